From an optimization exercise on the open Yosys and OpenROAD flow, aimed at small area; shortcuts taken in it are not production practice.
In this exercise RTL edits were held to simulation tests only and were not proved equivalent to the original.
Order is by start time. A run may have started before the one above it ended, and the first run may already hold edits.
Some runs may be left out. An edit can pass the tests and still lose a function that they never use.

File: config.mk
export PLATFORM = sky130hd
export DESIGN_NAME = dual_axis_pd_velocity_loop
export DESIGN_NICKNAME = dual_axis_pd_velocity_loop
export VERILOG_FILES = /design/flow/design.v
export SDC_FILE = /design/flow/constraint.sdc
export NUM_CORES = 4
export LEC_CHECK = 0
export CAP_MARGIN = 20
export CORE_MARGIN = 2
export CORE_UTILIZATION = 40
export SLEW_MARGIN = 20
File: constraint.sdc
create_clock -name core_clock -period 11.0 [get_ports {clock}]
set_input_delay 2.2000 -clock core_clock [delete_from_list [all_inputs] [get_ports {clock}]]
set_output_delay 2.2000 -clock core_clock [all_outputs]
set_load 0.01 [all_outputs]
File: design.v
package pdvl_pkg;
   localparam int CmdW     = 16;
   localparam int VelW     = 16;
   localparam int GainW    = 24;
   localparam int ScaleW   = 32;
   localparam int FracW    = 16;
   localparam int MulAW    = 32;
   localparam int MulBW    = 17;
   localparam int ProdW    = MulAW + MulBW;
   localparam int AccW     = 43;
   localparam int WideW    = 34;
   localparam int StepW    = 4;
   localparam int CsrIdxW  = 3;
   localparam int CsrDataW = 32;
   localparam logic [StepW-1:0] StepOutX = 4'd5;
   localparam logic [StepW-1:0] StepOutY = 4'd11;
   typedef enum logic [1:0] {
      MUL_NONE,
      MUL_SCALE,
      MUL_KP,
      MUL_KD
   } mul_sel_type;
   typedef enum logic [1:0] {
      ACC_HOLD,
      ACC_LOAD,
      ACC_ADD
   } acc_op_type;
   typedef enum logic [CsrIdxW-1:0] {
      CSR_KP_X,
      CSR_KP_Y,
      CSR_KD_X,
      CSR_KD_Y,
      CSR_SCALE_X,
      CSR_SCALE_Y,
      CSR_DERIV_EN
   } csr_idx_type;
   typedef struct packed {
      mul_sel_type      mul_sel;
      acc_op_type       acc_op;
      logic             err_load;
      logic             prev_load;
      logic             out_load;
      logic             axis;
      logic             jmp_nod;
      logic [StepW-1:0] target;
      logic             last;
   } ctl_type;
   typedef struct packed {
      logic busy;
      logic done;
   } seq_stat_type;
endpackage
import pdvl_pkg::*;
module pdvl_seq (
   input  logic         clock,
   input  logic         reset,
   input  logic         start,
   input  logic         deriv_en,
   input  logic         can_finish,
   output pdvl_pkg::ctl_type      ctl,
   output pdvl_pkg::seq_stat_type stat
);
   function automatic pdvl_pkg::ctl_type ucode(input logic [StepW-1:0] step);
      pdvl_pkg::ctl_type w;
      w = '0;
      case (step)
         4'd0: begin
            w.mul_sel = MUL_SCALE;
         end
         4'd1: begin
            w.err_load = 1'b1;
            w.acc_op   = ACC_LOAD;
         end
         4'd2: begin
            w.mul_sel = MUL_KP;
         end
         4'd3: begin
            w.acc_op  = ACC_ADD;
            w.mul_sel = MUL_KD;
            w.jmp_nod = 1'b1;
            w.target  = StepOutX;
         end
         4'd4: begin
            w.acc_op    = ACC_ADD;
            w.prev_load = 1'b1;
         end
         4'd5: begin
            w.out_load = 1'b1;
         end
         4'd6: begin
            w.axis    = 1'b1;
            w.mul_sel = MUL_SCALE;
         end
         4'd7: begin
            w.axis     = 1'b1;
            w.err_load = 1'b1;
            w.acc_op   = ACC_LOAD;
         end
         4'd8: begin
            w.axis    = 1'b1;
            w.mul_sel = MUL_KP;
         end
         4'd9: begin
            w.axis    = 1'b1;
            w.acc_op  = ACC_ADD;
            w.mul_sel = MUL_KD;
            w.jmp_nod = 1'b1;
            w.target  = StepOutY;
         end
         4'd10: begin
            w.axis      = 1'b1;
            w.acc_op    = ACC_ADD;
            w.prev_load = 1'b1;
         end
         4'd11: begin
            w.axis     = 1'b1;
            w.out_load = 1'b1;
         end
         default: begin
            w.last = 1'b1;
         end
      endcase
      ucode = w;
   endfunction
   logic [StepW-1:0] step_ff, step_in;
   logic             busy_ff, busy_in;
   pdvl_pkg::ctl_type word;
   always_comb word = ucode(step_ff);
   always_comb begin
      step_in   = step_ff;
      busy_in   = busy_ff;
      stat.busy = busy_ff;
      stat.done = 1'b0;
      if (start) begin
         busy_in = 1'b1;
         step_in = '0;
      end else if (busy_ff) begin
         if (word.last) begin
            if (can_finish) begin
               busy_in   = 1'b0;
               stat.done = 1'b1;
            end
         end else if (word.jmp_nod && !deriv_en) begin
            step_in = word.target;
         end else begin
            step_in = step_ff + 1'b1;
         end
      end
   end
   always_comb ctl = busy_ff ? word : '0;
   always_ff @(posedge clock) begin
      if (reset) begin
         step_ff <= '0;
         busy_ff <= 1'b0;
      end else begin
         step_ff <= step_in;
         busy_ff <= busy_in;
      end
   end
endmodule
import pdvl_pkg::*;
module pdvl_dp (
   input  logic                     clock,
   input  logic                     reset,
   input  logic                     start,
   input  pdvl_pkg::ctl_type                 ctl,
   input  logic signed [CmdW-1:0]   cmd_x,
   input  logic signed [CmdW-1:0]   cmd_y,
   input  logic signed [VelW-1:0]   vel_x,
   input  logic signed [VelW-1:0]   vel_y,
   input  logic signed [GainW-1:0]  kp_x,
   input  logic signed [GainW-1:0]  kp_y,
   input  logic signed [GainW-1:0]  kd_x,
   input  logic signed [GainW-1:0]  kd_y,
   input  logic signed [ScaleW-1:0] scale_x,
   input  logic signed [ScaleW-1:0] scale_y,
   output logic signed [CmdW-1:0]   out_x,
   output logic signed [CmdW-1:0]   out_y,
   output logic                     clipped
);
   localparam logic signed [WideW-1:0] SatHi = 32767;
   localparam logic signed [WideW-1:0] SatLo = -32768;
   function automatic logic [CmdW:0] sat16(input logic signed [WideW-1:0] v);
      if (v > SatHi) begin
         sat16 = {1'b1, 16'h7fff};
      end else if (v < SatLo) begin
         sat16 = {1'b1, 16'h8000};
      end else begin
         sat16 = {1'b0, v[CmdW-1:0]};
      end
   endfunction
   logic signed [CmdW-1:0]  cmd_ff [2];
   logic signed [VelW-1:0]  vel_ff [2];
   logic signed [CmdW-1:0]  prev_ff [2];
   logic signed [CmdW-1:0]  out_ff [2];
   logic signed [CmdW-1:0]  err_ff;
   logic signed [ProdW-1:0] prod_ff;
   logic signed [AccW-1:0]  acc_ff;
   logic                    clip_ff;
   logic signed [CmdW-1:0]   cmd_sel, prev_sel;
   logic signed [GainW-1:0]  kp_sel, kd_sel;
   logic signed [ScaleW-1:0] scale_sel;
   logic signed [MulAW-1:0]  mul_a;
   logic signed [MulBW-1:0]  mul_b, diff;
   logic signed [ProdW-1:0]  prod_in, prod_rnd;
   logic signed [AccW-1:0]   acc_rnd;
   logic signed [WideW-1:0]  err_wide, out_wide;
   logic [CmdW:0]            err_sat, out_sat;
   always_comb begin
      cmd_sel   = cmd_ff[ctl.axis];
      prev_sel  = prev_ff[ctl.axis];
      kp_sel    = ctl.axis ? kp_y : kp_x;
      kd_sel    = ctl.axis ? kd_y : kd_x;
      scale_sel = ctl.axis ? scale_y : scale_x;
      diff      = {err_ff[CmdW-1], err_ff} - {prev_sel[CmdW-1], prev_sel};
   end
   always_comb begin
      case (ctl.mul_sel)
         MUL_SCALE: begin
            mul_a = scale_sel;
            mul_b = {vel_ff[ctl.axis][VelW-1], vel_ff[ctl.axis]};
         end
         MUL_KP: begin
            mul_a = {{(MulAW-GainW){kp_sel[GainW-1]}}, kp_sel};
            mul_b = {err_ff[CmdW-1], err_ff};
         end
         MUL_KD: begin
            mul_a = {{(MulAW-GainW){kd_sel[GainW-1]}}, kd_sel};
            mul_b = diff;
         end
         default: begin
            mul_a = '0;
            mul_b = '0;
         end
      endcase
   end
   always_comb begin
      prod_in  = mul_a * mul_b;
      prod_rnd = prod_ff + (ProdW'(1) <<< (FracW - 1));
      err_wide = {{(WideW-CmdW){cmd_sel[CmdW-1]}}, cmd_sel}
               - {prod_rnd[ProdW-1], prod_rnd[ProdW-1:FracW]};
      err_sat  = sat16(err_wide);
      acc_rnd  = acc_ff + (AccW'(1) <<< (FracW - 1));
      out_wide = {{(WideW-AccW+FracW){acc_rnd[AccW-1]}}, acc_rnd[AccW-1:FracW]};
      out_sat  = sat16(out_wide);
   end
   always_ff @(posedge clock) begin
      if (start) begin
         cmd_ff[0] <= cmd_x;
         cmd_ff[1] <= cmd_y;
         vel_ff[0] <= vel_x;
         vel_ff[1] <= vel_y;
      end
      if (ctl.mul_sel != MUL_NONE) begin
         prod_ff <= prod_in;
      end
      if (ctl.err_load) begin
         err_ff <= err_sat[CmdW-1:0];
      end
      case (ctl.acc_op)
         ACC_LOAD: acc_ff <= {{(AccW-CmdW-FracW){cmd_sel[CmdW-1]}}, cmd_sel, {FracW{1'b0}}};
         ACC_ADD:  acc_ff <= acc_ff + prod_ff[AccW-1:0];
         default:  acc_ff <= acc_ff;
      endcase
      if (ctl.out_load) begin
         out_ff[ctl.axis] <= out_sat[CmdW-1:0];
      end
   end
   always_ff @(posedge clock) begin
      if (reset) begin
         prev_ff[0] <= '0;
         prev_ff[1] <= '0;
         clip_ff    <= 1'b0;
      end else begin
         if (ctl.prev_load) begin
            prev_ff[ctl.axis] <= err_ff;
         end
         if (start) begin
            clip_ff <= 1'b0;
         end else if (ctl.err_load) begin
            clip_ff <= clip_ff | err_sat[CmdW];
         end else if (ctl.out_load) begin
            clip_ff <= clip_ff | out_sat[CmdW];
         end
      end
   end
   assign out_x   = out_ff[0];
   assign out_y   = out_ff[1];
   assign clipped = clip_ff;
endmodule
import pdvl_pkg::*;
module dual_axis_pd_velocity_loop (
   input  logic                   clock,
   input  logic                   reset,
   input  logic                   req_valid,
   output logic                   req_ready,
   input  logic [CmdW-1:0]        req_cmd_x,
   input  logic [CmdW-1:0]        req_cmd_y,
   input  logic [VelW-1:0]        req_vel_x,
   input  logic [VelW-1:0]        req_vel_y,
   output logic                   rsp_valid,
   input  logic                   rsp_ready,
   output logic [CmdW-1:0]        rsp_out_x,
   output logic [CmdW-1:0]        rsp_out_y,
   output logic                   rsp_clipped,
   input  logic                   csr_valid,
   output logic                   csr_ready,
   input  logic [CsrIdxW-1:0]     csr_index,
   input  logic [CsrDataW-1:0]    csr_data
);
   logic signed [GainW-1:0]  kp_x_ff, kp_y_ff, kd_x_ff, kd_y_ff;
   logic signed [ScaleW-1:0] scale_x_ff, scale_y_ff;
   logic                     deriv_en_ff;
   logic                     rsp_valid_ff;
   logic signed [CmdW-1:0]   rsp_x_ff, rsp_y_ff;
   logic                     rsp_clip_ff;
   logic                   start, can_finish;
   pdvl_pkg::ctl_type      ctl;
   pdvl_pkg::seq_stat_type stat;
   logic signed [CmdW-1:0] dp_x, dp_y;
   logic                   dp_clip;
   assign req_ready  = !stat.busy;
   assign start      = req_valid && req_ready;
   assign can_finish = !rsp_valid_ff || rsp_ready;
   assign csr_ready  = 1'b1;
   pdvl_seq u_seq (
      .clock      (clock),
      .reset      (reset),
      .start      (start),
      .deriv_en   (deriv_en_ff),
      .can_finish (can_finish),
      .ctl        (ctl),
      .stat       (stat)
   );
   pdvl_dp u_dp (
      .clock   (clock),
      .reset   (reset),
      .start   (start),
      .ctl     (ctl),
      .cmd_x   (req_cmd_x),
      .cmd_y   (req_cmd_y),
      .vel_x   (req_vel_x),
      .vel_y   (req_vel_y),
      .kp_x    (kp_x_ff),
      .kp_y    (kp_y_ff),
      .kd_x    (kd_x_ff),
      .kd_y    (kd_y_ff),
      .scale_x (scale_x_ff),
      .scale_y (scale_y_ff),
      .out_x   (dp_x),
      .out_y   (dp_y),
      .clipped (dp_clip)
   );
   always_ff @(posedge clock) begin
      if (reset) begin
         kp_x_ff     <= '0;
         kp_y_ff     <= '0;
         kd_x_ff     <= '0;
         kd_y_ff     <= '0;
         scale_x_ff  <= '0;
         scale_y_ff  <= '0;
         deriv_en_ff <= 1'b1;
      end else if (csr_valid && csr_ready) begin
         case (csr_index)
            CSR_KP_X:     kp_x_ff     <= csr_data[GainW-1:0];
            CSR_KP_Y:     kp_y_ff     <= csr_data[GainW-1:0];
            CSR_KD_X:     kd_x_ff     <= csr_data[GainW-1:0];
            CSR_KD_Y:     kd_y_ff     <= csr_data[GainW-1:0];
            CSR_SCALE_X:  scale_x_ff  <= csr_data[ScaleW-1:0];
            CSR_SCALE_Y:  scale_y_ff  <= csr_data[ScaleW-1:0];
            CSR_DERIV_EN: deriv_en_ff <= csr_data[0];
            default: ;
         endcase
      end
   end
   always_ff @(posedge clock) begin
      if (reset) begin
         rsp_valid_ff <= 1'b0;
      end else if (stat.done) begin
         rsp_valid_ff <= 1'b1;
      end else if (rsp_ready) begin
         rsp_valid_ff <= 1'b0;
      end
   end
   always_ff @(posedge clock) begin
      if (stat.done) begin
         rsp_x_ff    <= dp_x;
         rsp_y_ff    <= dp_y;
         rsp_clip_ff <= dp_clip;
      end
   end
   assign rsp_valid   = rsp_valid_ff;
   assign rsp_out_x   = rsp_x_ff;
   assign rsp_out_y   = rsp_y_ff;
   assign rsp_clipped = rsp_clip_ff;
endmodule
File: run.sh
#!/bin/bash
# synth_recipe.tcl (not shown) runs the flow's synth.tcl, then flattens the netlist and writes it again
# the make line also repeats each setting of config.mk as NAME=value (left out here)
make -C /OpenROAD-flow-scripts/flow DESIGN_CONFIG=/design/flow/config.mk WORK_HOME=/design/flow/orfs CLKGATE_MAP_FILE= SYNTH_SCRIPT=/design/flow/synth_recipe.tcl finish
==> summary.txt, run 1 <==
Finish
  – Final Net Count: 5,543
  – # diodes: 0
  – Area of all sequential standard cells: 11,660 um^2
  – Proportion of layout cells with a drive suffix above 1: 5.276%
  – Area of the multi-input gates: 27,770 um^2
  – Layout overhead on the synthesized area: 11.45%
  – Number of fill cells: 10,250

Clock network
  – Clock latency on the worst-skew pair: ~0.64 ns
  – Clock transition time at the flip-flop clock pins of the worst setup and hold paths: 0.06 ns
  – Number of buffers inserted to repair setup after CTS: 0
  – Num Clock Sinks: 448
  – H-Tree Depth: 2
  – Clock buffer count from CTS: 51
  – CTS tree: done
  – Maximum clock path buffer count: 3
  – Library cell used as clock root buffer: clkbuf_16

Yosys
  – Synthesized instance count: 4,623
  – Most used flip-flop cell after synthesis: edfxtp_1
  – Cell type contributing the most total cell area after synthesis: fa_1
  – Count of cell types in the netlist: 87
  – Number of synthesized register bits: 448
  – Area share of the leading cell type in the synthesized netlist: between 20% and 30%
  – Synth top cells by count: nand2_1 (770), inv_1 (637), fa_1 (524)
  – Library cell with the highest instance count after synthesis: nand2_1
  – Number of enable flip-flop cells after synthesis: about 270
  – Post-synthesis instance area: 42,320 um^2
  – Net count after synthesis: 5,465
  – Post-synthesis average cell area: 9.153 um^2
  – Proportion of synthesized flip-flops having asynchronous set or reset: 0%
  – Synthesis warning total: 5
  – Seq/Total Area, Yosys: 27.56%
  – Top area cells in the synthesized netlist: fa_1 (25%), edfxtp_1 (19%), dfxtp_1 (8.5%)

GRT
  – Number of global-route vias before repair: 33,070
  – Global-route track usage on met2: 37.77%
  – Maximum number of pins on one net before global-route repair: 127
  – Most used routing layer: met2
  – Met3 global-route usage: 3.432%
  – Global-route wire length before repair: 192.7 mm
  – GR Util met1: 30.48%
  – Antenna violations before repair: 1
  – Overall overflow remaining after global route: 0
  – Global-route usage over all layers: 22.86%

STA
  – Fin. Hold Viols: 0
  – Final worst-path cycle share: 93.39%
  – Final setup skew: roughly 0.036 ns
  – Summed negative setup slack over all endpoints: 0 ns
  – Count of pins over their slew limit: 0
  – Unrepaired setup endpoints after global routing: no
  – Slew at the pin closest to its max-slew limit: 1.079 ns
  – Minimum clock period after layout: 10.27 ns
  – Remaining max-slew budget at the tightest pin: 27.88%
  – Achievable Freq: 97.34 MHz
  – Setup violation total in the final timing report: 0

Floorplanning
  – Standard cell core area: 105,100 um^2
  – Die area: 108,400 um^2
  – Overall die height: 329.3 um
  – Boundary pin count: 140
  – Starting utilization of the core area: 40.26%
  – Die boundary width: 329.3 um
  – # rows: between 100 and 150

Drt
  – Drt first-iter violations: 2,275
  – Wire length per cell after detailed routing: 20.18 um
  – Total number of vias: 32,920
  – Drt pass-1 iters: 5
  – Antenna viol nets, final: 0
  – Vias per inst: 5.371
  – Post-route DRC: 0
  – Total Routed Length: between 100 and 150 mm

Critical path
  – Stage delay of the slowest cell on the critical path: 0.65 ns
  – Worst flop-to-flop path startpoint: u_seq.word[6]$_DFF_P_
  – Kind of capture point of the worst setup path: flop
  – Worst setup path startpoint: u_seq.word[6]$_DFF_P_
  – Library cell appearing most often on the critical path: fa_1
  – Cell depth of the worst flop-to-flop path: 36
  – Maximum net fanout on the critical path: 32
  – Worst setup path category: flop to flop
  – Worst flop-to-flop path endpoint: u_dp.prod_ff[42]$_DFFE_PP_
  – Critical path required time: between 10 and 15 ns
  – Standard cell with the maximum stage delay on the critical path: mux2_2
  – Setup slack of the worst register-to-register path: 0.73 ns
  – Kind of start point of the critical path: flop
  – Data arrival time of the worst path: 10.63 ns

Placed design
  – HPWL after detailed placement: roughly 97 mm
  – Number of input and output port buffers inserted: 138
  – Final weighted congestion in routability-driven placement: roughly 0.94

Flow run
  – # Max-Cap Violations: 0

Min path
  – Hold Path Class: flop to flop
  – Number of cells traversed by the worst hold path: 0
  – Sink of the worst hold path: rsp_out_y[2]$_DFFE_PP_
  – Min-Delay Startpoint: u_dp.out_ff[1][2]$_DFFE_PP_

Outcome
  – Status: finished clean
==> worst max-delay path by stage <==
stage / endpoint / slack (ns) / cells after the start
floorplan: u_dp.prod_ff[42]$_DFFE_PP_ / 0.43 / 41
global placement: u_dp.prod_ff[48]$_DFFE_PP_ / 0.80 / 34
detailed placement: u_dp.prod_ff[48]$_DFFE_PP_ / 0.61 / 36
CTS: u_dp.prod_ff[48]$_DFFE_PP_ / 0.62 / 31
global route: u_dp.prod_ff[47]$_DFFE_PP_ / 0.03 / 33
finish: u_dp.prod_ff[42]$_DFFE_PP_ / 0.73 / 36
==> stage by stage <==
stage | instance area (um^2) | hold WS [ns] | util [%] | setup slack, ns | instances
after floorplan | 42320 | 0.4003 | - | 0.4283 | 4623
after global placement | 45510 | 0.4015 | 43.30 | 0.7999 | 6036
after detailed placement | 45580 | 0.4045 | 43.36 | 0.6066 | 6039
after CTS | 47130 | 0.4178 | 44.84 | 0.6246 | 6129
after global routing | 47160 | 0.4283 | 44.87 | 0.03242 | 6129
final | 47160 | 0.4163 | 44.87 | 0.7268 | 6129
==> cell families after synthesis <==
kind of cell,after synthesis,synth area share [%]
AOI/OAI and AO/OA,881,13.60
xor gates and xnor gates,154,3.187
adders and majority gates,738,31.12
buffers and inverters,830,7.428
DFF,448,27.56
muxes,61,1.455
other,1,0.008862
and+or+nand+nor,1510,15.64
==> state kept, by name, indices dropped and copies added, names as in the netlist, 4 cells and up <==
name and flops:
u_dp.prod_ff 49, u_dp.acc_ff 43, scale_x_ff 32, scale_y_ff 32, u_dp.cmd_ff 32, u_dp.out_ff 32
u_dp.prev_ff 32, u_dp.vel_ff 32, kd_x_ff 24, kd_y_ff 24, kp_x_ff 24, kp_y_ff 24
rsp_out_x 16, rsp_out_y 16, u_dp.err_ff 16, u_seq.word 11, u_seq.step_ff 4
==> worst max-delay path: cells and delay by family (launching register included) <==
kind                       cells  cell delay, ns
AOI/OAI and AO/OA             16            3.75
adders and majority gates      9            4.10
buffers and inverters          4            0.22
muxes                          1            0.65
DFF                            1            0.38
and+or+nand+nor                6            0.82
==> cell type report <==
type	instances	area share, %
Timing Repair Buffer	217	4.346
Inverter	638	5.078
Multi-Input combinational cell	3345	58.87
Clock inverter	30	0.4881
Clock buffer	60	2.799
Tap cell	1391	3.690
Sequential cell	448	24.73
==> layout by cell type (no fill, tap or decap), drive strengths merged, types with 11 or more instances in the layout <==
master | Yosys | layout
clkinv | 1 | 25
and2 | 77 | 77
clkdlybuf4s50 | 0 | 137
a22o | 23 | 23
a211oi | 21 | 21
ha | 214 | 214
a221oi | 11 | 11
nand4 | 22 | 22
o21ai | 144 | 144
a22oi | 27 | 27
edfxtp | 269 | 269
o221ai | 29 | 29
xor2 | 68 | 68
or2 | 11 | 11
inv | 637 | 638
and4 | 14 | 14
nand2 | 770 | 770
a21oi | 327 | 327
dfxtp | 179 | 179
nand3 | 69 | 69
xnor2 | 86 | 86
o31ai | 18 | 18
clkbuf | 173 | 60
o221a | 24 | 24
nor2 | 357 | 357
mux2i | 57 | 57
o21bai | 25 | 25
buf | 19 | 80
and3 | 42 | 42
nand2b | 38 | 38
o211ai | 17 | 17
a31oi | 19 | 19
a21o | 77 | 77
nor2b | 28 | 28
nor3 | 37 | 37
o21a | 38 | 38
fa | 524 | 524
==> per-layer routing <==
metal | share of wire [%] | wire length [um]
met3 | 6.0 | 7437
met1 | 44 | 53840
met5 | 0.011 | 13
met4 | 3.9 | 4858
met2 | 47 | 57530
==> repair_timing <==
item                                    CTS  global route
hold buffers                              0             0
resized for setup                         0             3
endpoints found under the setup margin    0             5
endpoints found under the hold margin     0             0
Power of run 1 is not shown: the default activity estimate is doubtful for this run.
==> run 2, diff against run 1 <==
==> design.v (replaced) <==
package pdvl_pkg;
   localparam int CmdW     = 16;
   localparam int VelW     = 16;
   localparam int GainW    = 24;
   localparam int ScaleW   = 32;
   localparam int CsrIdxW  = 3;
   localparam int CsrDataW = 32;
endpackage
import pdvl_pkg::*;
module dual_axis_pd_velocity_loop (
   input  logic                   clock,
   input  logic                   reset,
   input  logic                   req_valid,
   output logic                   req_ready,
   input  logic [CmdW-1:0]        req_cmd_x,
   input  logic [CmdW-1:0]        req_cmd_y,
   input  logic [VelW-1:0]        req_vel_x,
   input  logic [VelW-1:0]        req_vel_y,
   output logic                   rsp_valid,
   input  logic                   rsp_ready,
   output logic [CmdW-1:0]        rsp_out_x,
   output logic [CmdW-1:0]        rsp_out_y,
   output logic                   rsp_clipped,
   input  logic                   csr_valid,
   output logic                   csr_ready,
   input  logic [CsrIdxW-1:0]     csr_index,
   input  logic [CsrDataW-1:0]    csr_data
);
   localparam int W = 26;
   typedef enum logic [2:0] {
      S_IDLE,    
      S_AW,      
      S_A0,      
      S_AI,      
      S_A1,      
      S_BI,      
      S_B,       
      S_O        
   } state_t;
   logic signed [GainW-1:0]  kp_x, kp_y, kd_x, kd_y;
   logic [ScaleW-1:0]        sc_x, sc_y;
   logic [4:0]               ph_x, ph_y;
   logic                     den;
   state_t                   st;
   logic                     axis, lap, first;
   logic [4:0]               g;
   logic [31:0]              ring;
   logic                     prev_ok;
   logic signed [W-1:0]      acc;
   logic                     ovf_e, brw;
   logic [CmdW-1:0]          rsp_x_q, rsp_y_q;
   logic                     clip_q, rsp_v_q;
   logic [CsrDataW-1:0] wdat;
   logic [7:0]          wld;
   assign csr_ready = 1'b1;
   assign wdat      = reset ? '0 : csr_data;
   always_comb begin
      for (int i = 0; i < 8; i++)
         wld[i] = reset | (csr_valid && csr_index == 3'(i));
   end
   always_ff @(posedge clock) begin
      if (wld[0]) kp_x <= wdat[GainW-1:0];
      if (wld[1]) kp_y <= wdat[GainW-1:0];
      if (wld[2]) kd_x <= wdat[GainW-1:0];
      if (wld[3]) kd_y <= wdat[GainW-1:0];
      if (wld[6]) den  <= reset | csr_data[0];
      sc_x <= wld[4] ? wdat : {sc_x[0], sc_x[ScaleW-1:1]};
      sc_y <= wld[5] ? wdat : {sc_y[0], sc_y[ScaleW-1:1]};
      ph_x <= wld[4] ? 5'd0 : ph_x + 5'd1;
      ph_y <= wld[5] ? 5'd0 : ph_y + 5'd1;
   end
   logic [4:0]              ph;
   logic                    sbit;
   logic signed [CmdW-1:0]  cmd, vel;
   logic signed [GainW-1:0] kp, kd;
   assign ph   = axis ? ph_y : ph_x;
   assign sbit = axis ? sc_y[0] : sc_x[0];
   assign cmd  = axis ? req_cmd_y : req_cmd_x;
   assign vel  = axis ? req_vel_y : req_vel_x;
   assign kp   = axis ? kp_y : kp_x;
   assign kd   = axis ? kd_y : kd_x;
   logic [3:0] j;
   logic       op_kd, ej, pj, dj, bnext, b16;
   assign j     = g[4:1];
   assign op_kd = (g[0] == axis);
   assign ej    = (ovf_e && !lap && j != 4'd15) ? ~rsp_y_q[15] : rsp_y_q[0];
   assign pj    = ring[0] & prev_ok;
   assign dj    = lap ? brw : (ej ^ pj ^ brw);
   assign bnext = (~ej & pj) | (~(ej ^ pj) & brw);
   assign b16   = ej ^ pj ^ bnext;
   logic signed [W-1:0] m, madd, sum;
   logic                en, neg, shift;
   always_comb begin
      m     = '0;
      en    = 1'b0;
      neg   = 1'b0;
      shift = 1'b0;
      case (st)
         S_A0: begin
            if (!ph[4]) begin
               m     = W'(vel);
               en    = sbit;
               neg   = 1'b1;
               shift = 1'b1;
            end else begin
               m  = W'(cmd);
               en = 1'b1;
            end
         end
         S_A1: begin
            m     = W'(vel);
            en    = sbit;
            neg   = (ph != 5'd31);
            shift = 1'b1;
         end
         S_B: begin
            if (lap && g[1]) begin
               m  = W'(cmd);
               en = 1'b1;
            end else if (op_kd) begin
               m   = W'(kd);
               en  = dj & den;
               neg = lap;
            end else begin
               m   = W'(kp);
               en  = ej;
               neg = lap;
            end
            shift = g[0] & !lap;
         end
         default: ;
      endcase
      madd = en ? (neg ? ~m : m) : '0;
      sum  = acc + madd + W'(en & neg);
   end
   logic        hi_same, ovf_a, ovf_o;
   logic [CmdW-1:0] osat;
   assign hi_same = (acc[W-1:15] == '0) || (acc[W-1:15] == '1);
   assign ovf_a   = (acc != {W{rsp_y_q[CmdW-1]}});
   assign ovf_o   = !hi_same;
   assign osat    = ovf_o ? {acc[W-1], {(CmdW-1){~acc[W-1]}}} : acc[CmdW-1:0];
   logic accept;
   assign accept    = (st == S_O) && axis;
   assign req_ready = accept;
   always_ff @(posedge clock) begin
      if (reset) begin
         st      <= S_IDLE;
         g       <= '0;
         rsp_v_q <= 1'b0;
         prev_ok <= 1'b0;
      end else begin
         g <= g + 5'd1;
         if (accept) rsp_v_q <= 1'b1;
         else if (rsp_ready) rsp_v_q <= 1'b0;
         if (accept && den) prev_ok <= 1'b1;
         case (st)
            S_IDLE: if (req_valid && !rsp_v_q) st <= S_AW;
            S_AW:   if (ph == 5'd31) st <= S_A0;
            S_A0:   if (ph == 5'd16) st <= S_AI;
            S_AI:   if (ph == 5'd15) st <= S_A1;
            S_A1:   if (ph == 5'd31) st <= S_BI;
            S_BI:   if (g == 5'd31) st <= S_B;
            S_B:    if (lap && g[1]) st <= S_O;
            default: st <= axis ? S_IDLE : S_AW;
         endcase
      end
   end
   always_ff @(posedge clock) begin
      if (st == S_IDLE) axis <= 1'b0;
      else if (st == S_O) axis <= 1'b1;
      if (st == S_BI) lap <= 1'b0;
      else if (st == S_B && g == 5'd31) lap <= 1'b1;
      first <= (st == S_A1);
      if (st == S_AW) acc <= W'(16'h7fff);
      else if (st == S_BI) acc <= W'(32'h8000);
      else if (shift) acc <= sum >>> 1;
      else acc <= sum;
      if (st == S_BI && first) ovf_e <= ovf_a;
      if (st == S_BI) brw <= 1'b0;
      else if (st == S_B && op_kd && !lap) brw <= (j == 4'd15) ? b16 : bnext;
      ring <= {(st == S_B && op_kd && !lap && den) ? ej : ring[0], ring[31:1]};
      if (st == S_O && !axis) rsp_x_q <= osat;
      if (st == S_A1) rsp_y_q <= {sum[0], rsp_y_q[CmdW-1:1]};
      else if (st == S_BI && first) rsp_y_q[CmdW-1] <= acc[W-1];
      else if (st == S_B && g[0] && !lap) rsp_y_q <= {rsp_y_q[CmdW-1], rsp_y_q[CmdW-1:1]};
      else if (accept) rsp_y_q <= osat;
      if (st == S_IDLE && !rsp_v_q) clip_q <= 1'b0;
      else if (st == S_BI && first) clip_q <= clip_q | ovf_a;
      else if (st == S_O) clip_q <= clip_q | ovf_o;
   end
   assign rsp_valid   = rsp_v_q;
   assign rsp_out_x   = rsp_x_q;
   assign rsp_out_y   = rsp_y_q;
   assign rsp_clipped = clip_q;
endmodule
==> run 2 against run 1 <==
  * Still clean
  * Via count decreased by 72%
  * Cell area decreased by 67%
  * Count of clock-buffer cells in the layout decreased by 21
  * Setup slack improved by 4.7 ns
  * Flip-flop and latch count decreased by 171
==> summary.txt, run 2 <==
Outcome
  – Status: finished clean

Clock network
  – Library cell used as clock root buffer: clkbuf_16
  – Num Clock Sinks: 277 (-38%)
  – Maximum clock path buffer count: 3 (unchanged)
  – Clock latency on the worst-skew pair: 0.56 ns (-0.08 ns)
  – H-Tree Depth: 1 (-1)
  – Cts repair resizes: 0 (unchanged)
  – Clock transition time at the flip-flop clock pins of the worst setup and hold paths: 0.06 ns (about the same)
  – Cts-stage hold buffer count: 0 (unchanged)
  – Clock buffer count from CTS: 29 (-43%)
  – Number of buffers inserted to repair setup after CTS: 0 (unchanged)
  – CTS tree: done

Yosys
  – Synthesis warning total: 1 (-4)
  – Post-synthesis average cell area: 10.72 um^2 (+17%)
  – Number of enable flip-flop cells after synthesis: 130 (-52%)
  – Count of cell types in the netlist: 72 (-17%)
  – Most used flip-flop cell after synthesis: dfxtp_1
  – Number of synthesized register bits: 277 (-38%)
  – Library cell with the highest instance count after synthesis: nand2_1
  – Post-synthesis instance area: 12,640 um^2 (-70%)
  – Top area cells in the synthesized netlist: edfxtp_1 (31%), dfxtp_1 (23%), nand2_1 (6.0%)
  – Area share of the leading cell type in the synthesized netlist: 30.89% (+6.1 points)
  – Seq/Total Area, Yosys: 54.17% (+27 points)
  – Synth top cells by count: nand2_1 (201), dfxtp_1 (147), a21oi_1 (130), edfxtp_1 (130), nor2_1 (59)
  – Synthesized instance count: 1,179 (-74%)
  – Net count after synthesis: 1,315 (-76%)
  – Cell type contributing the most total cell area after synthesis: edfxtp_1
  – Proportion of synthesized flip-flops having asynchronous set or reset: 0% (unchanged)

STA
  – Count of pins over their slew limit: 0 (unchanged)
  – Remaining max-slew budget at the tightest pin: 27.01% (-0.87 points)
  – Slew at the pin closest to its max-slew limit: 1.095 ns (+0.01556 ns)
  – Final worst-path cycle share: 51.11% (-42 points)
  – Setup violation total in the final timing report: 0 (unchanged)
  – Fin. Hold Viols: 0 (unchanged)
  – Final setup skew: 0.008486 ns (-0.02801 ns)
  – Minimum clock period after layout: 5.622 ns (-4.651 ns)
  – Achievable Freq: 177.9 MHz (+83%)
  – Unrepaired setup endpoints after global routing: no
  – Summed negative setup slack over all endpoints: 0 ns (unchanged)

Critical path
  – Setup slack of the worst register-to-register path: 5.38 ns (+4.65 ns)
  – Critical Path End: acc[21]$_SDFF_PP0_
  – Number of stages on the worst setup path: 17 (-53%)
  – Stage delay of the slowest cell on the critical path: 0.68 ns (+0.03 ns)
  – Worst path cell trace: buf_4 > mux2_4 > a2bb2oi_4 > o22ai_1 > a21oi_1 > xnor2_1 > nand2_1 > fa_1 > fa_1 > nor2b_1 > o31a_1 > o21a_1 > o2111ai_2 > a2111o_1 > nand3_1 > or3b_1 > a21oi_1
  – Critical path required time: 11.49 ns (+0.13 ns)
  – Worst flop-to-flop path startpoint: axis$_SDFFE_PP0N_
  – Standard cell with the maximum stage delay on the critical path: buf_4
  – Kind of cell adding the most delay to the critical path: compound AO/OA/AOI/OAI gates
  – Count of buffer and inverter cells on the critical path: 1 (-3)
  – Data arrival time of the worst path: 6.11 ns (-4.52 ns)
  – Kind of capture point of the worst setup path: flop
  – Worst flop-to-flop path endpoint: acc[21]$_SDFF_PP0_
  – Worst setup path category: flop to flop
  – Cell depth of the worst flop-to-flop path: 17 (-53%)
  – Maximum net fanout on the critical path: 53 (+66%)
  – Worst setup path startpoint: axis$_SDFFE_PP0N_
  – Kind of start point of the critical path: flop

Floorplanning
  – Die boundary width: 181.8 um (-45%)
  – # rows: 65 (-45%)
  – Boundary pin count: 140 (unchanged)
  – Starting utilization of the core area: 40.36% (+0.11 points)
  – Overall die height: 181.8 um (-45%)
  – Die area: 33,030 um^2 (-70%)
  – Standard cell core area: 31,310 um^2 (-70%)

Drt
  – Drt pass-1 iters: 4 (-1)
  – Antenna viol nets, final: 0 (unchanged)
  – Wire length per cell after detailed routing: 17.08 um (-15%)
  – Total Routed Length: 29.34 mm (-76%)
  – Vias per inst: 5.320 (-0.95%)
  – Total number of vias: 9,139 (-72%)
  – Drt first-iter violations: 651 (-71%)
  – Post-route DRC: 0 (unchanged)

GRT
  – Overall overflow remaining after global route: 0 (unchanged)
  – Global-route wire length before repair: 46.94 mm (-76%)
  – Antenna violations before repair: 0 (-1)
  – Maximum number of pins on one net before global-route repair: 83 (-35%)
  – Number of global-route vias before repair: 8,739 (-74%)
  – Global-route usage over all layers: 17.64% (-5.2 points)

Finish
  – Largest registers: ring (32), sc_x (32), sc_y (32)
  – Commonest non-fill, non-tap cells in the layout: nand2_1 (200), dfxtp_1 (145), clkdlybuf4s50_1 (137), edfxtp_1 (130), a21oi_1 (129)
  – Proportion of layout cells with a drive suffix above 1: 10.56% (+5.3 points)
  – Post-route cell area: 15,450 um^2 (-67%)
  – Number of fill cells: 2,823 (-72%)
  – Area of all sequential standard cells: 6852 um^2 (-41%)
  – Final Net Count: 1,429 (-74%)
  – # diodes: 0 (unchanged)
  – Layout overhead on the synthesized area: 22.22%
  – Most common cell after layout, fill and taps aside: nand2_1
  – Area of the multi-input gates: 5465 um^2 (-80%)

Min path
  – Hold Path Class: flop to flop

Placed design
  – Number of input and output port buffers inserted: 138 (unchanged)
  – DP Area: 14,350 um^2 (-69%)
  – HPWL after detailed placement: 20.50 mm (-79%)
  – Final weighted congestion in routability-driven placement: 0.9312 (-1.1%)

Flow run
  – # Max-Cap Violations: 0 (unchanged)
-- run 2: cell count changes after synthesis, moves of 139 or more --
cell,previous run,this run
inv_1,637,16
nand2_1,770,201
fa_1,524,4
nor2_1,357,59
a21oi_1,327,130
ha_1,214,28
edfxtp_1,269,130
-- run 2: worst min-delay path by stage --
stage                      from               end  slack [ns]  cells after the start
6_report        ring[2]$_DFF_P_   ring[1]$_DFF_P_        0.32                      0
5_1_grt         ring[9]$_DFF_P_   ring[8]$_DFF_P_        0.33                      0
4_1_cts         ring[5]$_DFF_P_   ring[4]$_DFF_P_        0.33                      0
3_5_place_dp   ring[24]$_DFF_P_  ring[23]$_DFF_P_        0.31                      0
3_3_place_gp   ring[20]$_DFF_P_  ring[19]$_DFF_P_        0.31                      0
2_1_floorplan   ring[1]$_DFF_P_   ring[0]$_DFF_P_        0.31                      0
-- run 2: logic make-up (layout without fill, tap and decap cells) --
logic type	count (synthesis)	count (layout)	synth area share, %
xor+xnor	37	37	2.564
simple gates	397	397	14.27
fa+ha+maj	32	32	3.406
buf+inv	84	221	2.772
compound gates	271	271	13.82
flops	277	277	54.17
other cells	1	1	0.02967
mux	80	80	8.969
-- run 2: area by class of cell --
type                    count  share of cell area, %
well taps                 402                  3.256
clock inverters            15                  1.450
repair buffers            151                  9.656
multi-input cells         818                  35.38
clock buffers              39                  5.508
flip-flops and latches    277                  44.36
inverters                  16                 0.3888
-- run 2: worst register-to-register path: stages (launching register included) --
cell and delay (ns):
dfxtp_4 0.53, buf_4 0.69, mux2_4 0.43, a2bb2oi_4 0.49
o22ai_1 0.26, a21oi_1 0.22, xnor2_1 0.14, nand2_1 0.10
fa_1 0.45, fa_1 0.43, nor2b_1 0.16, o31a_1 0.19
o21a_1 0.19, o2111ai_2 0.20, a2111o_1 0.47, nand3_1 0.11
or3b_1 0.35, a21oi_1 0.15
-- run 2: metrics by stage --
step	worst slack (ns)	cells	hold slack [ns]	util, %
2_1_floorplan	5.770	1179	0.3096	-
3_3_place_gp	4.837	1662	0.3130	45.79
3_5_place_dp	4.796	1663	0.3121	45.83
4_1_cts	5.284	1717	0.3260	49.27
5_1_grt	5.040	1718	0.3301	49.33
6_report	5.378	1718	0.3239	49.33
-- run 2: metal layers --
metal / up-vias / part of all wire, % / GRT usage (%)
met4: 0 / 2.7 / 5.106
met2: 232 / 46 / 28.40
li1: 4509 / - / -
met1: 4348 / 46 / 24.60
met3: 50 / 4.9 / 2.928
met5: - / 0 / 0
Power of run 2 is not shown: the default activity estimate is doubtful for this run.
==> run 3, diff against run 2 <==
--- a/design.v
+++ b/design.v
@@ -73,15 +73,52 @@
    logic                    sbit;
-   logic signed [CmdW-1:0]  cmd, vel;
-   logic signed [GainW-1:0] kp, kd;
    assign ph   = axis ? ph_y : ph_x;
    assign sbit = axis ? sc_y[0] : sc_x[0];
-   assign cmd  = axis ? req_cmd_y : req_cmd_x;
-   assign vel  = axis ? req_vel_y : req_vel_x;
-   assign kp   = axis ? kp_y : kp_x;
-   assign kd   = axis ? kd_y : kd_x;
-   logic [3:0] j;
-   logic       op_kd, ej, pj, dj, bnext, b16;
-   assign j     = g[4:1];
-   assign op_kd = (g[0] == axis);
-   assign ej    = (ovf_e && !lap && j != 4'd15) ? ~rsp_y_q[15] : rsp_y_q[0];
+   state_t     st_n;
+   logic       axis_n, lap_n;
+   logic [4:0] g_n, ph_n;
+   logic       q_avel, q_cmd, q_bkd, q_bkp, q_neg, q_shift, q_sat, q_j15;
+   assign g_n = g + 5'd1;
+   always_comb begin
+      st_n   = st;
+      axis_n = axis;
+      lap_n  = lap;
+      case (st)
+         S_IDLE: begin
+            axis_n = 1'b0;
+            if (req_valid && !rsp_v_q) st_n = S_AW;
+         end
+         S_AW:   if (ph == 5'd31) st_n = S_A0;
+         S_A0:   if (ph == 5'd16) st_n = S_AI;
+         S_AI:   if (ph == 5'd15) st_n = S_A1;
+         S_A1:   if (ph == 5'd31) st_n = S_BI;
+         S_BI: begin
+            lap_n = 1'b0;
+            if (g == 5'd31) st_n = S_B;
+         end
+         S_B: begin
+            if (g == 5'd31) lap_n = 1'b1;
+            if (lap && g[1]) st_n = S_O;
+         end
+         default: begin
+            axis_n = 1'b1;
+            st_n   = axis ? S_IDLE : S_AW;
+         end
+      endcase
+      if (reset) st_n = S_IDLE;
+      ph_n = (axis_n ? ph_y : ph_x) + 5'd1;
+   end
+   always_ff @(posedge clock) begin
+      q_avel  <= (st_n == S_A0 && !ph_n[4]) || st_n == S_A1;
+      q_cmd   <= (st_n == S_A0 && ph_n[4]) || (st_n == S_B && lap_n && g_n[1]);
+      q_bkd   <= st_n == S_B && !(lap_n && g_n[1]) && (g_n[0] == axis_n);
+      q_bkp   <= st_n == S_B && !(lap_n && g_n[1]) && (g_n[0] != axis_n);
+      q_neg   <= (st_n == S_A0 && !ph_n[4]) || (st_n == S_A1 && ph_n != 5'd31) ||
+                 (st_n == S_B && lap_n && !g_n[1]);
+      q_shift <= (st_n == S_A0 && !ph_n[4]) || st_n == S_A1 ||
+                 (st_n == S_B && !lap_n && g_n[0]);
+      q_sat   <= g_n[4:1] != 4'd15 && !lap_n;
+      q_j15   <= g_n[4:1] == 4'd15;
+   end
+   logic       ej, pj, dj, bnext, b16;
+   assign ej    = (ovf_e && q_sat) ? ~rsp_y_q[15] : rsp_y_q[0];
    assign pj    = ring[0] & prev_ok;
@@ -90,46 +127,37 @@
    assign b16   = ej ^ pj ^ bnext;
-   logic signed [W-1:0] m, madd, sum;
-   logic                en, neg, shift;
-   always_comb begin
-      m     = '0;
-      en    = 1'b0;
-      neg   = 1'b0;
-      shift = 1'b0;
-      case (st)
-         S_A0: begin
-            if (!ph[4]) begin
-               m     = W'(vel);
-               en    = sbit;
-               neg   = 1'b1;
-               shift = 1'b1;
-            end else begin
-               m  = W'(cmd);
-               en = 1'b1;
-            end
-         end
-         S_A1: begin
-            m     = W'(vel);
-            en    = sbit;
-            neg   = (ph != 5'd31);
-            shift = 1'b1;
-         end
-         S_B: begin
-            if (lap && g[1]) begin
-               m  = W'(cmd);
-               en = 1'b1;
-            end else if (op_kd) begin
-               m   = W'(kd);
-               en  = dj & den;
-               neg = lap;
-            end else begin
-               m   = W'(kp);
-               en  = ej;
-               neg = lap;
-            end
-            shift = g[0] & !lap;
-         end
-         default: ;
-      endcase
-      madd = en ? (neg ? ~m : m) : '0;
-      sum  = acc + madd + W'(en & neg);
+   logic signed [W-1:0] madd, sum;
+   logic [W:0]          cy;
+   logic                s_vel, s_cmd, s_kp, s_kd, neg, shift;
+   assign s_vel = q_avel & sbit;
+   assign s_cmd = q_cmd;
+   assign s_kd  = q_bkd & dj & den;
+   assign s_kp  = q_bkp & ej;
+   assign neg   = q_neg;
+   assign shift = q_shift;
+   logic sx_vel, sx_cmd, sx_kp, sx_kd, sy_vel, sy_cmd, sy_kp, sy_kd;
+   logic signed [W-1:0] vx_w, vy_w, cx_w, cy_w, kpx_w, kpy_w, kdx_w, kdy_w;
+   assign sx_vel = s_vel & !axis;
+   assign sy_vel = s_vel &  axis;
+   assign sx_cmd = s_cmd & !axis;
+   assign sy_cmd = s_cmd &  axis;
+   assign sx_kp  = s_kp  & !axis;
+   assign sy_kp  = s_kp  &  axis;
+   assign sx_kd  = s_kd  & !axis;
+   assign sy_kd  = s_kd  &  axis;
+   assign vx_w   = {{(W-CmdW){req_vel_x[CmdW-1]}}, req_vel_x};
+   assign vy_w   = {{(W-CmdW){req_vel_y[CmdW-1]}}, req_vel_y};
+   assign cx_w   = {{(W-CmdW){req_cmd_x[CmdW-1]}}, req_cmd_x};
+   assign cy_w   = {{(W-CmdW){req_cmd_y[CmdW-1]}}, req_cmd_y};
+   assign kpx_w  = W'(kp_x);
+   assign kpy_w  = W'(kp_y);
+   assign kdx_w  = W'(kd_x);
+   assign kdy_w  = W'(kd_y);
+   assign madd = (({W{sx_vel}} & vx_w)  | ({W{sy_vel}} & vy_w)  |
+                  ({W{sx_cmd}} & cx_w)  | ({W{sy_cmd}} & cy_w)  |
+                  ({W{sx_kp}}  & kpx_w) | ({W{sy_kp}}  & kpy_w) |
+                  ({W{sx_kd}}  & kdx_w) | ({W{sy_kd}}  & kdy_w)) ^ {W{neg}};
+   assign cy[0] = neg;
+   for (genvar i = 0; i < W; i++) begin : g_add
+      assign sum[i]   = acc[i] ^ madd[i] ^ cy[i];
+      assign cy[i+1]  = (acc[i] & madd[i]) | (acc[i] & cy[i]) | (madd[i] & cy[i]);
    end
@@ -145,4 +173,6 @@
    always_ff @(posedge clock) begin
+      st   <= st_n;
+      axis <= axis_n;
+      lap  <= lap_n;
       if (reset) begin
-         st      <= S_IDLE;
          g       <= '0;
@@ -151,3 +181,3 @@
       end else begin
-         g <= g + 5'd1;
+         g <= g_n;
          if (accept) rsp_v_q <= 1'b1;
@@ -155,12 +185,2 @@
          if (accept && den) prev_ok <= 1'b1;
-         case (st)
-            S_IDLE: if (req_valid && !rsp_v_q) st <= S_AW;
-            S_AW:   if (ph == 5'd31) st <= S_A0;
-            S_A0:   if (ph == 5'd16) st <= S_AI;
-            S_AI:   if (ph == 5'd15) st <= S_A1;
-            S_A1:   if (ph == 5'd31) st <= S_BI;
-            S_BI:   if (g == 5'd31) st <= S_B;
-            S_B:    if (lap && g[1]) st <= S_O;
-            default: st <= axis ? S_IDLE : S_AW;
-         endcase
       end
@@ -168,6 +188,2 @@
    always_ff @(posedge clock) begin
-      if (st == S_IDLE) axis <= 1'b0;
-      else if (st == S_O) axis <= 1'b1;
-      if (st == S_BI) lap <= 1'b0;
-      else if (st == S_B && g == 5'd31) lap <= 1'b1;
       first <= (st == S_A1);
@@ -179,4 +195,4 @@
       if (st == S_BI) brw <= 1'b0;
-      else if (st == S_B && op_kd && !lap) brw <= (j == 4'd15) ? b16 : bnext;
-      ring <= {(st == S_B && op_kd && !lap && den) ? ej : ring[0], ring[31:1]};
+      else if (q_bkd && !lap) brw <= q_j15 ? b16 : bnext;
+      ring <= {(q_bkd && !lap && den) ? ej : ring[0], ring[31:1]};
       if (st == S_O && !axis) rsp_x_q <= osat;
@@ -184,3 +200,3 @@
       else if (st == S_BI && first) rsp_y_q[CmdW-1] <= acc[W-1];
-      else if (st == S_B && g[0] && !lap) rsp_y_q <= {rsp_y_q[CmdW-1], rsp_y_q[CmdW-1:1]};
+      else if (st == S_B && q_shift) rsp_y_q <= {rsp_y_q[CmdW-1], rsp_y_q[CmdW-1:1]};
       else if (accept) rsp_y_q <= osat;
==> flow/run.sh (new file) <==
#!/bin/bash
# Layout flow: the standard ORFS flow, with two changes:
#  - port buffers use sky130_fd_sc_hd__buf_1 (every port still gets a buffer);
#  - clock tree sinks are clustered in larger groups and no dummy loads are
#    added, so the tree needs fewer buffers.
# make's full output goes to flow_make.log; ORFS keeps each step's log under
# orfs/logs/.
set -euo pipefail
bash standard.sh \
   "BUFFER_PORTS_ARGS=-buffer_cell sky130_fd_sc_hd__buf_1" \
   "CTS_ARGS=-sink_clustering_enable -repair_clock_nets -dont_use_dummy_load -sink_clustering_size 30 -sink_clustering_max_diameter 120" \
   finish > flow_make.log 2>&1
==> standard.sh (new file) <==
#!/bin/bash
# synth_recipe.tcl (not shown) runs the flow's synth.tcl, then flattens the netlist and writes it again
# the make line also repeats each setting of config.mk as NAME=value (left out here)
make -C /OpenROAD-flow-scripts/flow DESIGN_CONFIG=/design/flow/config.mk WORK_HOME=/design/flow/orfs CLKGATE_MAP_FILE= SYNTH_SCRIPT=/design/flow/synth_recipe.tcl "${@:-finish}"
removed: run.sh
==> run 3 against run 2 <==
  * Cell count down 12%
  * Flip-flop and latch count grew 8
  * Die area decreased by 6.6%
  * Sequential share of layout area up 8.8 points
  * Synthesized area is 6.7% lower
  * Still clean on timing, DRC and antenna
  * First-iteration DRC count shrank 38%
  * Synthesized cell count is 13% lower
==> summary.txt, run 3 <==
Finish
  – Most common cell after layout, fill and taps aside: nand2_1
  – Layout overhead on the synthesized area: 11.84%
  – Largest registers: ring (32), sc_x (32), sc_y (32)
  – Finished Layout Cells: 1,516 (-12%)
  – # diodes: 0 (unchanged)
  – Post-layout util: 45.69% (-3.6 points)
  – Final Net Count: 1,268 (-11%)
  – Proportion of layout cells with a drive suffix above 1: 10.42% (-0.14 points)
  – Commonest non-fill, non-tap cells in the layout: nand2_1 (160), dfxtp_1 (155), buf_1 (137), edfxtp_1 (130), a21oi_1 (90)

Drt
  – Total Routed Length: 25.88 mm (-12%)
  – Drt pass-1 iters: 5 (+1)
  – Total number of vias: 7,860 (-14%)
  – Vias per inst: 5.185 (-2.5%)
  – Drt first-iter violations: 401 (-38%)
  – Wire length per cell after detailed routing: 17.07 um (about the same)
  – Antenna viol nets, final: 0 (unchanged)
  – Post-route DRC: 0 (unchanged)

STA
  – Final setup skew: 0.03263 ns (+0.02415 ns)
  – Unrepaired setup endpoints after global routing: yes
  – Summed negative setup slack over all endpoints: 0 ns (unchanged)
  – Final worst slack: 0.2223 ns (-5.155 ns)
  – Remaining max-slew budget at the tightest pin: 37.34% (+10 points)
  – Slew at the pin closest to its max-slew limit: 0.9399 ns (-0.1549 ns)
  – Fin. Hold Viols: 0 (unchanged)
  – Minimum clock period after layout: 10.78 ns (+5.155 ns)
  – Final worst-path cycle share: 97.98% (+47 points)
  – Achievable Freq: 92.78 MHz (-48%)
  – Count of pins over their slew limit: 0 (unchanged)
  – Setup violation total in the final timing report: 0 (unchanged)

Critical path
  – Kind of cell adding the most delay to the critical path: adder cells
  – Kind of start point of the critical path: input pin
  – Kind of capture point of the worst setup path: flop
  – Worst setup path startpoint: req_cmd_x[0]
  – Stage delay of the slowest cell on the critical path: 0.37 ns (-0.31 ns)
  – Maximum net fanout on the critical path: 2 (-96%)
  – Worst flop-to-flop path startpoint: rsp_y_q[0]$_DFFE_PP_
  – Critical path required time: 11.39 ns (-0.10 ns)
  – Data arrival time of the worst path: 11.17 ns (+5.06 ns)
  – Standard cell with the maximum stage delay on the critical path: fa_2
  – Worst setup path category: input pin to flop
  – Count of buffer and inverter cells on the critical path: 4 (+3)
  – Library cell appearing most often on the critical path: fa_2

Clock network
  – Num Clock Sinks: 285 (+2.9%)
  – Library cell used as clock root buffer: clkbuf_16
  – Clock transition time at the flip-flop clock pins of the worst setup and hold paths: 0.11 ns (+0.05 ns)
  – Clock buffer count from CTS: 13 (-55%)
  – Cts-stage hold buffer count: 0 (unchanged)
  – H-Tree Depth: 1 (unchanged)
  – Clock latency on the worst-skew pair: 0.48 ns (-0.08 ns)
  – CTS tree: done
  – Maximum clock path buffer count: 3 (unchanged)

Min path
  – Min-Delay Startpoint: ring[15]$_DFF_P_
  – Hold Path Class: flop to flop

Yosys
  – Most used flip-flop cell after synthesis: dfxtp_1
  – Post-synthesis average cell area: 11.55 um^2 (+7.7%)
  – Seq/Total Area, Yosys: 59.43% (+5.3 points)
  – Number of synthesized register bits: 285 (+2.9%)
  – Post-synthesis instance area: 11,790 um^2 (-6.7%)
  – Number of enable flip-flop cells after synthesis: 130 (unchanged)
  – Cell type contributing the most total cell area after synthesis: edfxtp_1
  – Synthesized instance count: 1,021 (-13%)
  – Synth top cells by count: nand2_1 (161), dfxtp_1 (155), edfxtp_1 (130)
  – Count of cell types in the netlist: 55 (-24%)
  – Library cell with the highest instance count after synthesis: nand2_1
  – Area share of the leading cell type in the synthesized netlist: 33.11% (+2.2 points)
  – Net count after synthesis: 1,155 (-12%)
  – Proportion of synthesized flip-flops having asynchronous set or reset: 0% (unchanged)
  – Top area cells in the synthesized netlist: edfxtp_1 (33%), dfxtp_1 (26%), nand2_1 (5.1%)
  – Synthesis warning total: 1 (unchanged)

Outcome
  – Status: finished clean

Placed design
  – Worst slack at placement: -0.5002 ns (-5.296 ns)
  – DP Cell Count: 1,502 (-9.7%)
  – Final weighted congestion in routability-driven placement: 0.7763 (-17%)
  – HPWL after detailed placement: 18.21 mm (-11%)
  – Number of input and output port buffers inserted: 138 (unchanged)

Floorplanning
  – # rows: 62 (-4.6%)
  – Die area: 30,870 um^2 (-6.6%)
  – Overall die height: 175.7 um (-3.3%)
  – Boundary pin count: 140 (unchanged)
  – Starting utilization of the core area: 40.86% (+0.49 points)
  – Die boundary width: 175.7 um (-3.3%)
  – Standard cell core area: 28,860 um^2 (-7.8%)

GRT
  – Antenna violations before repair: 1 (+1)
  – Global-route usage over all layers: 16.81% (-0.82 points)
  – Number of global-route vias before repair: 7,785 (-11%)
  – Maximum number of pins on one net before global-route repair: 95 (+14%)
  – Overall overflow remaining after global route: 0 (unchanged)
  – Global-route wire length before repair: 41.62 mm (-11%)

Flow run
  – # Max-Cap Violations: 0 (unchanged)
run 3: layout make-up:
class / count / area (um^2)
Multi-Input combinational cell: 645 / 4547
Fill cell: 2766 / 15670
Clock buffer: 13 / 325.3
Tap cell: 384 / 480.5
Timing Repair Buffer: 163 / 729.5
Sequential cell: 285 / 7007
Inverter: 26 / 97.59
run 3: worst reg2reg max path: cells and delay by family, from the launching register on:
family	cells	cell delay, ns
fa+ha+maj	25	7.38
compound gates	4	1.06
simple gates	3	0.61
flops	1	0.44
buf+inv	4	0.41
xor+xnor	2	0.40
mux	1	0.19
run 3: what timing repair did:
action                                  in CTS  in global routing
setup buffers                                0                  0
gates resized for setup                      0                  8
endpoints found under the setup margin       0                  4
run 3: cells by family (layout without fill, tap and decap cells):
kind of cell	Yosys count	in the layout	share of synthesized area, %
other	1	1	0.03181
AOI/OAI and AO/OA	209	209	12.13
DFF	285	285	59.43
xor gates and xnor gates	37	37	2.865
buffers and inverters	91	202	3.067
adders and majority gates	30	30	4.839
muxes	55	55	5.073
and+or+nand+nor	313	313	12.56
run 3: final timing paths:
kind / endpoint / slack (ns) / cells past startpoint
setup / recovery: acc[24]$_SDFF_PP0_ / 0.22 / 36
hold / removal: ring[14]$_DFF_P_ / 0.33 / 0
setup reg to reg: acc[24]$_SDFF_PP0_ / 0.41 / 39
hold reg to reg: ring[14]$_DFF_P_ / 0.33 / 0
run 3: metrics by stage:
stage / hold WS (ns) / area (um^2)
after floorplan: 0.3096 / 11850
after global placement: 0.3129 / 12800
after detailed placement: 0.3121 / 12800
after CTS: 0.3380 / 13120
after global routing: 0.3461 / 13190
final: 0.3350 / 13190
run 3: per-layer routing:
layer	up-vias	track usage, %	part of all wire, %
met5	-	0	0.054
met3	27	2.511	4.8
met4	2	4.132	2.3
li1	3857	-	-
met1	3802	24.01	47
met2	172	26.98	46
Power of run 3 is not shown: the default activity estimate is doubtful for this run.
==> run 4, diff against run 3 <==
--- a/flow/run.sh
+++ b/flow/run.sh
@@ -1,3 +1,5 @@
 #!/bin/bash
-# Layout flow: the standard ORFS flow, with two changes:
+# Layout flow: the standard ORFS flow (standard.sh), with three changes:
+#  - synthesis is synth_recipe.tcl with ABC's script swapped for an
+#    area-oriented one (flow/synth_area.tcl, flow/area.abc);
 #  - port buffers use sky130_fd_sc_hd__buf_1 (every port still gets a buffer);
@@ -8,3 +10,5 @@
 set -euo pipefail
+export FLOW_WORK="$PWD"
 bash standard.sh \
+   "SYNTH_SCRIPT=$PWD/flow/synth_area.tcl" \
    "BUFFER_PORTS_ARGS=-buffer_cell sky130_fd_sc_hd__buf_1" \
==> flow/area.abc (new file) <==
strash
&get -n
&fraig -x
&put
dc2
strash
&get -n
&dch -f
&nf -R 1000
&put
==> flow/synth_area.tcl (new file) <==
# The standard synthesis (synth_recipe.tcl, sourced unchanged), with one
# change: ABC maps the combinational logic with an area-oriented script
# (area.abc) instead of ORFS's speed script. Flip-flops are mapped before ABC
# runs, so the registers are the standard synthesis's.
proc abc {args} {
  set i [lsearch $args -script]
  if {$i >= 0} {
    lset args [expr {$i + 1}] [file join $::env(FLOW_WORK) flow area.abc]
  }
  yosys abc {*}$args
}
source [file join $::env(FLOW_WORK) synth_recipe.tcl]
==> run 4 against run 3 <==
  * Still clean on timing, DRC and antenna
  * Sequential share of layout area is 2.6 points higher
  * Cell area down 4.7%
  * Non-clock buffer count rose by 3
  * Clock skew rose by 0.031 ns
  * First-iteration DRC count rose by 71%
  * Count of clock-buffer cells in the layout unchanged
  * Cell count down 12%
  * Die area fell by 6.5%
  * Setup slack better by 0.082 ns
  * Largest cell class unchanged
==> summary.txt, run 4 <==
Finish
  – Final Net Count: 1,123 (-11%)
  – Commonest non-fill, non-tap cells in the layout: dfxtp_1 (155), buf_1 (137), edfxtp_1 (130), a22o_1 (64), nor2b_1 (50)
  – Most common cell after layout, fill and taps aside: dfxtp_1
  – Layout overhead on the synthesized area: 14.25%
  – # diodes: 0 (unchanged)
  – Largest registers: ring (32), sc_x (32), sc_y (32)
  – Proportion of layout cells with a drive suffix above 1: 7.700% (-2.7 points)

STA
  – Final worst-path cycle share: 97.23% (-0.74 points)
  – Worst hold slack across all endpoints: 0.3284 ns (-0.006559 ns)
  – Slew at the pin closest to its max-slew limit: 0.9504 ns (+0.01049 ns)
  – Remaining max-slew budget at the tightest pin: 35.97% (-1.4 points)
  – Final setup skew: 0.06371 ns (+0.03108 ns)
  – Unrepaired setup endpoints after global routing: yes
  – Minimum clock period after layout: 10.70 ns (-0.08188 ns)
  – Setup violation total in the final timing report: 0 (unchanged)
  – Achievable Freq: 93.49 MHz (+0.77%)
  – Count of pins over their slew limit: 0 (unchanged)
  – Fin. Hold Viols: 0 (unchanged)
  – Final worst slack: 0.3042 ns (+0.08187 ns)
  – Summed negative setup slack over all endpoints: 0 ns (unchanged)

Drt
  – Drt pass-1 iters: 6 (+1)
  – Wire length per cell after detailed routing: 19.41 um (+14%)
  – Vias per inst: 5.428 (+4.7%)
  – Total number of vias: 7,209 (-8.3%)
  – Drt first-iter violations: 685 (+71%)
  – Post-route DRC: 0 (unchanged)
  – Antenna viol nets, final: 0 (unchanged)
  – Total Routed Length: 25.78 mm (-0.41%)

Critical path
  – Worst setup path category: input pin to flop
  – Cell depth of the worst flop-to-flop path: 38 (-2.6%)
  – Stage delay of the slowest cell on the critical path: 0.43 ns (+0.06 ns)
  – Critical Path End: acc[24]$_SDFF_PP0_
  – Kind of capture point of the worst setup path: flop
  – Kind of start point of the critical path: input pin
  – Worst flop-to-flop path endpoint: acc[24]$_SDFF_PP0_
  – Library cell appearing most often on the critical path: fa_2
  – Standard cell with the maximum stage delay on the critical path: fa_2
  – Worst flop-to-flop path startpoint: rsp_y_q[15]$_DFFE_PP_
  – Maximum net fanout on the critical path: 2 (unchanged)
  – Worst setup path startpoint: req_vel_y[0]
  – Critical path required time: 11.42 ns (+0.03 ns)
  – Data arrival time of the worst path: 11.11 ns (-0.06 ns)
  – Setup slack of the worst register-to-register path: 0.41 ns (about the same)

Yosys
  – Cell type contributing the most total cell area after synthesis: edfxtp_1
  – Most used flip-flop cell after synthesis: dfxtp_1
  – Number of enable flip-flop cells after synthesis: 130 (unchanged)
  – Synth top cells by count: dfxtp_1 (155), edfxtp_1 (130), a22o_1 (64)
  – Post-synthesis average cell area: 13.59 um^2 (+18%)
  – Synthesized instance count: 810 (-21%)
  – Library cell with the highest instance count after synthesis: dfxtp_1
  – Proportion of synthesized flip-flops having asynchronous set or reset: 0% (unchanged)
  – Area share of the leading cell type in the synthesized netlist: 35.47% (+2.4 points)
  – Number of synthesized register bits: 285 (unchanged)
  – Top area cells in the synthesized netlist: edfxtp_1 (35%), dfxtp_1 (28%), a22o_1 (5.1%)
  – Count of cell types in the netlist: 44 (-20%)
  – Seq/Total Area, Yosys: 63.67% (+4.2 points)
  – Net count after synthesis: 944 (-18%)
  – Synthesis warning total: 1 (unchanged)
  – Post-synthesis instance area: 11,000 um^2 (-6.7%)

Outcome
  – Status: finished clean

Clock network
  – CTS tree: done
  – Num Clock Sinks: 285 (unchanged)
  – H-Tree Depth: 1 (unchanged)
  – Clock buffer count from CTS: 13 (unchanged)
  – Clock latency on the worst-skew pair: 0.49 ns (about the same)
  – Clock transition time at the flip-flop clock pins of the worst setup and hold paths: 0.12 ns (about the same)
  – Maximum clock path buffer count: 3 (unchanged)
  – Library cell used as clock root buffer: clkbuf_16

Flow run
  – # Max-Cap Violations: 0 (unchanged)

Min path
  – Hold Path Class: flop to flop
  – Number of cells traversed by the worst hold path: 0 (unchanged)

Placed design
  – Worst slack at placement: -0.4566 ns (+0.04362 ns)
  – Final weighted congestion in routability-driven placement: 0.8685 (+12%)
  – HPWL after detailed placement: 18.10 mm (-0.58%)
  – Number of input and output port buffers inserted: 138 (unchanged)

Floorplanning
  – # rows: 60 (-3.2%)
  – Die area: 28,850 um^2 (-6.5%)
  – Overall die height: 169.9 um (-3.3%)
  – Standard cell core area: 26,950 um^2 (-6.6%)
  – Die boundary width: 169.9 um (-3.3%)
  – Boundary pin count: 140 (unchanged)
  – Starting utilization of the core area: 40.83% (about the same)

GRT
  – Global-route wire length before repair: 40.03 mm (-3.8%)
  – Maximum number of pins on one net before global-route repair: 54 (-43%)
  – Number of global-route vias before repair: 6,968 (-10%)
  – Antenna violations before repair: 0 (-1)
  – Global-route usage over all layers: 17.98% (+1.2 points)
  – Overall overflow remaining after global route: 0 (unchanged)
run 4: changes by cell type after synthesis, sizes merged, moves of 11 or more:
cell and delta:
a21oi -71, a221o -11, a222oi +30, a22o +49
clkbuf -55, clkinv +28, inv -26, mux2 -16
nand2 -131, nor2b +13, o21ai +24, xnor2 +18
xor2 -23
run 4: metal layers:
layer	routed length (um)	track usage [%]	vias up	share of wire [%]
li1	-	-	3483	-
met1	12480	26.76	3481	48
met2	11220	27.31	210	44
met3	1405	2.698	35	5.5
met4	673	5.203	0	2.6
met5	0	0	-	0
run 4: layout make-up:
type | count | area, um^2
Inverter | 28 | 105.1
Tap cell | 341 | 426.7
Sequential cell | 285 | 7007
Clock buffer | 13 | 325.3
Multi-Input combinational cell | 495 | 3979
Fill cell | 2483 | 14380
Timing Repair Buffer | 166 | 729.5
run 4: per-stage QoR:
step	util [%]	instance area, um^2	std cells
2_1_floorplan	-	11030	810
3_3_place_gp	45.20	12180	1313
3_5_place_dp	45.20	12180	1313
4_1_cts	46.41	12510	1326
5_1_grt	46.65	12570	1328
6_report	46.65	12570	1328
run 4: kinds of logic (layout without fill, tap and decap cells):
kind of cell,after synthesis,count (layout),synth area share [%]
flops,285,285,63.67
compound gates,222,222,15.72
simple gates,174,174,8.278
mux,37,37,3.582
xor+xnor,31,31,2.467
fa+ha+maj,30,30,5.185
buf+inv,30,207,1.057
other cells,1,1,0.03408
run 4: repair_timing:
| item | CTS | global route |
|---|---|---|
| setup endpoints to repair | 0 | 4 |
| hold endpoints to repair | 0 | 0 |
| setup buffers | 0 | 2 |
| hold buffers | 0 | 0 |
| gates resized for setup | 0 | 17 |
run 4: worst min path at each step:
stage                           from               end
floorplan            ring[1]$_DFF_P_   ring[0]$_DFF_P_
global placement    ring[31]$_DFF_P_  ring[30]$_DFF_P_
detailed placement   ring[7]$_DFF_P_   ring[6]$_DFF_P_
CTS                 ring[30]$_DFF_P_  ring[29]$_DFF_P_
global route        ring[30]$_DFF_P_  ring[29]$_DFF_P_
finish              ring[30]$_DFF_P_  ring[29]$_DFF_P_
run 4: critical path, delay by kind of cell:
family,cells,cell delay [ns]
adder cells (fa/ha/maj),24,7.38
multiplexers,1,0.22
buffers and inverters,3,0.18
AO/OA/AOI/OAI,3,0.85
AND/OR/NAND/NOR,2,0.27
Power of run 4 is not shown: the default activity estimate is doubtful for this run.
==> run 5, diff against run 4 <==
--- a/design.v
+++ b/design.v
@@ -44,3 +44,3 @@
    state_t                   st;
-   logic                     axis, lap, first;
+   logic                     axis, lap;
    logic [4:0]               g;
@@ -75,50 +75,7 @@
    assign sbit = axis ? sc_y[0] : sc_x[0];
-   state_t     st_n;
-   logic       axis_n, lap_n;
-   logic [4:0] g_n, ph_n;
-   logic       q_avel, q_cmd, q_bkd, q_bkp, q_neg, q_shift, q_sat, q_j15;
-   assign g_n = g + 5'd1;
-   always_comb begin
-      st_n   = st;
-      axis_n = axis;
-      lap_n  = lap;
-      case (st)
-         S_IDLE: begin
-            axis_n = 1'b0;
-            if (req_valid && !rsp_v_q) st_n = S_AW;
-         end
-         S_AW:   if (ph == 5'd31) st_n = S_A0;
-         S_A0:   if (ph == 5'd16) st_n = S_AI;
-         S_AI:   if (ph == 5'd15) st_n = S_A1;
-         S_A1:   if (ph == 5'd31) st_n = S_BI;
-         S_BI: begin
-            lap_n = 1'b0;
-            if (g == 5'd31) st_n = S_B;
-         end
-         S_B: begin
-            if (g == 5'd31) lap_n = 1'b1;
-            if (lap && g[1]) st_n = S_O;
-         end
-         default: begin
-            axis_n = 1'b1;
-            st_n   = axis ? S_IDLE : S_AW;
-         end
-      endcase
-      if (reset) st_n = S_IDLE;
-      ph_n = (axis_n ? ph_y : ph_x) + 5'd1;
-   end
-   always_ff @(posedge clock) begin
-      q_avel  <= (st_n == S_A0 && !ph_n[4]) || st_n == S_A1;
-      q_cmd   <= (st_n == S_A0 && ph_n[4]) || (st_n == S_B && lap_n && g_n[1]);
-      q_bkd   <= st_n == S_B && !(lap_n && g_n[1]) && (g_n[0] == axis_n);
-      q_bkp   <= st_n == S_B && !(lap_n && g_n[1]) && (g_n[0] != axis_n);
-      q_neg   <= (st_n == S_A0 && !ph_n[4]) || (st_n == S_A1 && ph_n != 5'd31) ||
-                 (st_n == S_B && lap_n && !g_n[1]);
-      q_shift <= (st_n == S_A0 && !ph_n[4]) || st_n == S_A1 ||
-                 (st_n == S_B && !lap_n && g_n[0]);
-      q_sat   <= g_n[4:1] != 4'd15 && !lap_n;
-      q_j15   <= g_n[4:1] == 4'd15;
-   end
-   logic       ej, pj, dj, bnext, b16;
-   assign ej    = (ovf_e && q_sat) ? ~rsp_y_q[15] : rsp_y_q[0];
+   logic [3:0] j;
+   logic       op_kd, ej, pj, dj, bnext, b16;
+   assign j     = g[4:1];
+   assign op_kd = (g[0] == axis);
+   assign ej    = (ovf_e && !lap && j != 4'd15) ? ~rsp_y_q[15] : rsp_y_q[0];
    assign pj    = ring[0] & prev_ok;
@@ -130,8 +87,39 @@
    logic                s_vel, s_cmd, s_kp, s_kd, neg, shift;
-   assign s_vel = q_avel & sbit;
-   assign s_cmd = q_cmd;
-   assign s_kd  = q_bkd & dj & den;
-   assign s_kp  = q_bkp & ej;
-   assign neg   = q_neg;
-   assign shift = q_shift;
+   always_comb begin
+      s_vel = 1'b0;
+      s_cmd = 1'b0;
+      s_kp  = 1'b0;
+      s_kd  = 1'b0;
+      neg   = 1'b0;
+      shift = 1'b0;
+      case (st)
+         S_A0: begin
+            if (!ph[4]) begin
+               s_vel = sbit;
+               neg   = 1'b1;
+               shift = 1'b1;
+            end else begin
+               s_cmd = 1'b1;
+            end
+         end
+         S_A1: begin
+            s_vel = sbit;
+            neg   = (ph != 5'd31);
+            shift = 1'b1;
+         end
+         S_B: begin
+            if (lap && g[1]) begin
+               s_cmd = 1'b1;
+            end else if (op_kd) begin
+               s_kd = dj & den;
+               neg  = lap;
+            end else begin
+               s_kp = ej;
+               neg  = lap;
+            end
+            shift = g[0] & !lap;
+         end
+         default: ;
+      endcase
+   end
    logic sx_vel, sx_cmd, sx_kp, sx_kd, sy_vel, sy_cmd, sy_kp, sy_kd;
@@ -166,3 +154,3 @@
    assign hi_same = (acc[W-1:15] == '0) || (acc[W-1:15] == '1);
-   assign ovf_a   = (acc != {W{rsp_y_q[CmdW-1]}});
+   assign ovf_a   = (acc[CmdW-1:0] != {CmdW{rsp_y_q[CmdW-1]}});
    assign ovf_o   = !hi_same;
@@ -173,6 +161,4 @@
    always_ff @(posedge clock) begin
-      st   <= st_n;
-      axis <= axis_n;
-      lap  <= lap_n;
       if (reset) begin
+         st      <= S_IDLE;
          g       <= '0;
@@ -181,3 +167,3 @@
       end else begin
-         g <= g_n;
+         g <= g + 5'd1;
          if (accept) rsp_v_q <= 1'b1;
@@ -185,2 +171,12 @@
          if (accept && den) prev_ok <= 1'b1;
+         case (st)
+            S_IDLE: if (req_valid && !rsp_v_q) st <= S_AW;
+            S_AW:   if (ph == 5'd31) st <= S_A0;
+            S_A0:   if (ph == 5'd16) st <= S_AI;
+            S_AI:   if (ph == 5'd15) st <= S_A1;
+            S_A1:   if (ph == 5'd31) st <= S_BI;
+            S_BI:   if (g == 5'd31) st <= S_B;
+            S_B:    if (lap && g[1]) st <= S_O;
+            default: st <= axis ? S_IDLE : S_AW;
+         endcase
       end
@@ -188,3 +184,6 @@
    always_ff @(posedge clock) begin
-      first <= (st == S_A1);
+      if (st == S_IDLE) axis <= 1'b0;
+      else if (st == S_O) axis <= 1'b1;
+      if (st == S_BI) lap <= 1'b0;
+      else if (st == S_A1 || (st == S_B && g == 5'd31)) lap <= 1'b1;
       if (st == S_AW) acc <= W'(16'h7fff);
@@ -193,13 +192,13 @@
       else acc <= sum;
-      if (st == S_BI && first) ovf_e <= ovf_a;
+      if (st == S_BI && lap) ovf_e <= ovf_a;
       if (st == S_BI) brw <= 1'b0;
-      else if (q_bkd && !lap) brw <= q_j15 ? b16 : bnext;
-      ring <= {(q_bkd && !lap && den) ? ej : ring[0], ring[31:1]};
+      else if (st == S_B && op_kd && !lap) brw <= (j == 4'd15) ? b16 : bnext;
+      ring <= {(st == S_B && op_kd && !lap && den) ? ej : ring[0], ring[31:1]};
       if (st == S_O && !axis) rsp_x_q <= osat;
       if (st == S_A1) rsp_y_q <= {sum[0], rsp_y_q[CmdW-1:1]};
-      else if (st == S_BI && first) rsp_y_q[CmdW-1] <= acc[W-1];
-      else if (st == S_B && q_shift) rsp_y_q <= {rsp_y_q[CmdW-1], rsp_y_q[CmdW-1:1]};
+      else if (st == S_BI && lap) rsp_y_q[CmdW-1] <= acc[W-1];
+      else if (st == S_B && g[0] && !lap) rsp_y_q <= {rsp_y_q[CmdW-1], rsp_y_q[CmdW-1:1]};
       else if (accept) rsp_y_q <= osat;
       if (st == S_IDLE && !rsp_v_q) clip_q <= 1'b0;
-      else if (st == S_BI && first) clip_q <= clip_q | ovf_a;
+      else if (st == S_BI && lap) clip_q <= clip_q | ovf_a;
       else if (st == S_O) clip_q <= clip_q | ovf_o;
==> flow/run.sh (replaced) <==
#!/bin/bash
# Layout flow: the standard ORFS flow (standard.sh), with three changes:
#  - synthesis is synth_recipe.tcl with ABC's script swapped for an
#    area-oriented one (flow/synth_area.tcl, flow/area.abc);
#  - port buffers use sky130_fd_sc_hd__buf_1 (every port still gets a buffer);
#  - the clock tree uses sky130_fd_sc_hd__clkbuf_8, clusters up to 16 sinks
#    within 80 um per buffer and adds no dummy loads, so it needs fewer and
#    smaller buffers.
# make's full output goes to flow_make.log; ORFS keeps each step's log under
# orfs/logs/.
set -euo pipefail
export FLOW_WORK="$PWD"
bash standard.sh \
   "SYNTH_SCRIPT=$PWD/flow/synth_area.tcl" \
   "BUFFER_PORTS_ARGS=-buffer_cell sky130_fd_sc_hd__buf_1" \
   "CTS_ARGS=-sink_clustering_enable -repair_clock_nets -dont_use_dummy_load -sink_clustering_size 16 -sink_clustering_max_diameter 80 -buf_list sky130_fd_sc_hd__clkbuf_8" \
   finish > flow_make.log 2>&1
==> run 5 against run 4 <==
  * Flip-flop and latch count down 9
  * Cell count down 0.15%
  * Global-route usage down 0.25 points
  * Critical path depth up 2
  * Routed wire length down 2.2%
  * Sequential share of layout area down 0.55 points
  * Cell area down 1.6%
  * Largest cell class unchanged
  * Die area down 2.0%
  * Fmax up 1.4%
  * Synthesized cell count down 1.9%
==> summary.txt, run 5 <==
Yosys
  – Count of cell types in the netlist: 43 (-2.3%)
  – Seq/Total Area, Yosys: 63.32% (-0.35 points)
  – Post-synthesis instance area: 10,780 um^2 (-2.0%)
  – Post-synthesis average cell area: 13.56 um^2 (-0.19%)
  – Most used flip-flop cell after synthesis: dfxtp_1
  – Library cell with the highest instance count after synthesis: dfxtp_1
  – Synthesized instance count: 795 (-1.9%)
  – Number of synthesized register bits: 276 (-3.2%)
  – Area share of the leading cell type in the synthesized netlist: 36.21% (+0.74 points)
  – Proportion of synthesized flip-flops having asynchronous set or reset: 0% (unchanged)
  – Synth top cells by count: dfxtp_1 (146), edfxtp_1 (130), a22o_1 (65)
  – Cell type contributing the most total cell area after synthesis: edfxtp_1
  – Synthesis warning total: 1 (unchanged)
  – Number of enable flip-flop cells after synthesis: 130 (unchanged)
  – Top area cells in the synthesized netlist: edfxtp_1 (36%), dfxtp_1 (27%), a22o_1 (5.3%)
  – Net count after synthesis: 934 (-1.1%)

Drt
  – Drt pass-1 iters: 9 (+3)
  – Total number of vias: 7,207 (-0.028%)
  – Highest signal layer in the routed design: met4
  – Antenna viol nets, final: 0 (unchanged)
  – Drt first-iter violations: 774 (+13%)
  – Vias per inst: 5.435 (+0.12%)
  – Wire length per cell after detailed routing: 19.00 um (-2.1%)
  – Post-route DRC: 0 (unchanged)
  – Met1 wire length: 11.92 mm (-4.5%)
  – Total Routed Length: 25.20 mm (-2.2%)
  – Met2 routed WL: 11.54 mm (+2.9%)
  – Detailed-routed wire length on met3: 1.269 mm (-9.7%)

STA
  – Final worst slack: 0.4524 ns (+0.1483 ns)
  – Minimum clock period after layout: 10.55 ns (-0.1483 ns)
  – Count of pins over their slew limit: 0 (unchanged)
  – Final worst-path cycle share: 95.89% (-1.3 points)
  – Fin. Hold Viols: 0 (unchanged)
  – Setup violation total in the final timing report: 0 (unchanged)
  – Unrepaired setup endpoints after global routing: no
  – Remaining max-slew budget at the tightest pin: 41.34% (+5.4 points)
  – Final setup skew: 0.04373 ns (-0.01998 ns)
  – Slew at the pin closest to its max-slew limit: 0.8767 ns (-0.07363 ns)
  – Achievable Freq: 94.81 MHz (+1.4%)

Clock network
  – Maximum clock path buffer count: 3 (unchanged)
  – Clock transition time at the flip-flop clock pins of the worst setup and hold paths: 0.11 ns (about the same)
  – H-Tree Depth: 1 (unchanged)
  – CTS tree: done
  – Cts-stage hold buffer count: 0 (unchanged)
  – Clock latency on the worst-skew pair: 0.55 ns (+0.06 ns)
  – Clock buffer count from CTS: 21 (+8)
  – Library cell used as clock root buffer: clkbuf_8
  – Num Clock Sinks: 276 (-3.2%)

GRT
  – Antenna violations before repair: 0 (unchanged)
  – Global-route usage over all layers: 17.73% (-0.25 points)
  – Global-route wire length before repair: 39.71 mm (-0.81%)
  – Overall overflow remaining after global route: 0 (unchanged)
  – Number of global-route vias before repair: 7,062 (+1.3%)
  – Maximum number of pins on one net before global-route repair: 54 (unchanged)

Floorplanning
  – Boundary pin count: 140 (unchanged)
  – # rows: 60 (unchanged)
  – Standard cell core area: 26,730 um^2 (-0.84%)
  – Starting utilization of the core area: 40.34% (-0.49 points)
  – Overall die height: 168.2 um (-1.0%)
  – Die area: 28,280 um^2 (-2.0%)
  – Die boundary width: 168.2 um (-1.0%)

Finish
  – Commonest non-fill, non-tap cells in the layout: dfxtp_1 (145), buf_1 (137), edfxtp_1 (130), a22o_1 (65), nand2_1 (50)
  – # diodes: 0 (unchanged)
  – Proportion of layout cells with a drive suffix above 1: 8.731% (+1.0 points)
  – Post-layout util: 46.30% (-0.35 points)
  – Final Net Count: 1,126 (+0.27%)
  – Post-route cell area: 12,370 um^2 (-1.6%)
  – Largest registers: ring (32), sc_x (32), sc_y (32)
  – Layout overhead on the synthesized area: 14.77%
  – Most common cell after layout, fill and taps aside: dfxtp_1

Critical path
  – Critical path required time: 11.46 ns (+0.04 ns)
  – Kind of start point of the critical path: input pin
  – Setup slack of the worst register-to-register path: 0.52 ns (+0.11 ns)
  – Data arrival time of the worst path: 11.01 ns (-0.10 ns)
  – Worst setup path category: input pin to flop
  – Standard cell with the maximum stage delay on the critical path: fa_1
  – Kind of capture point of the worst setup path: flop
  – Library cell appearing most often on the critical path: fa_2
  – Maximum net fanout on the critical path: 2 (unchanged)
  – Stage delay of the slowest cell on the critical path: 0.43 ns (about the same)

Min path
  – Hold Path Class: flop to flop

Flow run
  – # Max-Cap Violations: 0 (unchanged)

Placed design
  – HPWL after detailed placement: 17.36 mm (-4.1%)
  – Worst slack at placement: -0.4809 ns (-0.02434 ns)
  – DP Area: 12,010 um^2 (-1.4%)
  – Final weighted congestion in routability-driven placement: 0.8475 (-2.4%)
  – Number of input and output port buffers inserted: 138 (unchanged)

Outcome
  – Status: finished clean
-- run 5: area by class of cell --
| cell class | instances | area (um^2) |
|---|---|---|
| timing repair buffer | 171 | 767.0 |
| sequential | 276 | 6828 |
| multi-input combinational | 493 | 3973 |
| inverter | 24 | 90.09 |
| tap | 341 | 426.7 |
| clock buffer | 21 | 289.0 |
| fill | 2457 | 14350 |
-- run 5: critical path, delay by kind of cell --
family / cells / cell delay (ns)
fa+ha+maj: 24 / 7.38
compound gates: 5 / 0.88
buf+inv: 4 / 0.35
simple gates: 2 / 0.20
-- run 5: per-layer routing --
layer	vias to the layer above	GRT usage (%)
met1	3475	25.83
met4	0	4.123
met3	33	2.045
met2	246	28.58
li1	3453	-
met5	-	0
-- run 5: metrics by stage --
step / cells / hold slack (ns) / TNS, ns
finish: 1326 / 0.3271 / 0
global route: 1326 / 0.3316 / 0
CTS: 1324 / 0.3313 / 0
detailed placement: 1303 / 0.3128 / -1.645
global placement: 1303 / 0.3120 / -1.093
floorplan: 795 / 0.3096 / 0
-- run 5: timing repair --
| item | CTS | global route |
|---|---|---|
| endpoints found under the setup margin | 2 | 4 |
| gates resized for setup | 1 | 16 |
| endpoints found under the hold margin | 0 | 0 |
| setup buffers | 0 | 2 |
| pin swaps | 0 | 5 |
-- run 5: kinds of logic (layout without fill, tap and decap cells) --
kind of cell / Yosys count / in the layout / synth area share (%)
and+or+nand+nor: 166 / 166 / 7.602
adders and majority gates: 35 / 35 / 5.873
other: 1 / 1 / 0.03479
DFF: 276 / 276 / 63.32
xor gates and xnor gates: 28 / 28 / 2.275
AOI/OAI and AO/OA: 228 / 228 / 16.49
muxes: 35 / 35 / 3.459
buffers and inverters: 26 / 216 / 0.9401
-- run 5: final timing paths --
path / endpoint / depth (start not counted) / startpoint
setup / recovery: acc[24]$_SDFF_PP0_ / 35 / req_cmd_x[0]
hold / removal: ring[21]$_DFF_P_ / 0 / ring[22]$_DFF_P_
setup reg to reg: acc[24]$_SDFF_PP0_ / 41 / g[3]$_SDFF_PP0_
hold reg to reg: ring[21]$_DFF_P_ / 0 / ring[22]$_DFF_P_
Power of run 5 is not shown: the default activity estimate is doubtful for this run.
==> run 6, diff against run 5 <==
--- a/design.v
+++ b/design.v
@@ -197,5 +197,5 @@
       if (st == S_O && !axis) rsp_x_q <= osat;
-      if (st == S_A1) rsp_y_q <= {sum[0], rsp_y_q[CmdW-1:1]};
+      if (st == S_A1 || (st == S_B && g[0] && !lap))
+         rsp_y_q <= {(st == S_A1) ? sum[0] : rsp_y_q[CmdW-1], rsp_y_q[CmdW-1:1]};
       else if (st == S_BI && lap) rsp_y_q[CmdW-1] <= acc[W-1];
-      else if (st == S_B && g[0] && !lap) rsp_y_q <= {rsp_y_q[CmdW-1], rsp_y_q[CmdW-1:1]};
       else if (accept) rsp_y_q <= osat;
--- a/config.mk
+++ b/config.mk
@@ -9,3 +9,4 @@
 export CORE_MARGIN = 2
-export CORE_UTILIZATION = 40
+export CORE_UTILIZATION = 70
+export PLACE_DENSITY = 0.85
 export SLEW_MARGIN = 20
==> run 6 against run 5 <==
  * Highest routed layer unchanged
  * Routed wire length down 1.9%
  * Synthesized cell count down 0.25%
  * Flip-flop and latch count unchanged
==> summary.txt, run 6 <==
Outcome
  – Status: finished clean

Drt
  – Total Routed Length: 24.73 mm (-1.9%)
  – Drt first-iter violations: 1,059 (+37%)
  – Wire length per cell after detailed routing: 21.21 um (+12%)
  – Total number of vias: 7,533 (+4.5%)
  – Antenna viol nets, final: 0 (unchanged)
  – Drt pass-1 iters: 6 (-3)
  – Vias per inst: 6.461 (+19%)
  – Post-route DRC: 0 (unchanged)

Placed design
  – Final weighted congestion in routability-driven placement: 0.9451 (+12%)
  – HPWL after detailed placement: 17.68 mm (+1.8%)
  – Number of input and output port buffers inserted: 138 (unchanged)
  – DP Cell Count: 1,145 (-12%)
  – Worst slack at placement: -0.4739 ns (+0.007018 ns)

Critical path
  – Standard cell with the maximum stage delay on the critical path: fa_1
  – Worst setup path category: input pin to flop
  – Stage delay of the slowest cell on the critical path: 0.44 ns (about the same)
  – Library cell appearing most often on the critical path: fa_2
  – Worst setup path startpoint: req_vel_y[1]
  – Worst flop-to-flop path startpoint: st[0]$_SDFFE_PP0P_
  – Critical Path End: acc[23]$_SDFF_PP0_
  – Kind of capture point of the worst setup path: flop
  – Worst flop-to-flop path endpoint: acc[23]$_SDFF_PP0_
  – Kind of start point of the critical path: input pin
  – Critical path required time: 11.46 ns (about the same)
  – Maximum net fanout on the critical path: 2 (unchanged)
  – Data arrival time of the worst path: 10.99 ns (-0.02 ns)
  – Setup slack of the worst register-to-register path: 0.50 ns (-0.02 ns)
  – Cell depth of the worst flop-to-flop path: 38 (-7.3%)

Yosys
  – Count of cell types in the netlist: 43 (unchanged)
  – Top area cells in the synthesized netlist: edfxtp_1 (36%), dfxtp_1 (27%), a22o_1 (5.3%)
  – Synth top cells by count: dfxtp_1 (146), edfxtp_1 (130), a22o_1 (65)
  – Net count after synthesis: 932 (-0.21%)
  – Area share of the leading cell type in the synthesized netlist: 36.26% (+0.051 points)
  – Most used flip-flop cell after synthesis: dfxtp_1
  – Synthesized instance count: 793 (-0.25%)
  – Synthesis warning total: 1 (unchanged)
  – Number of enable flip-flop cells after synthesis: 130 (unchanged)
  – Number of synthesized register bits: 276 (unchanged)
  – Cell type contributing the most total cell area after synthesis: edfxtp_1
  – Post-synthesis average cell area: 13.58 um^2 (+0.11%)
  – Seq/Total Area, Yosys: 63.41% (+0.088 points)
  – Post-synthesis instance area: 10,770 um^2 (-0.14%)
  – Proportion of synthesized flip-flops having asynchronous set or reset: 0% (unchanged)
  – Library cell with the highest instance count after synthesis: dfxtp_1

STA
  – Achievable Freq: 94.94 MHz (+0.14%)
  – Setup violation total in the final timing report: 0 (unchanged)
  – Summed negative setup slack over all endpoints: 0 ns (unchanged)
  – Remaining max-slew budget at the tightest pin: 41.01% (-0.32 points)
  – Minimum clock period after layout: 10.53 ns (-0.01444 ns)
  – Final worst-path cycle share: 95.76% (-0.13 points)
  – Final setup skew: 0.03963 ns (-0.004102 ns)
  – Count of pins over their slew limit: 0 (unchanged)
  – Fin. Hold Viols: 0 (unchanged)
  – Slew at the pin closest to its max-slew limit: 0.8795 ns (+0.002798 ns)
  – Final worst slack: 0.4669 ns (+0.01444 ns)

Clock network
  – CTS tree: done
  – Clock buffer count from CTS: 21 (unchanged)
  – Maximum clock path buffer count: 3 (unchanged)
  – Clock latency on the worst-skew pair: 0.53 ns (-0.02 ns)
  – Num Clock Sinks: 276 (unchanged)
  – H-Tree Depth: 1 (unchanged)
  – Clock transition time at the flip-flop clock pins of the worst setup and hold paths: 0.10 ns (about the same)
  – Library cell used as clock root buffer: clkbuf_8

GRT
  – Number of global-route vias before repair: 7,400 (+4.8%)
  – Global-route wire length before repair: 38.56 mm (-2.9%)
  – Maximum number of pins on one net before global-route repair: 55 (+1.9%)
  – Overall overflow remaining after global route: 0 (unchanged)
  – Antenna violations before repair: 0 (unchanged)
  – Global-route usage over all layers: 30.44% (+13 points)

Finish
  – Post-layout util: 80.52% (+34 points)
  – Proportion of layout cells with a drive suffix above 1: 9.100% (+0.37 points)
  – Finished Layout Cells: 1,166 (-12%)
  – Final Net Count: 1,119 (-0.62%)
  – Most common cell after layout, fill and taps aside: dfxtp_1
  – Largest registers: ring (32), sc_x (32), sc_y (32)
  – # diodes: 0 (unchanged)
  – Layout overhead on the synthesized area: 12.87%
  – Commonest non-fill, non-tap cells in the layout: dfxtp_1 (145), buf_1 (137), edfxtp_1 (130), a22o_1 (65), nand2_1 (56)

Flow run
  – # Max-Cap Violations: 0 (unchanged)

Floorplanning
  – Die boundary width: 128.0 um (-24%)
  – # rows: 45 (-25%)
  – Boundary pin count: 140 (unchanged)
  – Starting utilization of the core area: 71.34% (+31 points)
  – Standard cell core area: 15,090 um^2 (-44%)
  – Die area: 16,390 um^2 (-42%)
  – Overall die height: 128.0 um (-24%)

Min path
  – Min-Delay Startpoint: ring[7]$_DFF_P_
  – Hold Path Class: flop to flop
[run 6: how the worst min path moves through the flow]
stage	to	slack, ns	depth (start not counted)
3_5_place_dp	ring[2]$_DFF_P_	0.31	0
5_1_grt	ring[16]$_DFF_P_	0.34	0
6_report	ring[6]$_DFF_P_	0.33	0
3_3_place_gp	ring[27]$_DFF_P_	0.31	0
4_1_cts	ring[6]$_DFF_P_	0.33	0
2_1_floorplan	ring[0]$_DFF_P_	0.31	0
[run 6: layout make-up]
type | instances | area, um^2
Multi-Input combinational cell | 493 | 3986
Inverter | 22 | 82.58
Tap cell | 188 | 235.2
Sequential cell | 276 | 6828
Clock buffer | 21 | 289.0
Fill cell | 871 | 2939
Timing Repair Buffer | 166 | 729.5
[run 6: cell families (layout without fill, tap and decap cells)]
logic type | after synthesis | in the layout | synth area share (%)
compound gates | 228 | 228 | 16.49
xor+xnor | 29 | 29 | 2.359
fa+ha+maj | 35 | 35 | 5.881
buf+inv | 24 | 209 | 0.8717
flops | 276 | 276 | 63.41
mux | 35 | 35 | 3.463
other cells | 1 | 1 | 0.03483
simple gates | 165 | 165 | 7.485
[run 6: per-layer routing]
| metal | GRT usage (%) | part of all wire, % |
|---|---|---|
| met4 | 8.856 | 2.5 |
| met5 | 0 | 0 |
| met3 | 4.048 | 8.6 |
| met1 | 42.83 | 41 |
| met2 | 50.52 | 48 |
[run 6: metrics by stage]
| step | cell area [um^2] | hold slack (ns) |
|---|---|---|
| finish | 12150 | 0.3343 |
| global route | 12150 | 0.3392 |
| floorplan | 10800 | 0.3096 |
| CTS | 12070 | 0.3337 |
| global placement | 11780 | 0.3150 |
| detailed placement | 11780 | 0.3128 |
[run 6: critical path: cells and delay by family]
family / cells / cell delay [ns]
adder cells (fa/ha/maj): 24 / 7.45
AO/OA/AOI/OAI: 4 / 0.86
buffers and inverters: 3 / 0.19
XOR/XNOR: 1 / 0.17
AND/OR/NAND/NOR: 1 / 0.13
[run 6: repair_timing]
action / CTS / global route
pin swaps: 0 / 9
setup buffers: 0 / 0
hold buffers: 0 / 0
resized for setup: 1 / 22
endpoints found under the setup margin: 1 / 5
Power of run 6 is not shown: the default activity estimate is doubtful for this run.
==> run 7, diff against run 6 <==
--- a/design.v
+++ b/design.v
@@ -52,20 +52,32 @@
    logic                     clip_q, rsp_v_q;
-   logic [CsrDataW-1:0] wdat;
    logic [7:0]          wld;
+   logic [3:0]          vld;    
+   logic                ldx, ldy, kpx, kpy;
    assign csr_ready = 1'b1;
-   assign wdat      = reset ? '0 : csr_data;
+   assign ldx = wld[4] & !reset;
+   assign ldy = wld[5] & !reset;
+   assign kpx = !wld[4] & !reset;
+   assign kpy = !wld[5] & !reset;
    always_comb begin
       for (int i = 0; i < 8; i++)
-         wld[i] = reset | (csr_valid && csr_index == 3'(i));
+         wld[i] = csr_valid && csr_index == 3'(i);
    end
    always_ff @(posedge clock) begin
-      if (wld[0]) kp_x <= wdat[GainW-1:0];
-      if (wld[1]) kp_y <= wdat[GainW-1:0];
-      if (wld[2]) kd_x <= wdat[GainW-1:0];
-      if (wld[3]) kd_y <= wdat[GainW-1:0];
-      if (wld[6]) den  <= reset | csr_data[0];
-      sc_x <= wld[4] ? wdat : {sc_x[0], sc_x[ScaleW-1:1]};
-      sc_y <= wld[5] ? wdat : {sc_y[0], sc_y[ScaleW-1:1]};
-      ph_x <= wld[4] ? 5'd0 : ph_x + 5'd1;
-      ph_y <= wld[5] ? 5'd0 : ph_y + 5'd1;
+      if (wld[0]) kp_x <= csr_data[GainW-1:0];
+      if (wld[1]) kp_y <= csr_data[GainW-1:0];
+      if (wld[2]) kd_x <= csr_data[GainW-1:0];
+      if (wld[3]) kd_y <= csr_data[GainW-1:0];
+      sc_x <= ({ScaleW{ldx}} & csr_data) | ({ScaleW{kpx}} & {sc_x[0], sc_x[ScaleW-1:1]});
+      sc_y <= ({ScaleW{ldy}} & csr_data) | ({ScaleW{kpy}} & {sc_y[0], sc_y[ScaleW-1:1]});
+      if (reset) begin
+         vld  <= '0;
+         den  <= 1'b1;
+         ph_x <= 5'd0;
+         ph_y <= 5'd0;
+      end else begin
+         vld  <= vld | wld[3:0];
+         if (wld[6]) den <= csr_data[0];
+         ph_x <= wld[4] ? 5'd0 : ph_x + 5'd1;
+         ph_y <= wld[5] ? 5'd0 : ph_y + 5'd1;
+      end
    end
@@ -130,6 +142,6 @@
    assign sy_cmd = s_cmd &  axis;
-   assign sx_kp  = s_kp  & !axis;
-   assign sy_kp  = s_kp  &  axis;
-   assign sx_kd  = s_kd  & !axis;
-   assign sy_kd  = s_kd  &  axis;
+   assign sx_kp  = s_kp  & !axis & vld[0];
+   assign sy_kp  = s_kp  &  axis & vld[1];
+   assign sx_kd  = s_kd  & !axis & vld[2];
+   assign sy_kd  = s_kd  &  axis & vld[3];
    assign vx_w   = {{(W-CmdW){req_vel_x[CmdW-1]}}, req_vel_x};
==> run 7 against run 6 <==
  * Register-to-register slack lost 0.09 ns
  * Die area down 0.54%
  * Synthesized area decreased by 0.56%
  * Cell area shrank 0.26%
  * Via count grew 1.1%
  * Synthesized cell count down 2.3%
  * Non-clock buffer count grew 2
  * Setup slack got worse by 0.054 ns
  * Fmax fell by 0.51%
==> summary.txt, run 7 <==
Finish
  – # diodes: 0 (unchanged)
  – Final Net Count: 1,103 (-1.4%)
  – Largest registers: ring (32), sc_x (32), sc_y (32)
  – Layout overhead on the synthesized area: 13.21%
  – Proportion of layout cells with a drive suffix above 1: 10.29% (+1.2 points)
  – Commonest non-fill, non-tap cells in the layout: dfxtp_1 (148), buf_1 (138), edfxtp_1 (129), a22o_1 (65), nand2_1 (39)
  – Most common cell after layout, fill and taps aside: dfxtp_1
  – Number of fill cells: 885 (+1.6%)
  – Post-route cell area: 12,120 um^2 (-0.26%)

STA
  – Achievable Freq: 94.45 MHz (-0.51%)
  – Remaining max-slew budget at the tightest pin: 30.28% (-11 points)
  – Count of pins over their slew limit: 0 (unchanged)
  – Setup violation total in the final timing report: 0 (unchanged)
  – Minimum clock period after layout: 10.59 ns (+0.05448 ns)
  – Summed negative setup slack over all endpoints: 0 ns (unchanged)
  – Final setup skew: 0.02564 ns (-0.01399 ns)
  – Fin. Hold Viols: 0 (unchanged)
  – Slew at the pin closest to its max-slew limit: 1.046 ns (+0.1663 ns)
  – Final worst-path cycle share: 96.25% (+0.50 points)

Yosys
  – Library cell with the highest instance count after synthesis: dfxtp_1
  – Most used flip-flop cell after synthesis: dfxtp_1
  – Post-synthesis instance area: 10,710 um^2 (-0.56%)
  – Net count after synthesis: 914 (-1.9%)
  – Number of synthesized register bits: 280 (+1.4%)
  – Cell type contributing the most total cell area after synthesis: edfxtp_1
  – Synth top cells by count: dfxtp_1 (151), edfxtp_1 (129), a22o_1 (65)
  – Synthesis warning total: 1 (unchanged)
  – Top area cells in the synthesized netlist: edfxtp_1 (36%), dfxtp_1 (28%), a22o_1 (5.3%)
  – Area share of the leading cell type in the synthesized netlist: 36.19% (-0.077 points)
  – Number of enable flip-flop cells after synthesis: 129 (-0.77%)
  – Seq/Total Area, Yosys: 64.42% (+1.0 points)
  – Synthesized instance count: 775 (-2.3%)
  – Proportion of synthesized flip-flops having asynchronous set or reset: 0% (unchanged)
  – Post-synthesis average cell area: 13.81 um^2 (+1.8%)
  – Count of cell types in the netlist: 45 (+4.7%)

Drt
  – Drt first-iter violations: 932 (-12%)
  – Vias per inst: 6.622 (+2.5%)
  – Post-route DRC: 0 (unchanged)
  – Wire length per cell after detailed routing: 21.95 um (+3.5%)
  – Drt pass-1 iters: 7 (+1)
  – Antenna viol nets, final: 0 (unchanged)
  – Total number of vias: 7,615 (+1.1%)
  – Total Routed Length: 25.25 mm (+2.1%)

Clock network
  – Maximum clock path buffer count: 3 (unchanged)
  – H-Tree Depth: 1 (unchanged)
  – Clock latency on the worst-skew pair: 0.55 ns (+0.02 ns)
  – Clock buffer count from CTS: 21 (unchanged)
  – Clock transition time at the flip-flop clock pins of the worst setup and hold paths: 0.09 ns (about the same)
  – Library cell used as clock root buffer: clkbuf_8
  – Num Clock Sinks: 280 (+1.4%)
  – Cts-stage hold buffer count: 0 (unchanged)
  – CTS tree: done

Critical path
  – Kind of start point of the critical path: flop
  – Kind of cell adding the most delay to the critical path: adder cells
  – Worst setup path category: flop to flop
  – Worst flop-to-flop path startpoint: g[2]$_SDFF_PP0_
  – Data arrival time of the worst path: 10.97 ns (-0.02 ns)
  – Worst setup path startpoint: g[2]$_SDFF_PP0_
  – Stage delay of the slowest cell on the critical path: 0.47 ns (+0.03 ns)
  – Kind of capture point of the worst setup path: flop
  – Standard cell with the maximum stage delay on the critical path: fa_1
  – Critical path required time: 11.38 ns (-0.08 ns)
  – Library cell appearing most often on the critical path: fa_2
  – Count of buffer and inverter cells on the critical path: 5 (+2)
  – Maximum net fanout on the critical path: 3 (+1)

Min path
  – Min-Delay Startpoint: ring[28]$_DFF_P_
  – Hold Path Class: flop to flop

Floorplanning
  – Die area: 16,300 um^2 (-0.54%)
  – Standard cell core area: 15,090 um^2 (unchanged)
  – # rows: 45 (unchanged)
  – Starting utilization of the core area: 70.95% (-0.40 points)
  – Boundary pin count: 140 (unchanged)
  – Die boundary width: 127.7 um (-0.27%)
  – Overall die height: 127.7 um (-0.27%)

GRT
  – Global-route usage over all layers: 31.20% (+0.76 points)
  – Maximum number of pins on one net before global-route repair: 38 (-31%)
  – Number of global-route vias before repair: 7,779 (+5.1%)
  – Global-route wire length before repair: 39.65 mm (+2.8%)
  – Antenna violations before repair: 0 (unchanged)
  – Overall overflow remaining after global route: 0 (unchanged)

Placed design
  – HPWL after detailed placement: 17.27 mm (-2.3%)
  – DP Area: 11,730 um^2 (-0.45%)
  – Number of input and output port buffers inserted: 138 (unchanged)
  – Final weighted congestion in routability-driven placement: 0.9073 (-4.0%)

Outcome
  – Status: finished clean

Flow run
  – # Max-Cap Violations: 0 (unchanged)
==> run 7: cell types whose count changed after synthesis, moves of 4 or more <==
cell / before / now
nor2b_1: 36 / 8
nand3_1: 12 / 20
a31o_1: 4 / 0
dfxtp_1: 146 / 151
clkinv_1: 22 / 18
a221oi_1: 23 / 10
nor2_1: 21 / 29
nand2b_1: 1 / 10
nand2_1: 56 / 39
nor3_1: 17 / 12
and3_1: 5 / 10
a22oi_1: 7 / 19
==> run 7: final timing paths <==
| kind | to | cells past startpoint | slack, ns |
|---|---|---|---|
| worst max-delay path | acc[24]$_SDFF_PP0_ | 43 | 0.41 |
| worst min-delay path | ring[27]$_DFF_P_ | 0 | 0.33 |
| worst max register to register | acc[24]$_SDFF_PP0_ | 43 | 0.41 |
| worst min register to register | ring[27]$_DFF_P_ | 0 | 0.33 |
==> run 7: logic make-up (layout without fill, tap and decap cells) <==
group | Yosys count | after routing | synth area share (%)
AO/OA/AOI/OAI | 226 | 226 | 16.18
XOR/XNOR | 27 | 27 | 2.209
adder cells (fa/ha/maj) | 35 | 35 | 5.914
buffers and inverters | 20 | 207 | 0.7363
flip-flops | 280 | 280 | 64.42
multiplexers | 37 | 37 | 3.670
other | 1 | 1 | 0.03503
AND/OR/NAND/NOR | 149 | 149 | 6.837
==> run 7: layout make-up <==
cell class	count	area, um^2	area share, %
sequential	280	6900	56.94
tap	188	235.2	1.941
clock buffer	21	289.0	2.385
timing repair buffer	168	743.2	6.133
inverter	18	67.56	0.5575
multi-input combinational	475	3884	32.05
==> run 7: stage by stage <==
| stage | hold slack (ns) | cells | utilization (%) | setup WS (ns) |
|---|---|---|---|---|
| floorplan | 0.3096 | 775 | - | 0.001875 |
| global placement | 0.3126 | 1126 | 77.71 | -0.2817 |
| detailed placement | 0.3121 | 1126 | 77.73 | -0.4257 |
| CTS | 0.3337 | 1149 | 79.91 | 0.02965 |
| global route | 0.3424 | 1150 | 80.32 | -0.06162 |
| finish | 0.3330 | 1150 | 80.32 | 0.4124 |
==> run 7: metal layers <==
| layer | part of all wire, % | wire [um] | GRT usage, % |
|---|---|---|---|
| met2 | 48 | 12240 | 51.37 |
| met4 | 3.1 | 775 | 13.64 |
| met5 | 0 | 0 | 0 |
| met3 | 8.7 | 2203 | 4.674 |
| met1 | 40 | 10030 | 41.93 |
==> run 7: what timing repair did <==
action | 4_1_cts | 5_1_grt
setup endpoints to repair | 3 | 5
endpoints found under the hold margin | 0 | 0
gates cloned | 0 | 0
pin swaps | 1 | 32
setup buffers | 2 | 1
resized for setup | 9 | 18
==> run 7: worst reg2reg max path, delay by kind of cell, from the launching register on <==
| kind | cells | cell delay [ns] |
|---|---|---|
| adder cells (fa/ha/maj) | 25 | 7.46 |
| flip-flops | 1 | 0.34 |
| multiplexers | 1 | 0.21 |
| XOR/XNOR | 2 | 0.36 |
| buffers and inverters | 5 | 0.50 |
| AO/OA/AOI/OAI | 5 | 0.76 |
| AND/OR/NAND/NOR | 5 | 0.81 |
Power of run 7 is not shown: the default activity estimate is doubtful for this run.
==> run 8, diff against run 7 <==
--- a/flow/area.abc
+++ b/flow/area.abc
@@ -10 +10,6 @@
 &put
+strash
+&get -n
+&dch -f
+&nf -R 1000
+&put
==> run 8 against run 7 <==
  * First-iteration DRC count up 2.9%
  * Core utilization about the same
  * Global-route usage down 0.62 points
  * Highest routed layer unchanged
  * Clock skew up 0.023 ns
  * Critical path type unchanged
  * Critical endpoint unchanged
==> summary.txt, run 8 <==
Drt
  – Total number of vias: 7,523 (-1.2%)
  – Total Routed Length: 24.70 mm (-2.2%)
  – Post-route DRC: 0 (unchanged)
  – Wire length per cell after detailed routing: 21.57 um (-1.8%)
  – Drt first-iter violations: 959 (+2.9%)
  – Drt pass-1 iters: 10 (+3)
  – Vias per inst: 6.570 (-0.78%)
  – Antenna viol nets, final: 0 (unchanged)

STA
  – Count of pins over their slew limit: 0 (unchanged)
  – Setup violation total in the final timing report: 0 (unchanged)
  – Minimum clock period after layout: 10.59 ns (-0.0007090 ns)
  – Remaining max-slew budget at the tightest pin: 38.55% (+8.3 points)
  – Final setup skew: 0.04858 ns (+0.02294 ns)
  – Final worst slack: 0.4131 ns (+0.0007090 ns)
  – Fin. Hold Viols: 0 (unchanged)
  – Achievable Freq: 94.46 MHz (about the same)
  – Final worst-path cycle share: 96.24% (about the same)
  – Slew at the pin closest to its max-slew limit: 0.9184 ns (-0.1275 ns)

Finish
  – Largest registers: ring (32), sc_x (32), sc_y (32)
  – Finished Layout Cells: 1,145 (-0.43%)
  – Most common cell after layout, fill and taps aside: dfxtp_1
  – Post-layout util: 80.32% (about the same)
  – Final Net Count: 1,098 (-0.45%)
  – Layout overhead on the synthesized area: 13.13% (about the same)
  – # diodes: 0 (unchanged)
  – Proportion of layout cells with a drive suffix above 1: 9.927% (-0.36 points)
  – Commonest non-fill, non-tap cells in the layout: dfxtp_1 (150), buf_1 (138), edfxtp_1 (129), a22o_1 (64), nand2_1 (44)

Clock network
  – Num Clock Sinks: 280 (unchanged)
  – Library cell used as clock root buffer: clkbuf_8
  – Number of buffers inserted to repair setup after CTS: 0 (-2)
  – Clock buffer count from CTS: 21 (unchanged)
  – Clock latency on the worst-skew pair: 0.55 ns (about the same)
  – Clock transition time at the flip-flop clock pins of the worst setup and hold paths: 0.10 ns (about the same)
  – Cts-stage hold buffer count: 0 (unchanged)
  – Maximum clock path buffer count: 3 (unchanged)
  – H-Tree Depth: 1 (unchanged)
  – CTS tree: done

GRT
  – Global-route usage over all layers: 30.58% (-0.62 points)
  – Number of global-route vias before repair: 7,391 (-5.0%)
  – Maximum number of pins on one net before global-route repair: 38 (unchanged)
  – Antenna violations before repair: 0 (unchanged)
  – Global-route wire length before repair: 38.87 mm (-1.9%)
  – Overall overflow remaining after global route: 0 (unchanged)

Floorplanning
  – Boundary pin count: 140 (unchanged)
  – Starting utilization of the core area: 70.99% (about the same)
  – Standard cell core area: 15,030 um^2 (-0.37%)
  – Die boundary width: 127.5 um (-0.15%)
  – Overall die height: 127.5 um (-0.15%)
  – # rows: 45 (unchanged)
  – Die area: 16,250 um^2 (-0.30%)

Critical path
  – Worst setup path startpoint: g[3]$_SDFF_PP0_
  – Data arrival time of the worst path: 11.01 ns (+0.04 ns)
  – Count of buffer and inverter cells on the critical path: 2 (-3)
  – Worst flop-to-flop path startpoint: g[3]$_SDFF_PP0_
  – Worst setup path category: flop to flop
  – Stage delay of the slowest cell on the critical path: 0.48 ns (about the same)
  – Library cell appearing most often on the critical path: fa_2
  – Kind of capture point of the worst setup path: flop
  – Kind of cell adding the most delay to the critical path: adder cells
  – Setup slack of the worst register-to-register path: 0.41 ns (about the same)
  – Maximum net fanout on the critical path: 4 (+1)
  – Critical path required time: 11.42 ns (+0.04 ns)
  – Kind of start point of the critical path: flop
  – Standard cell with the maximum stage delay on the critical path: fa_1

Yosys
  – Number of synthesized register bits: 280 (unchanged)
  – Area share of the leading cell type in the synthesized netlist: 36.30% (+0.11 points)
  – Number of enable flip-flop cells after synthesis: 129 (unchanged)
  – Net count after synthesis: 911 (-0.33%)
  – Post-synthesis average cell area: 13.82 um^2 (about the same)
  – Top area cells in the synthesized netlist: edfxtp_1 (36%), dfxtp_1 (28%), a22o_1 (5.3%)
  – Cell type contributing the most total cell area after synthesis: edfxtp_1
  – Seq/Total Area, Yosys: 64.62% (+0.20 points)
  – Post-synthesis instance area: 10,670 um^2 (-0.30%)
  – Proportion of synthesized flip-flops having asynchronous set or reset: 0% (unchanged)
  – Synthesized instance count: 772 (-0.39%)
  – Library cell with the highest instance count after synthesis: dfxtp_1
  – Synth top cells by count: dfxtp_1 (151), edfxtp_1 (129), a22o_1 (64)
  – Most used flip-flop cell after synthesis: dfxtp_1
  – Count of cell types in the netlist: 44 (-2.2%)
  – Synthesis warning total: 1 (unchanged)

Placed design
  – Worst slack at placement: -0.3659 ns (+0.05984 ns)
  – Number of input and output port buffers inserted: 138 (unchanged)
  – HPWL after detailed placement: 16.94 mm (-2.0%)
  – DP Cell Count: 1,124 (-0.18%)
  – Final weighted congestion in routability-driven placement: 0.9374 (+3.3%)

Min path
  – Hold Path Class: flop to flop
  – Min-Delay Startpoint: ring[21]$_DFF_P_

Outcome
  – Status: finished clean

Flow run
  – # Max-Cap Violations: 0 (unchanged)
-- run 8: changes by cell type after synthesis, moves of 2 or more --
cell and delta:
nand2_1 +5, o21ai_0 +5, mux2i_1 -2, a221oi_1 +10
nand3_1 -11, nand2b_1 -4, o211ai_1 -2, a22oi_1 -14
clkinv_1 +2, and3_1 -3, nor2_1 +5, a221o_1 +5
-- run 8: timing repair --
action                                  CTS  global route
pin swaps                                 0             3
endpoints found under the setup margin    1             4
gates resized for setup                   2            24
-- run 8: worst reg2reg max path, delay by kind of cell (launching register included) --
kind,cells,cell delay (ns)
fa+ha+maj,25,7.89
compound gates,6,1.17
simple gates,4,0.73
flops,1,0.34
xor+xnor,1,0.18
buf+inv,2,0.17
-- run 8: worst paths after layout --
| check | endpoint | cells past startpoint |
|---|---|---|
| setup / recovery | acc[24]$_SDFF_PP0_ | 38 |
| hold / removal | ring[20]$_DFF_P_ | 0 |
| setup reg to reg | acc[24]$_SDFF_PP0_ | 38 |
| hold reg to reg | ring[20]$_DFF_P_ | 0 |
-- run 8: kinds of logic (layout without fill, tap and decap cells) --
| kind of cell | after synthesis | in the layout | share of synthesized area [%] |
|---|---|---|---|
| adders and majority gates | 35 | 35 | 5.932 |
| buffers and inverters | 22 | 207 | 0.8089 |
| other | 1 | 1 | 0.03514 |
| DFF | 280 | 280 | 64.62 |
| xor gates and xnor gates | 27 | 27 | 2.216 |
| muxes | 34 | 34 | 3.388 |
| and+or+nand+nor | 146 | 146 | 6.565 |
| AOI/OAI and AO/OA | 227 | 227 | 16.44 |
-- run 8: area by class of cell --
class	count	area [um^2]
timing repair buffer	166	728.2
multi-input combinational	470	3849
fill	881	2959
tap	188	235.2
inverter	20	75.07
sequential	280	6898
clock buffer	21	289.0
-- run 8: metal layers --
metal,global-route usage [%],routed length (um),vias to the layer above
met2,50.02,11840,431
met4,10.41,701,0
met5,0,0,-
li1,-,-,3381
met1,42.72,10120,3656
met3,4.481,2034,55
-- run 8: through the flow --
stage / hold slack (ns) / instance area, um^2 / setup TNS [ns]
global placement: 0.3109 / 11710 / -0.8727
floorplan: 0.3096 / 10710 / 0
CTS: 0.3336 / 12010 / 0
detailed placement: 0.3121 / 11710 / -1.051
finish: 0.3298 / 12070 / 0
global route: 0.3418 / 12070 / -0.002764
Power of run 8 is not shown: the default activity estimate is doubtful for this run.

## static timing again, ports no longer ideal
The results above use ideal ports. As a check the final layouts listed here were re-extracted and re-timed, cells and wires unchanged. Step 1 (the two cells are an assumption about what drives the block):
set clk [get_ports {clock}]
set_driving_cell -lib_cell sky130_fd_sc_hd__clkbuf_16 $clk
set_driving_cell -lib_cell sky130_fd_sc_hd__buf_2 [delete_from_list [all_inputs] $clk]
Step 2 also shifts input and output timing later by t, the mid clock arrival at the registers, as if the neighbouring blocks saw the same clock. Three values: ideal, step 1, step 2; two values: the first two.
run	t, ns	setup WS [ns]	worst slew at a driven data input, ns
run 1	0.688	0.727 / 0.727 / 0.727	0.07
run 2	0.604	5.378 / 5.378 / 4.796	0.05
run 3	0.514	0.222 / 0.247 / -0.268	0.06
run 4	0.516	0.304 / 0.333 / -0.183	0.04
run 5	0.571	0.452 / 0.468 / -0.103	0.04
run 6	0.549	0.467 / 0.484 / -0.065	0.06
run 7	0.575	0.412 / 0.412 / 0.015	0.06
run 8	0.559	0.413 / 0.413 / -0.115	0.04
Met with ideal ports but missed after step 2: setup timing in 5 of these runs. The setup slack of run 2, which loses most, moves by 0.000 ns with the drivers and by -0.582 ns with both steps.
